Background: an optimization exercise with open tools, aiming at small area. Do not read the settings as production practice. Function was checked by simulation only, so behaviour that the tests miss may differ from the original. Runs are listed by start time; runs that overlapped did not see each other's results, and the first one shown may already differ from the original design. The series may have gaps, and a smaller design here may also do less where the tests do not look. No activity file was given, so power comes from the tool's default toggle rates.

## design/flow/run.sh

```bash
#!/bin/bash
# synth_recipe.tcl (not shown) runs the flow's synth.tcl, then flattens the netlist and writes it again
# the make line also repeats each setting of config.mk as NAME=value (left out here)
make -C /OpenROAD-flow-scripts/flow DESIGN_CONFIG=/design/flow/config.mk WORK_HOME=/design/flow/orfs CLKGATE_MAP_FILE= SYNTH_SCRIPT=/design/flow/synth_recipe.tcl finish
```

## design/flow/config.mk

```make
export PLATFORM = sky130hd
export DESIGN_NAME = regfile_scoreboard
export DESIGN_NICKNAME = regfile_scoreboard
export VERILOG_FILES = /design/flow/design.v
export SDC_FILE = /design/flow/constraint.sdc
export NUM_CORES = 8
export LEC_CHECK = 0
export CAP_MARGIN = 20
export CORE_MARGIN = 2
export CORE_UTILIZATION = 40
export SLEW_MARGIN = 20
```

## design/flow/constraint.sdc

```tcl
create_clock -name core_clock -period 8.0 [get_ports {Clk}]
set_input_delay 1.6000 -clock core_clock [delete_from_list [all_inputs] [get_ports {Clk}]]
set_output_delay 1.6000 -clock core_clock [all_outputs]
set_load 0.01 [all_outputs]
```

## design/flow/design.v

```verilog
module regfile_scoreboard #(
  parameter int WIDTH     = 32,
  parameter int ADDR_BITS = 5,
  parameter int ZERO_REG  = 1,
  parameter int BYPASS    = 1
) (
  input  logic                 Clk,
  input  logic                 Reset,
  input  logic [ADDR_BITS-1:0] RA,
  input  logic [ADDR_BITS-1:0] RB,
  output logic [WIDTH-1:0]     BusA,
  output logic [WIDTH-1:0]     BusB,
  output logic                 BusyA,
  output logic                 BusyB,
  input  logic [ADDR_BITS-1:0] RW,
  input  logic [WIDTH-1:0]     BusW,
  input  logic                 RegWr,
  input  logic [ADDR_BITS-1:0] IssueRd,
  input  logic                 IssueEn
);
  localparam int DEPTH = 2 ** ADDR_BITS;
  logic [WIDTH-1:0] regs_q [DEPTH];
  logic [WIDTH-1:0] regs_d [DEPTH];
  logic [DEPTH-1:0] busy_q;
  logic [DEPTH-1:0] busy_d;
  function automatic logic is_zero_reg(input logic [ADDR_BITS-1:0] addr);
    is_zero_reg = (ZERO_REG != 0) && (addr == '0);
  endfunction
  logic wr_eff;
  logic set_eff;
  assign wr_eff  = RegWr && !is_zero_reg(RW);
  assign set_eff = IssueEn && !is_zero_reg(IssueRd);
  always_comb begin
    for (int i = 0; i < DEPTH; i++) begin
      regs_d[i] = regs_q[i];
    end
    busy_d = busy_q;
    if (wr_eff) begin
      regs_d[RW] = BusW;
      busy_d[RW] = 1'b0;
    end
    if (set_eff) begin
      busy_d[IssueRd] = 1'b1;
    end
  end
  always_ff @(posedge Clk) begin
    if (Reset) begin
      for (int i = 0; i < DEPTH; i++) begin
        regs_q[i] <= '0;
      end
      busy_q <= '0;
    end else begin
      for (int i = 0; i < DEPTH; i++) begin
        regs_q[i] <= regs_d[i];
      end
      busy_q <= busy_d;
    end
  end
  logic             hit_a;
  logic [WIDTH-1:0] bus_a;
  logic             busy_a;
  always_comb begin
    hit_a = wr_eff && (RW == RA);
    if (is_zero_reg(RA)) begin
      bus_a = '0;
    end else if ((BYPASS != 0) && hit_a) begin
      bus_a = BusW;
    end else begin
      bus_a = regs_q[RA];
    end
    busy_a = busy_q[RA] && !((BYPASS != 0) && hit_a);
  end
  logic             hit_b;
  logic [WIDTH-1:0] bus_b;
  logic             busy_b;
  always_comb begin
    hit_b = wr_eff && (RW == RB);
    if (is_zero_reg(RB)) begin
      bus_b = '0;
    end else if ((BYPASS != 0) && hit_b) begin
      bus_b = BusW;
    end else begin
      bus_b = regs_q[RB];
    end
    busy_b = busy_q[RB] && !((BYPASS != 0) && hit_b);
  end
  assign BusA  = bus_a;
  assign BusB  = bus_b;
  assign BusyA = busy_a;
  assign BusyB = busy_b;
endmodule
```

==> summary.txt, run 1 <==
Outcome
  – Status: complete, no violations

Synth
  – Biggest area consumer among synthesized cells: dfxtp_1
  – Post-synthesis area per instance: 7.72 sq um
  – Most used DFF post-synth: dfxtp_1
  – Top-area cell type share of the netlist area: between 30% and 40%
  – Sequential-to-total area share from yosys stat: roughly two fifths
  – Dominant cells by area after synthesis: dfxtp_1 39%, nand2_1 11%, a22oi_1 8.5%, mux2i_1 7.0%, a21oi_1 7.0%
  – Post-synth EDFFs: 0
  – Synth warn: 3
  – Syn Inst Count: between 6,000 and 7,000
  – Synth Register Bits: between 1,000 and 1,500
  – Post-synthesis cell type count: 87
  – FFs w/ async S/R, synth: 0%
  – Synthesized area: 0.0519 sq mm

Clock tree
  – CTS clk-pin slew, worst paths: around 0.06 ns
  – # Post-CTS Setup Buffers: 0
  – CTS tree: built
  – Num CTS Buffers: 112
  – H-tree depth: 3
  – CTS Buffer Depth: 3
  – CTS Sinks: about 1,000
  – Worst-Skew Late Latency: 0.73 ns
  – Clock Tree Root: clkbuf_16
  – # resized after CTS: 0
  – CTS Hold Bufs: 0

Routing
  – Post-route ant nets: 0
  – Routed len/inst: 39.7 um
  – DR iter-0 viols: 15,600
  – DRC Markers: 0
  – Drt pass-1 iters: 14
  – Routed wire length: around 340,000 um
  – Vias/cell: 7.38
  – Total number of vias: just over 60,000

Global route
  – Vias in the first global route: around 54,000
  – Initial antenna violation count: 43
  – First-pass GRT wire length: roughly 450,000 um
  – GRT overflow: 0
  – Pin count of the biggest net entering global routing: 212
  – GRT Total Usage: 48.3%

Cells and area
  – Final Core Density: a little under half
  – Final non-filler cell area: roughly 0.06 sq mm
  – Filler Cell Count: 12,800
  – Area grow syn2layout: 15.6%
  – Commonest non-fill, non-tap cells in the layout: 1,472 x nand2_1, 1,024 x dfxtp_1, 720 x a21oi_1
  – Commonest non-fill, non-tap cell in the layout: nand2_1
  – Nets: 6,621
  – Share of post-route cells with drive strength above 1: between 10% and 20%

Timing
  – Final Critical Period: between 7 and 8 ns
  – Slew Viols, Final: 0
  – Final Setup Violations: 0
  – Least-Margin Pin Slew: 1.39 ns
  – Worst rel slew slack: under 10%
  – Fmax: between 0.1 and 0.15 GHz
  – Unrepaired setup endpoints after global routing: no
  – Fin Setup TNS: 0 ns
  – Final hold vios: 0
  – Final setup skew: 0 ns
  – Final period utilization: between 90% and 100%

Die
  – Row count: 132
  – Chip height: approximately 360 um
  – Die area: around 0.13 sq mm
  – Initial core utilization: between 40 and 50%
  – Core Area: around 0.13 sq mm
  – Ports: 122
  – Die Wd: 364 um

Placed design
  – HPWL after DPL: around 200,000 um
  – GPL Wtd Cong: 1.05
  – # port buffers: between 100 and 150
  – Area post-placement: 0.0558 sq mm

Critical path
  – R2R depth: 2
  – Worst endpoint required time: approximately 6.4 ns
  – CP Max Fanout: 28
  – Startpoint types: primary input
  – CP delay by family, top: simple AND/OR/NAND/NOR gates
  – Critical R2R Launch: regs_q[31][1]$_SDFFE_PP0P_
  – Crit. End Element: primary output
  – R2R Setup Slk: roughly 7.2 ns
  – Worst-path cell chain: buf_2, nand3_1, nor2_4, buf_4, a22oi_1, nand4_1, nor3_1, o21ai_0, clkdlybuf4s50_1
  – Slowest stage cell, crit path: nor2_4
  – Reg-to-Reg End: regs_q[31][1]$_SDFFE_PP0P_
  – CP Buf/Inv Count: 3
  – CP arrival: roughly 6 ns
  – Max incr delay on CP: 1.05 ns
  – WS Path Type: in -> out

Power
  – Power density over the cells: 233 mW/mm^2
  – P_leak: 23.1 nW
  – Peak supply drop: 0.172 mV

Min path
  – Hold Path Depth: 2
  – Min-delay src: regs_q[17][3]$_SDFFE_PP0P_
  – Hold Path End: regs_q[17][3]$_SDFFE_PP0P_
  – Hold Path Class: reg -> reg

Job
  – Max Cap Violations: 0
flip-flops by register name, summed over array words and instances, names as in the netlist:
signal  count
regs_q    992
busy_q     32
worst max path at each step:
stage               cells after the start        to  slack [ns]  startpoint
floorplan                              15  BusA[10]        1.80       RW[0]
global placement                       13  BusA[31]        0.82       RW[0]
detailed placement                      8  BusB[24]        0.97       RB[2]
CTS                                     8  BusB[24]        0.91       RB[0]
global route                            9  BusB[18]        0.61       RB[0]
finish                                  9  BusB[24]        0.48       RB[1]
stage by stage:
stage / std cells / hold WS [ns] / total power [W] / worst slack [ns]
finish: 8449 / 0.466 / 0.0140 / 0.476
global placement: 8175 / 0.448 / 0.00806 / 0.820
global route: 8397 / 0.484 / 0.0141 / 0.615
CTS: 8387 / 0.463 / 0.0137 / 0.910
detailed placement: 8179 / 0.455 / 0.00809 / 0.965
floorplan: 6726 / 0.436 / 0.00687 / 1.80
final cells by class:
type	instances	area, sq um	share of cell area, %
multi-input cells	4982	29400	49.0
flip-flops and latches	1024	20500	34.2
repair buffers	416	3740	6.24
clock buffers	154	3210	5.35
well taps	1742	2180	3.63
clock inverters	54	771	1.28
diodes	58	145	0.242
inverters	19	71.3	0.119
Yosys cell counts, drive strengths merged, types with 15 or more instances:
cell type,number
nand2,1472
dfxtp,1024
a21oi,724
a22oi,588
clkbuf,541
nor2,465
and3,393
mux2i,363
o21ai,165
buf,160
nand3,132
a2111oi,123
nand4,121
nor4,60
nor3,29
a221oi,24
nand2b,21
mux4,20
nor2b,20
inv,17
nor3b,17
a32oi,15
cells by family after synthesis:
kind of cell | after synthesis | share of synthesized area (%)
buffers and inverters | 720 | 5.66
adders and majority gates | 10 | 0.241
xor gates and xnor gates | 18 | 0.304
DFF | 1024 | 39.5
and+or+nand+nor | 2826 | 24.8
muxes | 385 | 7.91
AOI/OAI and AO/OA | 1743 | 21.6
report_power, final:
part | switching, W | leakage, nW | internal (W)
Combinational | 0.00183 | 12.8 | 0.000627
Clock | 0.00242 | 1.95 | 0.00336
Sequential | 0.000336 | 8.36 | 0.00543
Total | 0.00459 | 23.1 | 0.00941
metal layers:
metal | wire length, um | vias up | GRT usage, %
met5 | 303 | - | 0.508
met4 | 36300 | 34 | 37.6
met3 | 59000 | 2397 | 24.6
met2 | 122000 | 7042 | 62.7
met1 | 118000 | 29200 | 59.4
li1 | - | 23700 | -
worst register-to-register path: cells and delay by family (launching register included):
kind / cells / cell delay (ns)
AO/OA/AOI/OAI: 1 / 0.17
flip-flops: 1 / 0.48
AND/OR/NAND/NOR: 1 / 0.09
==> inputs of run 2 (changes only) <==
==> design/flow/design.v (replaced) <==
module regfile_scoreboard #(
  parameter int WIDTH     = 32,
  parameter int ADDR_BITS = 5
) (
  input  logic                 Clk,
  input  logic                 Reset,
  input  logic [ADDR_BITS-1:0] RA,
  input  logic [ADDR_BITS-1:0] RB,
  output logic [WIDTH-1:0]     BusA,
  output logic [WIDTH-1:0]     BusB,
  output logic                 BusyA,
  output logic                 BusyB,
  input  logic [ADDR_BITS-1:0] RW,
  input  logic [WIDTH-1:0]     BusW,
  input  logic                 RegWr,
  input  logic [ADDR_BITS-1:0] IssueRd,
  input  logic                 IssueEn
);
  localparam int DEPTH = 2 ** ADDR_BITS;
  localparam int NREG  = DEPTH - 1;    
  logic [WIDTH-1:0] regs_q [NREG];
  logic [WIDTH-1:0] regs_d [NREG];
  logic [NREG-1:0]  valid_q, valid_d;
  logic [NREG-1:0]  busy_q, busy_d;
  logic [3:0] nlo_w, nlo_s, nlo_a, nlo_b;
  logic [7:0] nhi_w, nhi_s, nhi_a, nhi_b;
  rf_predec #(.HAS_EN(1)) u_pd_w (.a(RW),      .en(RegWr),   .nlo(nlo_w), .nhi(nhi_w));
  rf_predec #(.HAS_EN(1)) u_pd_s (.a(IssueRd), .en(IssueEn), .nlo(nlo_s), .nhi(nhi_s));
  rf_predec #(.HAS_EN(0)) u_pd_a (.a(RA),      .en(1'b1),    .nlo(nlo_a), .nhi(nhi_a));
  rf_predec #(.HAS_EN(0)) u_pd_b (.a(RB),      .en(1'b1),    .nlo(nlo_b), .nhi(nhi_b));
  logic [NREG-1:0] we, nwe, set, dec_a, dec_b, nsel_a, nsel_b, sel_a, sel_b;
  for (genvar i = 0; i < NREG; i++) begin : g_reg
    localparam int J = (i + 1) % 4;
    localparam int K = (i + 1) / 4;
    rf_nor2  u_we   (.a(nlo_w[J]), .b(nhi_w[K]), .y(we[i]));
    rf_nor2  u_set  (.a(nlo_s[J]), .b(nhi_s[K]), .y(set[i]));
    rf_nor2  u_deca (.a(nlo_a[J]), .b(nhi_a[K]), .y(dec_a[i]));
    rf_nor2  u_decb (.a(nlo_b[J]), .b(nhi_b[K]), .y(dec_b[i]));
    rf_inv   u_nwe  (.a(we[i]), .y(nwe[i]));
    rf_nand3 u_nsa  (.a(dec_a[i]), .b(valid_q[i]), .c(nwe[i]), .y(nsel_a[i]));
    rf_nand3 u_nsb  (.a(dec_b[i]), .b(valid_q[i]), .c(nwe[i]), .y(nsel_b[i]));
    rf_inv   u_sa   (.a(nsel_a[i]), .y(sel_a[i]));
    rf_inv   u_sb   (.a(nsel_b[i]), .y(sel_b[i]));
    logic nvw;
    rf_nor2  u_nvw  (.a(valid_q[i]), .b(we[i]), .y(nvw));
    rf_nor2  u_vd   (.a(Reset), .b(nvw), .y(valid_d[i]));
    rf_busyd u_bd   (.busy(busy_q[i]), .nwe(nwe[i]), .set(set[i]), .rst(Reset), .y(busy_d[i]));
    for (genvar b = 0; b < WIDTH; b++) begin : g_wb
      rf_a22o u_wm (.a1(we[i]), .a2(BusW[b]), .b1(nwe[i]), .b2(regs_q[i][b]), .y(regs_d[i][b]));
    end
  end
  always_ff @(posedge Clk) begin
    for (int i = 0; i < NREG; i++) begin
      regs_q[i] <= regs_d[i];
    end
  end
  always_ff @(posedge Clk) begin
    valid_q <= valid_d;
    busy_q  <= busy_d;
  end
  logic hit_a, hit_b;
  rf_hit u_hit_a (.rw(RW), .rr(RA), .en(RegWr), .hit(hit_a));
  rf_hit u_hit_b (.rw(RW), .rr(RB), .en(RegWr), .hit(hit_b));
  logic [NREG:0] col [WIDTH];
  always_comb begin
    for (int b = 0; b < WIDTH; b++) begin
      for (int i = 0; i < NREG; i++) col[b][i] = regs_q[i][b];
      col[b][NREG] = BusW[b];
    end
  end
  for (genvar b = 0; b < WIDTH; b++) begin : g_bit
    rf_andor #(.N(NREG + 1)) u_a (.sel({hit_a, sel_a}), .d(col[b]), .y(BusA[b]));
    rf_andor #(.N(NREG + 1)) u_b (.sel({hit_b, sel_b}), .d(col[b]), .y(BusB[b]));
  end
  logic busy_rd_a, busy_rd_b;
  rf_andor #(.N(NREG)) u_busy_a (.sel(dec_a), .d(busy_q), .y(busy_rd_a));
  rf_andor #(.N(NREG)) u_busy_b (.sel(dec_b), .d(busy_q), .y(busy_rd_b));
  rf_andnot u_ba (.a(busy_rd_a), .b(hit_a), .y(BusyA));
  rf_andnot u_bb (.a(busy_rd_b), .b(hit_b), .y(BusyB));
endmodule
module rf_predec #(
  parameter int HAS_EN = 1
) (
  input  logic [4:0] a,
  input  logic       en,
  output logic [3:0] nlo,
  output logic [7:0] nhi
);
  always_comb begin
    for (int j = 0; j < 4; j++) nlo[j] = !(a[1:0] == 2'(j));
    for (int k = 0; k < 8; k++) nhi[k] = !(((HAS_EN == 0) || en) && (a[4:2] == 3'(k)));
  end
endmodule
module rf_hit (
  input  logic [4:0] rw,
  input  logic [4:0] rr,
  input  logic       en,
  output logic       hit
);
  assign hit = en && (rw != '0) && (rw == rr);
endmodule
module rf_andnot (
  input  logic a, b,
  output logic y
);
  assign y = a & ~b;
endmodule
module rf_inv (
  input  logic a,
  output logic y
);
  assign y = ~a;
endmodule
module rf_nor2 (
  input  logic a, b,
  output logic y
);
  assign y = ~(a | b);
endmodule
module rf_nand3 (
  input  logic a, b, c,
  output logic y
);
  assign y = ~(a & b & c);
endmodule
module rf_busyd (
  input  logic busy, nwe, set, rst,
  output logic y
);
  assign y = ~rst & (set | (busy & nwe));
endmodule
module rf_a22o (
  input  logic a1, a2, b1, b2,
  output logic y
);
  assign y = (a1 & a2) | (b1 & b2);
endmodule
module rf_andor #(
  parameter int N = 32
) (
  input  logic [N-1:0] sel,
  input  logic [N-1:0] d,
  output logic         y
);
  localparam int G3 = N / 3;
  localparam int G1 = N - 3 * G3;
  logic [G3+G1-1:0] g_n;
  for (genvar g = 0; g < G3; g++) begin : g_aoi
    rf_aoi222 u (.a0(sel[3*g]), .b0(d[3*g]), .a1(sel[3*g+1]), .b1(d[3*g+1]),
                 .a2(sel[3*g+2]), .b2(d[3*g+2]), .y(g_n[g]));
  end
  for (genvar g = 0; g < G1; g++) begin : g_nand
    rf_nand2 u (.a(sel[3*G3+g]), .b(d[3*G3+g]), .y(g_n[G3+g]));
  end
  rf_nandn #(.N(G3 + G1)) u_or (.x(g_n), .y(y));
endmodule
module rf_aoi222 (
  input  logic a0, b0, a1, b1, a2, b2,
  output logic y
);
  assign y = ~((a0 & b0) | (a1 & b1) | (a2 & b2));
endmodule
module rf_nand2 (
  input  logic a, b,
  output logic y
);
  assign y = ~(a & b);
endmodule
module rf_nandn #(
  parameter int N = 11
) (
  input  logic [N-1:0] x,
  output logic         y
);
  assign y = ~&x;
endmodule
==> design/flow/flow/run.sh (new file) <==
#!/bin/bash
# Own layout flow: the standard synthesis and layout steps (standard.sh), with two
# changes to how the layout is built:
#  - port buffers use the smallest buffer (buf_1) instead of the default delay buffer;
#  - clock tree: clkbuf_16 only, sink clusters of up to 25, no dummy loads.
# Each tool's output goes to a log in this folder.
set -euo pipefail
export BUFFER_PORTS_ARGS="-buffer_cell sky130_fd_sc_hd__buf_1"
export CTS_ARGS="-sink_clustering_enable -repair_clock_nets -dont_use_dummy_load -buf_list {sky130_fd_sc_hd__clkbuf_16} -sink_clustering_size 25 -sink_clustering_max_diameter 100"
bash standard.sh synth > synth.log 2>&1
bash standard.sh > layout.log 2>&1
==> design/flow/standard.sh (new file) <==
#!/bin/bash
# synth_recipe.tcl (not shown) runs the flow's synth.tcl, then flattens the netlist and writes it again
# the make line also repeats each setting of config.mk as NAME=value (left out here)
make -C /OpenROAD-flow-scripts/flow DESIGN_CONFIG=/design/flow/config.mk WORK_HOME=/design/flow/orfs CLKGATE_MAP_FILE= SYNTH_SCRIPT=/design/flow/synth_recipe.tcl "${@:-finish}"
--- a/design/flow/config.mk
+++ b/design/flow/config.mk
@@ -8,4 +8,6 @@
 export CAP_MARGIN = 20
 export CORE_MARGIN = 2
-export CORE_UTILIZATION = 40
+export CORE_UTILIZATION = 45
+export PLACE_DENSITY = 0.55
 export SLEW_MARGIN = 20
+export SYNTH_HIERARCHICAL = 1
removed: design/flow/run.sh
==> run 2 against run 1 <==
Compared with the run above: still clean; register-to-register slack gained 0.12 ns; first-iteration DRC count shrank 41%; synthesized area shrank 22%; non-clock buffer count shrank 131; fmax grew 1.0%; utilization grew 4.0 points; clock skew is the same; clock-buffer cell count shrank 105; combinational power shrank 54%; sequential power grew 22%; critical path type unchanged; highest routed layer unchanged.
==> summary.txt, run 2 <==
Outcome
  – Status: complete, no violations

Routing
  – DR iter-0 viols: 9,274
  – Routed len/inst: 41.0 um
  – Total number of vias: 42,000
  – DRC Markers: 0
  – Routed wire length: approximately 210,000 um
  – Drt pass-1 iters: 14
  – Vias/cell: around 8.2
  – Post-route ant nets: 0

Clock tree
  – # Post-CTS Setup Buffers: 0
  – CTS Hold Bufs: 0
  – Worst-Skew Late Latency: between 0.6 and 0.7 ns
  – CTS Sinks: between 1,000 and 1,500
  – Clock Tree Root: clkbuf_16
  – Num CTS Buffers: between 40 and 50
  – H-tree depth: 2
  – CTS clk-pin slew, worst paths: 0.09 ns
  – CTS Buffer Depth: 3
  – # resized after CTS: 0
  – CTS tree: built

Die
  – Chip height: slightly above 300 um
  – Ports: between 100 and 150
  – Initial core utilization: about 45%
  – Die Wd: 305 um
  – Core Area: ~0.090 sq mm
  – Row count: between 100 and 150
  – Die area: between 0.09 and 0.1 sq mm

Global route
  – GRT Total Usage: between 40% and 50%
  – Initial antenna violation count: 8
  – GRT overflow: 0
  – First-pass GRT wire length: around 290,000 um
  – Vias in the first global route: approximately 41,000
  – Pin count of the biggest net entering global routing: 63

Job
  – Max Cap Violations: 0

Cells and area
  – Register with the most flip-flops: regs_q
  – Max FFs per register: a little under 1,000
  – Regs by FF count: regs_q x992, busy_q x31, valid_q x31
  – Commonest non-fill, non-tap cells in the layout: 1,054 x dfxtp_1, 992 x a22o_1, 660 x a222oi_1
  – Area grow syn2layout: 11.5%
  – Nets: between 3,000 and 4,000
  – Filler Cell Count: about 8,000
  – Commonest non-fill, non-tap cell in the layout: dfxtp_1
  – Final Non-Filler Cells: 5,088
  – Share of post-route cells with drive strength above 1: around 7.2%

Critical path
  – CP Max Fanout: 19
  – R2R depth: 2
  – WS Path Type: in -> out
  – Crit. End Element: primary output
  – Startpoint types: primary input
  – CP arrival: 5.85 ns
  – Worst endpoint required time: 6.40 ns

Timing
  – Least-Margin Pin Slew: between 1 and 1.5 ns
  – Final Critical Period: between 7 and 8 ns
  – Final hold vios: 0
  – Final Setup Violations: 0
  – Slew Viols, Final: 0
  – Worst rel slew slack: between 20% and 30%
  – Final period utilization: roughly 93%
  – Fin Setup TNS: 0 ns
  – Fmax: roughly 0.13 GHz
  – Final setup skew: 0 ns
  – Unrepaired setup endpoints after global routing: no

Synth
  – Post-synthesis area per instance: between 10 and 15 sq um
  – Syn Inst Count: 3,573
  – Synthesized area: 0.0407 sq mm
  – Synth warn: 14

Placed design
  – # port buffers: about 120
  – GPL Wtd Cong: about 0.95
  – Placed insts: 5,032
  – HPWL after DPL: roughly 120,000 um

Power
  – Power Total: approximately 0.011 W
  – Power density over the cells: 242 mW/mm^2
  – P_leak: between 15 and 20 nW
  – Peak supply drop: ~0.16 mV

Min path
  – Hold Path Depth: 2
  – Hold Path Class: reg -> reg
## run 2: final timing paths
check                      start             endpoint  slack, ns
max reg2reg   busy_q[26]$_DFF_P_   busy_q[26]$_DFF_P_       7.29
max                        RW[2]             BusB[19]       0.55
min          valid_q[20]$_DFF_P_  valid_q[20]$_DFF_P_       0.50
min reg2reg  valid_q[20]$_DFF_P_  valid_q[20]$_DFF_P_       0.50
## run 2: where the power goes
part	internal (W)	switching [W]	leakage, nW
clock	0.00110	0.00173	0.604
combinational	0.000673	0.000458	8.73
sequential	0.00624	0.000807	8.76
total	0.00801	0.00299	18.1
## run 2: layout make-up
cell class	count	area, sq um	area share (%)
Antenna cell	5	12.5	0.0276
Clock buffer	49	1230	2.70
Inverter	93	349	0.769
Multi-Input combinational cell	2426	19500	42.9
Sequential cell	1054	21100	46.5
Tap cell	1176	1470	3.24
Timing Repair Buffer	285	1730	3.82
## run 2: through the flow
step | setup WS [ns] | utilization, % | instance area, sq um | hold slack [ns]
floorplan | 0.905 | - | 40700 | 0.460
global placement | 0.959 | 49.1 | 44100 | 0.472
CTS | 0.950 | 50.4 | 45300 | 0.496
detailed placement | 0.969 | 49.1 | 44100 | 0.475
global route | 0.446 | 50.5 | 45400 | 0.517
finish | 0.553 | 50.5 | 45400 | 0.498
## run 2: critical path, stage by stage
cell and delay [ns]:
buf_1 0.44, nand4bb_1 0.52, nor2_4 0.26, inv_2 0.06, nand3_1 0.10, clkinv_1 0.87
buf_4 0.61, a222oi_1 0.37, nand4_1 0.34, or3_1 0.47, buf_1 0.15
## run 2: metal layers
| layer | part of all wire (%) | vias up | wire, um | global-route usage (%) |
|---|---|---|---|---|
| met1 | 37 | 20600 | 76700 | 55.6 |
| met4 | 7.6 | 6 | 15900 | 27.9 |
| met2 | 40 | 3983 | 84100 | 60.3 |
| li1 | - | 16600 | - | - |
| met3 | 15 | 764 | 31900 | 13.9 |
| met5 | 0.051 | - | 107 | 0.775 |
==> inputs of run 3 (changes only) <==
--- a/design/flow/design.v
+++ b/design/flow/design.v
@@ -23,21 +23,22 @@
   logic [NREG-1:0]  valid_q, valid_d;
   logic [NREG-1:0]  busy_q, busy_d;
-  logic [3:0] nlo_w, nlo_s, nlo_a, nlo_b;
-  logic [7:0] nhi_w, nhi_s, nhi_a, nhi_b;
-  rf_predec #(.HAS_EN(1)) u_pd_w (.a(RW),      .en(RegWr),   .nlo(nlo_w), .nhi(nhi_w));
-  rf_predec #(.HAS_EN(1)) u_pd_s (.a(IssueRd), .en(IssueEn), .nlo(nlo_s), .nhi(nhi_s));
-  rf_predec #(.HAS_EN(0)) u_pd_a (.a(RA),      .en(1'b1),    .nlo(nlo_a), .nhi(nhi_a));
-  rf_predec #(.HAS_EN(0)) u_pd_b (.a(RB),      .en(1'b1),    .nlo(nlo_b), .nhi(nhi_b));
-  logic [NREG-1:0] we, nwe, set, dec_a, dec_b, nsel_a, nsel_b, sel_a, sel_b;
+  logic [3:0] lo_w, nlo_s, nlo_a, nlo_b;
+  logic [7:0] hi_w, nhi_s, nhi_a, nhi_b;
+  rf_predec #(.HAS_EN(1), .ACT_LOW(0)) u_pd_w (.a(RW),      .en(RegWr),   .lo(lo_w),  .hi(hi_w));
+  rf_predec #(.HAS_EN(1), .ACT_LOW(1)) u_pd_s (.a(IssueRd), .en(IssueEn), .lo(nlo_s), .hi(nhi_s));
+  rf_predec #(.HAS_EN(0), .ACT_LOW(1)) u_pd_a (.a(RA),      .en(1'b1),    .lo(nlo_a), .hi(nhi_a));
+  rf_predec #(.HAS_EN(0), .ACT_LOW(1)) u_pd_b (.a(RB),      .en(1'b1),    .lo(nlo_b), .hi(nhi_b));
+  logic [NREG-1:0] we_n, we, nwe, set, dec_a, dec_b, nsel_a, nsel_b, sel_a, sel_b;
   for (genvar i = 0; i < NREG; i++) begin : g_reg
     localparam int J = (i + 1) % 4;
     localparam int K = (i + 1) / 4;
-    rf_nor2  u_we   (.a(nlo_w[J]), .b(nhi_w[K]), .y(we[i]));
+    rf_nand2 u_wen  (.a(lo_w[J]), .b(hi_w[K]), .y(we_n[i]));
+    rf_inv   u_we   (.a(we_n[i]), .y(we[i]));
     rf_nor2  u_set  (.a(nlo_s[J]), .b(nhi_s[K]), .y(set[i]));
     rf_nor2  u_deca (.a(nlo_a[J]), .b(nhi_a[K]), .y(dec_a[i]));
     rf_nor2  u_decb (.a(nlo_b[J]), .b(nhi_b[K]), .y(dec_b[i]));
     rf_inv   u_nwe  (.a(we[i]), .y(nwe[i]));
-    rf_nand3 u_nsa  (.a(dec_a[i]), .b(valid_q[i]), .c(nwe[i]), .y(nsel_a[i]));
-    rf_nand3 u_nsb  (.a(dec_b[i]), .b(valid_q[i]), .c(nwe[i]), .y(nsel_b[i]));
+    rf_nand3 u_nsa  (.a(dec_a[i]), .b(valid_q[i]), .c(we_n[i]), .y(nsel_a[i]));
+    rf_nand3 u_nsb  (.a(dec_b[i]), .b(valid_q[i]), .c(we_n[i]), .y(nsel_b[i]));
     rf_inv   u_sa   (.a(nsel_a[i]), .y(sel_a[i]));
     rf_inv   u_sb   (.a(nsel_b[i]), .y(sel_b[i]));
@@ -45,5 +46,5 @@
     rf_nor2  u_nvw  (.a(valid_q[i]), .b(we[i]), .y(nvw));
     rf_nor2  u_vd   (.a(Reset), .b(nvw), .y(valid_d[i]));
-    rf_busyd u_bd   (.busy(busy_q[i]), .nwe(nwe[i]), .set(set[i]), .rst(Reset), .y(busy_d[i]));
+    rf_busyd u_bd   (.busy(busy_q[i]), .nwe(we_n[i]), .set(set[i]), .rst(Reset), .y(busy_d[i]));
     for (genvar b = 0; b < WIDTH; b++) begin : g_wb
       rf_a22o u_wm (.a1(we[i]), .a2(BusW[b]), .b1(nwe[i]), .b2(regs_q[i][b]), .y(regs_d[i][b]));
@@ -80,14 +81,15 @@
 endmodule
 module rf_predec #(
-  parameter int HAS_EN = 1
+  parameter int HAS_EN  = 1,
+  parameter int ACT_LOW = 1
 ) (
   input  logic [4:0] a,
   input  logic       en,
-  output logic [3:0] nlo,
-  output logic [7:0] nhi
+  output logic [3:0] lo,
+  output logic [7:0] hi
 );
   always_comb begin
-    for (int j = 0; j < 4; j++) nlo[j] = !(a[1:0] == 2'(j));
-    for (int k = 0; k < 8; k++) nhi[k] = !(((HAS_EN == 0) || en) && (a[4:2] == 3'(k)));
+    for (int j = 0; j < 4; j++) lo[j] = (a[1:0] == 2'(j)) ^ (ACT_LOW != 0);
+    for (int k = 0; k < 8; k++) hi[k] = (((HAS_EN == 0) || en) && (a[4:2] == 3'(k))) ^ (ACT_LOW != 0);
   end
 endmodule
==> design/flow/flow/run.sh (replaced) <==
#!/bin/bash
# Own layout flow: the standard synthesis and layout steps (standard.sh), with these
# changes to how the layout is built:
#  - port buffers use the smallest buffer (buf_1) instead of the default delay buffer;
#  - before global placement, inverters that drive high-fanout nets are given the x2 size
#    (same area as x1), so that repair_design needs fewer buffers (size_drivers.tcl);
#  - clock tree: clkbuf_16 only, sink clusters of up to 25, no dummy loads.
# Each tool's output goes to a log in this folder.
set -euo pipefail
export BUFFER_PORTS_ARGS="-buffer_cell sky130_fd_sc_hd__buf_1"
export PRE_GLOBAL_PLACE_TCL="$PWD/flow/size_drivers.tcl"
export CTS_ARGS="-sink_clustering_enable -repair_clock_nets -dont_use_dummy_load -buf_list {sky130_fd_sc_hd__clkbuf_16} -sink_clustering_size 25 -sink_clustering_max_diameter 100"
bash standard.sh synth > synth.log 2>&1
bash standard.sh > layout.log 2>&1
==> design/flow/flow/size_drivers.tcl (new file) <==
# Before global placement: give every inverter that drives a high-fanout net the x2 size,
# which has the same area as x1 (sky130hd inv_1 and inv_2 are both 3.75 um2).
set db [ord::get_db]
set inv2 [$db findMaster sky130_fd_sc_hd__inv_2]
set n 0
foreach inst [[ord::get_db_block] getInsts] {
  if {[[$inst getMaster] getName] ne "sky130_fd_sc_hd__inv_1"} { continue }
  set net [[$inst findITerm Y] getNet]
  if {$net eq "NULL"} { continue }
  if {[llength [$net getITerms]] > 8} {
    $inst swapMaster $inv2
    incr n
  }
}
puts "size_drivers: $n inverters sized to inv_2"
--- a/design/flow/config.mk
+++ b/design/flow/config.mk
@@ -6,8 +6,9 @@
 export NUM_CORES = 8
 export LEC_CHECK = 0
-export CAP_MARGIN = 20
+export CAP_MARGIN = 10
 export CORE_MARGIN = 2
 export CORE_UTILIZATION = 45
+export GPL_TIMING_DRIVEN = 0
 export PLACE_DENSITY = 0.55
-export SLEW_MARGIN = 20
+export SLEW_MARGIN = 10
 export SYNTH_HIERARCHICAL = 1
==> run 3 against run 2 <==
Compared with the run above: first-iteration DRC count rose by 9.0%; still clean on timing, DRC and antenna; non-clock buffer count fell by 161; final area fell by 2.8%.
==> summary.txt, run 3 <==
Critical path
  – Critical Path Source: RW[0]
  – CP arrival: roughly 5.6 ns
  – Worst endpoint required time: between 6 and 7 ns
  – Crit. End Element: primary output
  – WS Path Type: in -> out
  – CP Max Fanout: 32
  – Startpoint types: primary input
  – Critical R2R Launch: busy_q[26]$_DFF_P_

Routing
  – Total number of vias: 40,600
  – Routed met1 length: ~73,000 um
  – Max Used Layer: met4
  – DR iter-0 viols: 10,100
  – Routed wire length: 194,000 um
  – Post-route ant nets: 0
  – Vias/cell: ~8.2
  – Drt pass-1 iters: 10
  – Routed wl met2: 81,300 um
  – Routed len/inst: between 30 and 40 um
  – DRC Markers: 0
  – Met3 wire length: 28,000 um

Cells and area
  – Final Core Density: 49.0%
  – Commonest non-fill, non-tap cell in the layout: dfxtp_1
  – Register with the most flip-flops: regs_q
  – Commonest non-fill, non-tap cells in the layout: 1,054 x dfxtp_1, 992 x a22o_1, 660 x a222oi_1
  – Share of post-route cells with drive strength above 1: 5.98%
  – Final Non-Filler Cells: around 5,000
  – Area grow syn2layout: 7.99%
  – Max FFs per register: a little under 1,000
  – Regs by FF count: regs_q x992, busy_q x31, valid_q x31
  – Filler Cell Count: 8,090
  – Nets: between 3,000 and 4,000

Die
  – Row count: 110
  – Die area: 0.0932 sq mm
  – Chip height: between 300 and 400 um
  – Ports: around 120
  – Core Area: 0.0900 sq mm
  – Initial core utilization: 45.4%
  – Die Wd: around 310 um

Clock tree
  – CTS Sinks: approximately 1,100
  – CTS tree: built
  – Worst-Skew Late Latency: roughly 0.63 ns
  – CTS Hold Bufs: 0
  – Clock Tree Root: clkbuf_16
  – CTS clk-pin slew, worst paths: approximately 0.07 ns
  – H-tree depth: 2
  – # resized after CTS: 0
  – Num CTS Buffers: between 40 and 50
  – # Post-CTS Setup Buffers: 0
  – CTS Buffer Depth: 3

Power
  – Int Pwr: between 0.007 and 0.008 W
  – Part of the power in the clock network: between 20 and 30%
  – Switching part of the total: 27.0%
  – Switch Pwr: roughly 0.003 W
  – Comb pwr share: roughly a tenth
  – P_leak: around 17 nW
  – Power density over the cells: 248 mW/mm^2
  – Peak supply drop: 0.153 mV
  – Sequential power share: roughly 64%

Timing
  – Final hold slack: between 0.4 and 0.5 ns
  – Fin Setup TNS: 0 ns
  – Unrepaired setup endpoints after global routing: no
  – Final Setup Violations: 0
  – Least-Margin Pin Slew: approximately 1.2 ns
  – Final setup skew: 0 ns
  – Fmax: 0.139 GHz
  – Final period utilization: 89.8%
  – Setup ws final: between 0.8 and 0.9 ns
  – Worst rel slew slack: just over 20%
  – Slew Viols, Final: 0
  – Final Critical Period: 7.18 ns
  – Final hold vios: 0

Synth
  – Post-synthesis area per instance: around 11 sq um
  – Synthesized area: between 0.04 and 0.05 sq mm
  – Synth warn: 15
  – Syn Inst Count: 3,604

Global route
  – GRT Total Usage: between 30 and 40%
  – GRT overflow: 0
  – Initial antenna violation count: 2
  – First-pass GRT wire length: between 200,000 and 300,000 um
  – Pin count of the biggest net entering global routing: 35
  – Vias in the first global route: a little under 40,000

Min path
  – Min-delay src: valid_q[7]$_DFF_P_
  – Hold Path Class: reg -> reg

Placed design
  – GPL Wtd Cong: ~1.1
  – HPWL after DPL: ~110,000 um
  – Post-Place Worst Slack: 1.10 ns
  – # port buffers: ~120
  – Placed insts: between 4,000 and 5,000

Outcome
  – Status: complete, no violations

Job
  – Max Cap Violations: 0
-- run 3: path summary, 6_finish.rpt --
kind                        endpoint  slack (ns)  depth (start not counted)
setup reg to reg  busy_q[26]$_DFF_P_        7.33                          2
hold reg to reg   valid_q[7]$_DFF_P_        0.50                          2
hold / removal    valid_q[7]$_DFF_P_        0.50                          2
setup / recovery            BusB[26]        0.82                          9
-- run 3: final cells by class --
class | instances | area, sq um | share of cell area, %
sequential | 1054 | 21100 | 47.8
clock buffer | 49 | 1230 | 2.78
timing repair buffer | 124 | 556 | 1.26
multi-input combinational | 2426 | 19300 | 43.7
tap | 1176 | 1470 | 3.34
antenna | 3 | 7.51 | 0.0170
inverter | 124 | 465 | 1.06
-- run 3: routing by layer --
layer  global-route usage, %  vias to the layer above
met5                       0                        -
met4                    22.1                        0
met3                    11.3                      569
met2                    57.0                     3588
met1                    51.5                    20100
li1                        -                    16400
-- run 3: power by group through the flow --
stage          sequential [W]  clock, W  combinational [W]
2_1_floorplan         0.00688         0           0.000808
3_3_place_gp          0.00698         0            0.00102
3_5_place_dp          0.00707         0            0.00108
4_1_cts               0.00697   0.00284            0.00108
5_1_grt               0.00711   0.00301            0.00119
6_report              0.00701   0.00283            0.00111
-- run 3: critical path, cell delays in order --
cell and delay, ns:
buf_1 0.32, nor2b_1 0.96, nand2_1 0.33, nand3_1 0.20, inv_2 0.42, a222oi_1 0.52
nand4_1 0.49, or3_1 0.55, buf_1 0.16
-- run 3: through the flow --
| step | area (sq um) | total power [W] |
|---|---|---|
| 2_1_floorplan | 40800 | 0.00769 |
| 3_3_place_gp | 42800 | 0.00800 |
| 3_5_place_dp | 42900 | 0.00815 |
| 4_1_cts | 44100 | 0.0109 |
| 5_1_grt | 44100 | 0.0113 |
| 6_report | 44100 | 0.0110 |
==> inputs of run 4 (changes only) <==
==> design/flow/design.v (replaced) <==
module regfile_scoreboard #(
  parameter int WIDTH     = 32,
  parameter int ADDR_BITS = 5
) (
  input  logic                 Clk,
  input  logic                 Reset,
  input  logic [ADDR_BITS-1:0] RA,
  input  logic [ADDR_BITS-1:0] RB,
  output logic [WIDTH-1:0]     BusA,
  output logic [WIDTH-1:0]     BusB,
  output logic                 BusyA,
  output logic                 BusyB,
  input  logic [ADDR_BITS-1:0] RW,
  input  logic [WIDTH-1:0]     BusW,
  input  logic                 RegWr,
  input  logic [ADDR_BITS-1:0] IssueRd,
  input  logic                 IssueEn
);
  localparam int DEPTH = 2 ** ADDR_BITS;
  localparam int NREG  = DEPTH - 1;    
  logic [WIDTH-1:0] regs_q [NREG];
  logic [WIDTH-1:0] regs_d [NREG];
  logic [NREG-1:0]  busy_q, busy_d;
  logic hit_a, hit_b;
  rf_hit u_hit_a (.rw(RW), .rr(RA), .en(RegWr), .hit(hit_a));
  rf_hit u_hit_b (.rw(RW), .rr(RB), .en(RegWr), .hit(hit_b));
  logic nrst;
  rf_inv u_nrst (.a(Reset), .y(nrst));
  logic [3:0] lo_w, nlo_s, lo_a, lo_b;
  logic [7:0] hi_w, nhi_s, hi_a, hi_b;
  rf_predec #(.ACT_LOW(0)) u_pd_w (.a(RW),      .en(RegWr),   .en_n(Reset), .lo(lo_w),  .hi(hi_w));
  rf_predec #(.ACT_LOW(1)) u_pd_s (.a(IssueRd), .en(IssueEn), .en_n(Reset), .lo(nlo_s), .hi(nhi_s));
  rf_predec #(.ACT_LOW(0)) u_pd_a (.a(RA),      .en(1'b1),    .en_n(hit_a), .lo(lo_a),  .hi(hi_a));
  rf_predec #(.ACT_LOW(0)) u_pd_b (.a(RB),      .en(1'b1),    .en_n(hit_b), .lo(lo_b),  .hi(hi_b));
  logic [NREG-1:0] wr_n, wr, hold_n, hold, set, nsel_a, nsel_b, sel_a, sel_b;
  for (genvar i = 0; i < NREG; i++) begin : g_reg
    localparam int J = (i + 1) % 4;
    localparam int K = (i + 1) / 4;
    rf_nand2 u_wrn  (.a(lo_w[J]), .b(hi_w[K]), .y(wr_n[i]));
    rf_inv   u_wr   (.a(wr_n[i]), .y(wr[i]));
    rf_nand2 u_hdn  (.a(wr_n[i]), .b(nrst), .y(hold_n[i]));
    rf_inv   u_hd   (.a(hold_n[i]), .y(hold[i]));
    rf_nor2  u_set  (.a(nlo_s[J]), .b(nhi_s[K]), .y(set[i]));
    rf_a21o  u_bd   (.a1(busy_q[i]), .a2(hold[i]), .b1(set[i]), .y(busy_d[i]));
    rf_nand2 u_nsa  (.a(lo_a[J]), .b(hi_a[K]), .y(nsel_a[i]));
    rf_nand2 u_nsb  (.a(lo_b[J]), .b(hi_b[K]), .y(nsel_b[i]));
    rf_inv   u_sa   (.a(nsel_a[i]), .y(sel_a[i]));
    rf_inv   u_sb   (.a(nsel_b[i]), .y(sel_b[i]));
    for (genvar b = 0; b < WIDTH; b++) begin : g_wb
      rf_a22o u_wm (.a1(wr[i]), .a2(BusW[b]), .b1(hold[i]), .b2(regs_q[i][b]), .y(regs_d[i][b]));
    end
  end
  always_ff @(posedge Clk) begin
    for (int i = 0; i < NREG; i++) begin
      regs_q[i] <= regs_d[i];
    end
    busy_q <= busy_d;
  end
  logic [NREG:0] col [WIDTH];
  always_comb begin
    for (int b = 0; b < WIDTH; b++) begin
      for (int i = 0; i < NREG; i++) col[b][i] = regs_q[i][b];
      col[b][NREG] = BusW[b];
    end
  end
  for (genvar b = 0; b < WIDTH; b++) begin : g_bit
    rf_andor #(.N(NREG + 1)) u_a (.sel({hit_a, sel_a}), .d(col[b]), .y(BusA[b]));
    rf_andor #(.N(NREG + 1)) u_b (.sel({hit_b, sel_b}), .d(col[b]), .y(BusB[b]));
  end
  rf_andor #(.N(NREG)) u_busy_a (.sel(sel_a), .d(busy_q), .y(BusyA));
  rf_andor #(.N(NREG)) u_busy_b (.sel(sel_b), .d(busy_q), .y(BusyB));
endmodule
module rf_predec #(
  parameter int ACT_LOW = 1
) (
  input  logic [4:0] a,
  input  logic       en,
  input  logic       en_n,
  output logic [3:0] lo,
  output logic [7:0] hi
);
  always_comb begin
    for (int j = 0; j < 4; j++) lo[j] = (a[1:0] == 2'(j)) ^ (ACT_LOW != 0);
    for (int k = 0; k < 8; k++) hi[k] = (en && !en_n && (a[4:2] == 3'(k))) ^ (ACT_LOW != 0);
  end
endmodule
module rf_hit (
  input  logic [4:0] rw,
  input  logic [4:0] rr,
  input  logic       en,
  output logic       hit
);
  assign hit = en && (rw != '0) && (rw == rr);
endmodule
module rf_inv (
  input  logic a,
  output logic y
);
  assign y = ~a;
endmodule
module rf_nor2 (
  input  logic a, b,
  output logic y
);
  assign y = ~(a | b);
endmodule
module rf_nand2 (
  input  logic a, b,
  output logic y
);
  assign y = ~(a & b);
endmodule
module rf_a21o (
  input  logic a1, a2, b1,
  output logic y
);
  assign y = (a1 & a2) | b1;
endmodule
module rf_a22o (
  input  logic a1, a2, b1, b2,
  output logic y
);
  assign y = (a1 & a2) | (b1 & b2);
endmodule
module rf_andor #(
  parameter int N = 32
) (
  input  logic [N-1:0] sel,
  input  logic [N-1:0] d,
  output logic         y
);
  localparam int G3 = N / 3;
  localparam int G1 = N - 3 * G3;
  logic [G3+G1-1:0] g_n;
  for (genvar g = 0; g < G3; g++) begin : g_aoi
    rf_aoi222 u (.a0(sel[3*g]), .b0(d[3*g]), .a1(sel[3*g+1]), .b1(d[3*g+1]),
                 .a2(sel[3*g+2]), .b2(d[3*g+2]), .y(g_n[g]));
  end
  for (genvar g = 0; g < G1; g++) begin : g_nand
    rf_nand2 u (.a(sel[3*G3+g]), .b(d[3*G3+g]), .y(g_n[G3+g]));
  end
  rf_nandn #(.N(G3 + G1)) u_or (.x(g_n), .y(y));
endmodule
module rf_aoi222 (
  input  logic a0, b0, a1, b1, a2, b2,
  output logic y
);
  assign y = ~((a0 & b0) | (a1 & b1) | (a2 & b2));
endmodule
module rf_nandn #(
  parameter int N = 11
) (
  input  logic [N-1:0] x,
  output logic         y
);
  assign y = ~&x;
endmodule
==> run 4 against run 3 <==
Compared with the run above: clock skew stayed put; critical path type unchanged; largest cell class unchanged; non-clock buffer count shrank 1; largest power group unchanged; power shrank 24%.
==> summary.txt, run 4 <==
Global route
  – Pin count of the biggest net entering global routing: 34
  – GRT Total Usage: between 40 and 50%
  – Initial antenna violation count: 15
  – First-pass GRT wire length: around 280,000 um
  – GRT overflow: 0
  – Vias in the first global route: 39,500

Timing
  – Final setup skew: 0 ns
  – Slew Viols, Final: 0
  – Unrepaired setup endpoints after global routing: no
  – Worst rel slew slack: ~8.7%
  – Final hold vios: 0
  – Final hold slack: 0.490 ns
  – Final period utilization: 95.0%
  – Final Setup Violations: 0
  – Fin Setup TNS: 0 ns
  – Fmax: about 0.13 GHz
  – Final Critical Period: about 7.6 ns
  – Least-Margin Pin Slew: 1.37 ns

Critical path
  – CP arrival: about 6 ns
  – Crit. End Element: primary output
  – CP Max Fanout: 33
  – Slowest stage cell, crit path: a222oi_1
  – Worst endpoint required time: approximately 6.4 ns
  – Max incr delay on CP: 0.70 ns
  – WS Path Type: in -> out
  – Startpoint types: primary input
  – Worst-path cell chain: buf_1, xor2_1, nor3_1, and4_2, nand3b_1, nor3_1, nand2_1, inv_2, a222oi_1, nand4_1, or3_1, buf_1

Clock tree
  – H-tree depth: 2
  – CTS tree: built
  – Worst-Skew Late Latency: 0.63 ns
  – # Post-CTS Setup Buffers: 0
  – CTS Sinks: approximately 1,000
  – CTS Buffer Depth: 3
  – Num CTS Buffers: between 40 and 50
  – # resized after CTS: 0
  – CTS clk-pin slew, worst paths: approximately 0.10 ns
  – Clock Tree Root: clkbuf_16
  – CTS Hold Bufs: 0

Cells and area
  – Max FFs per register: 992
  – Regs by FF count: regs_q x992, busy_q x31
  – Commonest non-fill, non-tap cells in the layout: 1,023 x dfxtp_1, 992 x a22o_1, 660 x a222oi_1
  – Multi-input gate area: 0.0188 sq mm
  – Share of post-route cells with drive strength above 1: about 6.0%
  – Register with the most flip-flops: regs_q
  – Commonest non-fill, non-tap cell in the layout: dfxtp_1
  – Area grow syn2layout: 8.02%
  – Nets: approximately 3,700
  – Filler Cell Count: between 7,000 and 8,000
  – Reg area: ~0.020 sq mm

Synth
  – Post-synthesis cell type count: 27
  – Syn Inst Count: between 3,000 and 4,000
  – Post-synthesis area per instance: 11.5 sq um
  – Simple-gate portion of the synthesized area: approximately 8%
  – Top cells by count, synth: 1,023 x dfxtp_1, 992 x a22o_1, 660 x a222oi_1, 266 x nand2_1, 196 x nand4_1
  – Compound-gate portion of the synthesized area: 39.1%
  – Dominant cells by area after synthesis: dfxtp_1 52%, a22o_1 22%, a222oi_1 17%, nand4_1 3.1%, nand2_1 2.5%
  – FFs w/ async S/R, synth: 0%
  – Post-synth EDFFs: 0
  – Synth warn: 14
  – Count leader, synth: dfxtp_1
  – Synthesized area: just under 0.04 sq mm
  – Sequential-to-total area share from yosys stat: 51.5%
  – Synth Register Bits: between 1,000 and 1,500
  – Largest family of logic cells by synthesized area: compound AO/OA/AOI/OAI gates
  – Multiplexer share of the synthesized area: 0%
  – Post-synthesis xor/xnor area fraction: less than 1%
  – Top-area cell type share of the netlist area: around half
  – Adder-Cell Fraction of Synth Area: 0%
  – Biggest area consumer among synthesized cells: dfxtp_1
  – Most used DFF post-synth: dfxtp_1

Min path
  – Hold Path Class: reg -> reg

Die
  – Die Wd: 301 um
  – Initial core utilization: a little under half
  – Chip height: 301 um
  – Core Area: 0.0872 sq mm
  – Row count: around 110
  – Ports: around 120
  – Die area: 0.0907 sq mm

Job
  – Max Cap Violations: 0

Power
  – Peak supply drop: between 0.2 and 0.25 mV
  – Power Total: around 0.0084 W
  – P_leak: ~16 nW
  – Power density over the cells: just under 200 mW/mm^2

Placed design
  – HPWL after DPL: between 100,000 and 150,000 um
  – GPL Wtd Cong: 0.912
  – # port buffers: around 120

Outcome
  – Status: complete, no violations

Routing
  – Routed len/inst: around 42 um
  – Drt pass-1 iters: 14
  – DR iter-0 viols: 8,343
  – Routed wire length: 202,000 um
  – DRC Markers: 0
  – Post-route ant nets: 0
  – Total number of vias: a little over 40,000
  – Vias/cell: 8.38
==> run 4: path summary, 6_finish.rpt <==
| check | startpoint | end | slack [ns] | cells after the start |
|---|---|---|---|---|
| setup reg to reg | regs_q[1][21]$_DFF_P_ | regs_q[1][21]$_DFF_P_ | 7.35 | 1 |
| hold reg to reg | busy_q[1]$_DFF_P_ | busy_q[1]$_DFF_P_ | 0.49 | 1 |
| setup / recovery | RW[3] | BusB[2] | 0.40 | 12 |
| hold / removal | busy_q[1]$_DFF_P_ | busy_q[1]$_DFF_P_ | 0.49 | 1 |
==> run 4: metal layers <==
metal	global-route usage (%)	vias to the layer above	routed length (um)
li1	-	15900	-
met1	51.0	19700	71900
met2	63.3	3724	85500
met3	12.9	919	28100
met4	32.6	14	16700
met5	0.688	-	150
==> run 4: layout make-up <==
type | count | share of cell area, %
sequential | 1023 | 47.7
multi-input combinational | 2324 | 43.8
tap | 1155 | 3.37
clock buffer | 47 | 2.74
timing repair buffer | 123 | 1.24
inverter | 125 | 1.09
antenna | 7 | 0.0408
==> run 4: kinds of logic (layout without fill, tap and decap cells) <==
| family | Yosys count | in the layout |
|---|---|---|
| buffers and inverters | 125 | 295 |
| other | 1 | 11 |
| AND/OR/NAND/NOR | 627 | 627 |
| flip-flops | 1023 | 1023 |
| XOR/XNOR | 8 | 8 |
| AO/OA/AOI/OAI | 1685 | 1685 |
==> run 4: power breakdown <==
part / leakage [nW] / internal (W) / total (W) / switching [W]
Combinational: 6.98 / 0.0000642 / 0.000479 / 0.000414
Sequential: 8.25 / 0.00513 / 0.00516 / 0.0000311
Clock: 0.579 / 0.00106 / 0.00274 / 0.00168
==> run 4: per-module statistics from Yosys, one instance, submodules excluded, a selection <==
module,cells inside,flops+latches
rf_a21o,1,0
rf_nand2,1,0
rf_hit,10,0
rf_aoi222,1,0
rf_a22o,1,0
regfile_scoreboard,1024,1023
rf_inv,1,0
rf_nor2,1,0
==> run 4: metrics by stage <==
stage,std cells,utilization (%),area [sq um],setup WS (ns)
6_report,4804,49.2,42900,0.403
2_1_floorplan,3472,-,39700,2.18
5_1_grt,4798,49.2,42900,0.362
4_1_cts,4797,49.2,42900,0.701
3_3_place_gp,4748,47.8,41600,-0.461
3_5_place_dp,4750,47.9,41700,0.711
==> run 4: worst max-delay path: cells and delay by family <==
| family | cells | cell delay [ns] |
|---|---|---|
| AO/OA/AOI/OAI | 1 | 0.70 |
| XOR/XNOR | 1 | 0.13 |
| buffers and inverters | 3 | 1.04 |
| AND/OR/NAND/NOR | 7 | 2.48 |
==> inputs of run 5 (changes only) <==
==> design/flow/flow/run.sh (replaced) <==
#!/bin/bash
# Own layout flow: the standard synthesis and layout steps (standard.sh), with these
# changes to how the layout is built:
#  - port buffers use the smallest buffer (buf_1) instead of the default delay buffer;
#  - before global placement, inverters that drive high-fanout nets are given the x2 size
#    (same area as x1), so that repair_design needs fewer buffers (size_drivers.tcl);
#  - clock tree: clkbuf_16 only, sink clusters of up to 28, no dummy loads.
# Each tool's output goes to a log in this folder.
set -euo pipefail
export BUFFER_PORTS_ARGS="-buffer_cell sky130_fd_sc_hd__buf_1"
export PRE_GLOBAL_PLACE_TCL="$PWD/flow/size_drivers.tcl"
export CTS_ARGS="-sink_clustering_enable -repair_clock_nets -dont_use_dummy_load -buf_list {sky130_fd_sc_hd__clkbuf_16} -sink_clustering_size 28 -sink_clustering_max_diameter 120"
bash standard.sh synth > synth.log 2>&1
bash standard.sh > layout.log 2>&1
==> run 5 against run 4 <==
Compared with the run above: still clean; global-route usage is 0.11 points lower; clock-buffer cell count is 5 lower; worst setup slack worse by 0.13 ns; synthesized area stayed put; via count is 0.36% higher; clock skew stayed put; sequential share of layout area is 0.13 points higher; synthesized cell count stayed put; combinational power hardly changed; power is 1.6% lower; flip-flop and latch count stayed put; utilization is 0.13 points lower; largest cell class unchanged.
==> summary.txt, run 5 <==
Clock tree
  – H-tree depth: 2
  – CTS Sinks: just over 1,000
  – # Post-CTS Setup Buffers: 0
  – CTS clk-pin slew, worst paths: roughly 0.11 ns
  – CTS tree: built
  – Worst-Skew Late Latency: ~0.63 ns
  – CTS Buffer Depth: 3
  – Num CTS Buffers: 42
  – Clock Tree Root: clkbuf_16
  – CTS Hold Bufs: 0
  – # resized after CTS: 0

Synth
  – Most used DFF post-synth: dfxtp_1
  – Post-synthesis area per instance: 11.5 sq um
  – Dominant cells by area after synthesis: dfxtp_1 52%, a22o_1 22%, a222oi_1 17%, nand4_1 3.1%, nand2_1 2.5%
  – Count leader, synth: dfxtp_1
  – Biggest area consumer among synthesized cells: dfxtp_1
  – Top cells by count, synth: 1,023 x dfxtp_1, 992 x a22o_1, 660 x a222oi_1, 266 x nand2_1, 196 x nand4_1
  – Synthesized area: between 0.03 and 0.04 sq mm
  – Post-synthesis cell type count: 27
  – Synth warn: 14
  – Post-synth EDFFs: 0
  – Sequential-to-total area share from yosys stat: about half
  – FFs w/ async S/R, synth: 0%
  – Syn Inst Count: roughly 3,500
  – Top-area cell type share of the netlist area: 51.5%
  – Synth Register Bits: 1,023

Outcome
  – Status: complete, no violations

Power
  – Power Total: 0.00825 W
  – Switch Pwr: approximately 0.0021 W
  – Power density over the cells: 193 mW/mm^2
  – Part of the power in the clock network: 31.6%
  – Int Pwr: between 0.006 and 0.007 W
  – Peak supply drop: 0.190 mV
  – Comb pwr share: just under 6%
  – Sequential power share: 62.6%
  – P_leak: around 16 nW
  – Switching part of the total: around a quarter

Die
  – Chip height: approximately 300 um
  – Row count: 108
  – Core Area: between 0.08 and 0.09 sq mm
  – Ports: between 100 and 150
  – Die area: about 0.091 sq mm
  – Die Wd: between 300 and 400 um
  – Initial core utilization: 45.6%

Placed design
  – GPL Wtd Cong: roughly 0.9
  – Post-Place Worst Slack: 0.711 ns
  – HPWL after DPL: about 110,000 um
  – # port buffers: about 120

Cells and area
  – Share of post-route cells with drive strength above 1: approximately 5.9%
  – Reg area: 0.0205 sq mm
  – Commonest non-fill, non-tap cell in the layout: dfxtp_1
  – Register with the most flip-flops: regs_q
  – Commonest non-fill, non-tap cells in the layout: 1,023 x dfxtp_1, 992 x a22o_1, 660 x a222oi_1
  – Area grow syn2layout: 7.73%
  – Nets: 3,695
  – Max FFs per register: 992
  – Regs by FF count: regs_q x992, busy_q x31
  – Multi-input gate area: around 0.019 sq mm
  – Filler Cell Count: about 8,000

Critical path
  – Crit. End Element: primary output
  – WS Path Type: in -> out
  – CP Max Fanout: 33
  – R2R Setup Slk: about 7.3 ns
  – Startpoint types: primary input
  – CP arrival: roughly 6 ns
  – Worst endpoint required time: around 6.4 ns

Routing
  – Post-route ant nets: 0
  – Routed len/inst: ~42 um
  – Vias/cell: between 8 and 9
  – DRC Markers: 0
  – Routed wire length: slightly above 200,000 um
  – DR iter-0 viols: approximately 8,200
  – Drt pass-1 iters: 14
  – Total number of vias: 40,400

Timing
  – Unrepaired setup endpoints after global routing: no
  – Least-Margin Pin Slew: 1.35 ns
  – Final Setup Violations: 0
  – Final period utilization: between 90% and 100%
  – Slew Viols, Final: 0
  – Final setup skew: 0 ns
  – Fmax: 0.129 GHz
  – Final hold vios: 0
  – Worst rel slew slack: 10.1%
  – Setup ws final: ~0.28 ns
  – Final Critical Period: slightly below 8 ns

Global route
  – Pin count of the biggest net entering global routing: 34
  – Vias in the first global route: 39,500
  – First-pass GRT wire length: between 200,000 and 300,000 um
  – GRT Total Usage: a little over two fifths
  – GRT overflow: 0
  – Initial antenna violation count: 16

Job
  – Max Cap Violations: 0

Min path
  – Hold Path Class: reg -> reg
==> run 5: cell counts after synthesis <==
No cell type changed its count.
==> run 5: area by class of cell <==
| type | count | area share [%] |
|---|---|---|
| flip-flops and latches | 1023 | 47.8 |
| multi-input cells | 2324 | 43.9 |
| well taps | 1155 | 3.38 |
| clock buffers | 42 | 2.46 |
| repair buffers | 123 | 1.25 |
| inverters | 125 | 1.10 |
| diodes | 10 | 0.0585 |
==> run 5: power groups by stage <==
| stage | combinational, W | clock, W | sequential (W) |
|---|---|---|---|
| after CTS | 0.000445 | 0.00261 | 0.00516 |
| final | 0.000478 | 0.00261 | 0.00516 |
| after detailed placement | 0.000445 | 0 | 0.00527 |
| after floorplan | 0.000159 | 0 | 0.00527 |
| after global placement | 0.000432 | 0 | 0.00527 |
| after global routing | 0.000471 | 0.00277 | 0.00517 |
==> run 5: kinds of logic (layout without fill, tap and decap cells) <==
group,after synthesis,in the layout,synth area share [%]
compound gates,1685,1685,39.1
flops,1023,1023,51.5
simple gates,627,627,7.98
buf+inv,125,290,1.18
xor+xnor,8,8,0.176
other cells,1,14,0.00944
==> run 5: critical path: stages <==
cell and delay, ns:
buf_1 0.50, xor2_1 0.13, nor3_1 0.20, and4_2 0.68
nand3b_1 0.26, nor2_1 0.12, nand2_1 0.09, inv_2 0.43
a222oi_1 0.53, nand4_1 0.72, or3_1 0.65, buf_1 0.17
==> run 5: final timing paths <==
check                                           start               endpoint  cells after the start
worst max-delay path                            RW[3]               BusA[14]                     12
worst min-delay path                busy_q[3]$_DFF_P_      busy_q[3]$_DFF_P_                      1
worst max register to register  regs_q[1][21]$_DFF_P_  regs_q[1][21]$_DFF_P_                      1
worst min register to register      busy_q[3]$_DFF_P_      busy_q[3]$_DFF_P_                      1
==> run 5: metrics by stage <==
step                      hold WS [ns]  std cells  cell area [sq um]  utilization [%]  setup TNS [ns]
after detailed placement         0.467       4750              41700             47.9               0
after CTS                        0.493       4792              42800             49.1               0
after floorplan                  0.450       3472              39700                -               0
final                            0.495       4802              42800             49.1               0
after global placement           0.457       4748              41600             47.8          -17.37
after global routing             0.505       4792              42800             49.1               0
==> run 5: metal layers <==
| layer | GRT usage (%) | part of all wire, % | up-vias |
|---|---|---|---|
| met2 | 63.6 | 42 | 3658 |
| met4 | 31.4 | 8.3 | 16 |
| met3 | 12.9 | 14 | 942 |
| met1 | 50.9 | 36 | 19900 |
| li1 | - | - | 15900 |
| met5 | 0.106 | 0.054 | - |
==> run 5: per-module statistics from Yosys (local to each module, per instance), excerpt <==
module	cells	flops+latches	cell area, sq um
regfile_scoreboard	1024	1023	20500
rf_hit	10	0	76.3
rf_aoi222	1	0	10.0
rf_a22o	1	0	8.76
rf_a21o	1	0	7.51
rf_inv	1	0	3.75
rf_nand2	1	0	3.75
rf_nor2	1	0	3.75
==> inputs of run 6 (changes only) <==
--- a/design/flow/design.v
+++ b/design/flow/design.v
@@ -131,14 +131,23 @@
 );
   localparam int G3 = N / 3;
-  localparam int G1 = N - 3 * G3;
-  logic [G3+G1-1:0] g_n;
+  localparam int R  = N - 3 * G3;
+  localparam int G  = G3 + (R > 0 ? 1 : 0);
+  logic [G-1:0] g_n;
   for (genvar g = 0; g < G3; g++) begin : g_aoi
     rf_aoi222 u (.a0(sel[3*g]), .b0(d[3*g]), .a1(sel[3*g+1]), .b1(d[3*g+1]),
                  .a2(sel[3*g+2]), .b2(d[3*g+2]), .y(g_n[g]));
   end
-  for (genvar g = 0; g < G1; g++) begin : g_nand
-    rf_nand2 u (.a(sel[3*G3+g]), .b(d[3*G3+g]), .y(g_n[G3+g]));
+  if (R == 2) begin : g_r2
+    rf_aoi22 u (.a0(sel[3*G3]), .b0(d[3*G3]), .a1(sel[3*G3+1]), .b1(d[3*G3+1]), .y(g_n[G3]));
+  end else if (R == 1) begin : g_r1
+    rf_nand2 u (.a(sel[3*G3]), .b(d[3*G3]), .y(g_n[G3]));
   end
-  rf_nandn #(.N(G3 + G1)) u_or (.x(g_n), .y(y));
+  rf_nandn #(.N(G)) u_or (.x(g_n), .y(y));
+endmodule
+module rf_aoi22 (
+  input  logic a0, b0, a1, b1,
+  output logic y
+);
+  assign y = ~((a0 & b0) | (a1 & b1));
 endmodule
 module rf_aoi222 (
==> design/flow/flow/run.sh (replaced) <==
#!/bin/bash
# Own layout flow: the standard synthesis and layout steps (standard.sh), with these
# changes to how the layout is built:
#  - port buffers use the smallest buffer (buf_1) instead of the default delay buffer;
#  - before global placement (size_cells.tcl), lightly loaded combinational cells get the
#    smallest size of their function, and inverters that drive high-fanout nets get the x2
#    size (same area as x1), so that repair_design needs fewer buffers;
#  - clock tree: clkbuf_16 only, sink clusters of up to 27, no dummy loads.
# Each tool's output goes to a log in this folder.
set -euo pipefail
export BUFFER_PORTS_ARGS="-buffer_cell sky130_fd_sc_hd__buf_1"
export PRE_GLOBAL_PLACE_TCL="$PWD/flow/size_cells.tcl"
export CTS_ARGS="-sink_clustering_enable -repair_clock_nets -dont_use_dummy_load -buf_list {sky130_fd_sc_hd__clkbuf_16} -sink_clustering_size 27 -sink_clustering_max_diameter 120"
bash standard.sh synth > synth.log 2>&1
bash standard.sh > layout.log 2>&1
==> design/flow/flow/size_cells.tcl (new file) <==
# Before global placement:
#  2. inverters that drive high-fanout nets get the x2 size, which has the same area as x1
#     (sky130hd inv_1 and inv_2 are both 3.75 um2), so repair_design needs fewer buffers.
set db [ord::get_db]
array set best {}
foreach lib [$db getLibs] {
  foreach m [$lib getMasters] {
    set name [$m getName]
    if {![regexp {^sky130_fd_sc_hd__(.+)_(\d+)$} $name -> base drive]} { continue }
    set a [expr {[$m getWidth] * [$m getHeight]}]
    if {![info exists best($base)] || $a < [lindex $best($base) 1]} {
      set best($base) [list $m $a]
    }
  }
}
set skip {^(df|edf|sdf|sedf|dl|clk|tap|fill|decap|conb|diode|buf|inv|probe|lpflow|ha|fa|maj)}
set n1 0
set n2 0
set inv2 [$db findMaster sky130_fd_sc_hd__inv_2]
foreach inst [[ord::get_db_block] getInsts] {
  set m [$inst getMaster]
  set name [$m getName]
  if {![regexp {^sky130_fd_sc_hd__(.+)_(\d+)$} $name -> base drive]} { continue }
  set out ""
  foreach it [$inst getITerms] {
    if {[$it isOutputSignal]} { set out [$it getNet] }
  }
  if {$out eq "" || $out eq "NULL"} { continue }
  set fo [expr {[llength [$out getITerms]] - 1}]
  if {$name eq "sky130_fd_sc_hd__inv_1" && $fo > 8} {
    $inst swapMaster $inv2
    incr n2
    continue
  }
  if {[regexp $skip $base]} { continue }
  if {$fo > 4 || ![info exists best($base)]} { continue }
  set bm [lindex $best($base) 0]
  if {[$bm getName] ne $name && [lindex $best($base) 1] < [$m getWidth] * [$m getHeight]} {
    $inst swapMaster $bm
    incr n1
  }
}
puts "size_cells: $n1 cells downsized, $n2 inverters sized to inv_2"
removed: design/flow/flow/size_drivers.tcl
==> run 6 against run 5 <==
Compared with the run above: clock power up 2%; first-iteration DRC count up 9.4%; synthesized cell count down 1.8%; utilization shrank 0.67 points; global-route usage up 0.13 points; fmax rose by 6.0%; critical path depth unchanged; combinational power barely moved; flip-flop and latch count unchanged; clock skew did not move; synthesized area up 0.60%; highest routed layer unchanged.
==> summary.txt, run 6 <==
Outcome
  – Status: complete, no violations

Power
  – Part of the power in the clock network: approximately 32%
  – Int Pwr: a little over 0.006 W
  – Power density over the cells: roughly 200 mW/mm^2
  – Switch Pwr: ~0.0021 W
  – Sequential power share: 62.1%
  – P_leak: about 16 nW
  – Peak supply drop: 0.161 mV
  – Comb pwr share: about 5.8%
  – Switching part of the total: 25.6%

Die
  – Row count: 109
  – Ports: approximately 120
  – Die area: roughly 0.091 sq mm
  – Die Wd: about 300 um
  – Core Area: between 0.08 and 0.09 sq mm
  – Chip height: between 300 and 400 um
  – Initial core utilization: between 40% and 50%

Critical path
  – CP arrival: ~5.7 ns
  – CP Buf/Inv Count: 3
  – R2R Setup Slk: 7.35 ns
  – WS Path Type: in -> out
  – Slowest stage cell, crit path: or3_1
  – Worst-path cell chain: buf_1, xor2_1, nor3_1, and4_2, nand3b_1, nor2_1, nand2_1, inv_2, a222oi_1, nand4_1, or3_1, buf_1
  – R2R depth: 1
  – Top cell by count, worst path: buf_1
  – CP Max Fanout: 33
  – Worst endpoint required time: 6.40 ns
  – CP delay by family, top: simple AND/OR/NAND/NOR gates
  – Reg-to-Reg End: regs_q[17][6]$_DFF_P_
  – Max incr delay on CP: slightly above 0.6 ns
  – Critical R2R Launch: regs_q[17][6]$_DFF_P_
  – Startpoint types: primary input
  – Crit. End Element: primary output

Timing
  – Final setup skew: 0 ns
  – Setup ws final: about 0.7 ns
  – Final period utilization: approximately nine tenths
  – Worst rel slew slack: under 10%
  – Final Critical Period: between 7 and 8 ns
  – Slew Viols, Final: 0
  – Final hold vios: 0
  – Fmax: approximately 0.14 GHz
  – Least-Margin Pin Slew: around 1.4 ns
  – Final Setup Violations: 0
  – Unrepaired setup endpoints after global routing: no

Synth
  – Biggest area consumer among synthesized cells: dfxtp_1
  – Post-synth EDFFs: 0
  – Count leader, synth: dfxtp_1
  – Post-synthesis area per instance: 11.7 sq um
  – Synthesized area: ~0.04 sq mm
  – Top cells by count, synth: 1,023 x dfxtp_1, 992 x a22o_1, 660 x a222oi_1, 138 x nand2_1, 132 x nand4_1
  – FFs w/ async S/R, synth: 0%
  – Syn Inst Count: roughly 3,400
  – Synth Register Bits: approximately 1,000
  – Most used DFF post-synth: dfxtp_1
  – Top-area cell type share of the netlist area: approximately half
  – Post-synthesis cell type count: 28
  – Sequential-to-total area share from yosys stat: 51.2%
  – Dominant cells by area after synthesis: dfxtp_1 51%, a22o_1 22%, a222oi_1 17%, nand4_1 2.1%, a22oi_2 2.0%
  – Synth warn: 14

Clock tree
  – Num CTS Buffers: 44
  – Worst-Skew Late Latency: ~0.66 ns
  – CTS Hold Bufs: 0
  – CTS tree: built
  – # resized after CTS: 0
  – Clock Tree Root: clkbuf_16
  – # Post-CTS Setup Buffers: 0
  – CTS clk-pin slew, worst paths: 0.11 ns
  – CTS Sinks: 1,023
  – H-tree depth: 2
  – CTS Buffer Depth: 3

Routing
  – Post-route ant nets: 0
  – Drt pass-1 iters: 14
  – DR iter-0 viols: 9,010
  – DRC Markers: 0
  – Routed wire length: slightly above 200,000 um
  – Total number of vias: about 40,000
  – Vias/cell: 8.48
  – Routed len/inst: 43.0 um

Cells and area
  – Share of post-route cells with drive strength above 1: about 5.7%
  – Final Non-Filler Cells: about 4,800
  – Area grow syn2layout: 6.93%
  – Regs by FF count: regs_q x992, busy_q x31
  – Commonest non-fill, non-tap cells in the layout: 1,023 x dfxtp_1, 992 x a22o_1, 660 x a222oi_1
  – Register with the most flip-flops: regs_q
  – Nets: 3,633
  – Max FFs per register: between 900 and 1,000
  – Commonest non-fill, non-tap cell in the layout: dfxtp_1
  – Final non-filler cell area: 0.0427 sq mm

Min path
  – Min-delay src: busy_q[7]$_DFF_P_
  – Hold Path End: busy_q[7]$_DFF_P_
  – Hold Path Depth: 1
  – Hold Path Class: reg -> reg

Placed design
  – # port buffers: ~120
  – Placed insts: around 4,700
  – Area post-placement: ~0.042 sq mm
  – GPL Wtd Cong: between 0.9 and 1
  – Post-Place Worst Slack: about 0.94 ns
  – HPWL after DPL: between 100,000 and 150,000 um

Global route
  – Vias in the first global route: roughly 39,000
  – Initial antenna violation count: 16
  – GRT overflow: 0
  – GRT Total Usage: about 42%
  – First-pass GRT wire length: ~280,000 um
  – Pin count of the biggest net entering global routing: 34

Job
  – Max Cap Violations: 0
[run 6: area by class of cell]
| class | count | area (sq um) |
|---|---|---|
| repair buffers | 123 | 534 |
| diodes | 10 | 25.0 |
| multi-input cells | 2260 | 18700 |
| fillers | 7965 | 45500 |
| flip-flops and latches | 1023 | 20500 |
| clock buffers | 44 | 1100 |
| well taps | 1165 | 1460 |
| inverters | 125 | 469 |
[run 6: layer usage]
layer	global-route usage, %	wire [um]
met1	52.4	72400
met2	61.5	85000
met4	29.1	15900
met3	15.4	31100
met5	0.259	131
[run 6: logic make-up (layout without fill, tap and decap cells)]
| logic type | count (synthesis) | in the layout | share of synthesized area [%] |
|---|---|---|---|
| and+or+nand+nor | 499 | 499 | 6.53 |
| AOI/OAI and AO/OA | 1749 | 1749 | 40.9 |
| other | 1 | 14 | 0.00938 |
| DFF | 1023 | 1023 | 51.2 |
| xor gates and xnor gates | 8 | 8 | 0.175 |
| buffers and inverters | 125 | 292 | 1.17 |
[run 6: per-module statistics from Yosys (local to each module, per instance), a selection]
module,times used,area [sq um],cells inside,flip-flops and latches
rf_nand2,126,3.75,1,0
rf_aoi222,660,10.0,1,0
rf_inv,125,3.75,1,0
rf_a21o,31,7.51,1,0
rf_a22o,992,8.76,1,0
rf_aoi22,64,12.5,1,0
rf_nor2,31,3.75,1,0
[run 6: power groups by stage]
| stage | registers (W) | logic [W] | clock network [W] |
|---|---|---|---|
| floorplan | 0.00527 | 0.000163 | 0 |
| detailed placement | 0.00527 | 0.000446 | 0 |
| global route | 0.00517 | 0.000472 | 0.00284 |
| finish | 0.00516 | 0.000480 | 0.00267 |
| CTS | 0.00516 | 0.000445 | 0.00267 |
| global placement | 0.00527 | 0.000431 | 0 |
[run 6: how the worst max path moves through the flow]
| stage | to | slack, ns | depth (start not counted) | start |
|---|---|---|---|---|
| after floorplan | BusA[0] | 1.66 | 10 | RA[3] |
| after global placement | BusA[4] | -0.37 | 12 | RW[3] |
| after detailed placement | BusB[4] | 0.94 | 12 | RW[3] |
| after CTS | BusB[4] | 0.93 | 12 | RW[3] |
| after global routing | BusB[11] | 0.54 | 12 | RW[3] |
| final | BusA[9] | 0.71 | 12 | RW[3] |
[run 6: stage by stage]
step	power (W)	hold slack, ns	TNS (ns)	util (%)
2_1_floorplan	0.00543	0.450	0	-
4_1_cts	0.00827	0.494	0	48.4
3_5_place_dp	0.00572	0.468	0	47.2
3_3_place_gp	0.00570	0.456	-8.96	47.1
6_report	0.00832	0.496	0	48.4
5_1_grt	0.00848	0.511	0	48.4

[re-timing with driven ports]
The results above use ideal ports. As a check the final layouts listed here were re-extracted and re-timed, cells and wires unchanged.
Step 1, drivers: a clkbuf_16 drives Clk and a buf_2 each remaining input, both assumed.
Step 2, shift: input delay + t, output delay - t, t = (earliest + latest rising clock arrival at the registers) / 2. This alone moves slack from input paths to output paths.
a / b / c = no drivers / after step 1 / after step 2; a / b = the first two.
run	shift t [ns]	slack for setup (ns)	worst setup path at the end	latest minus earliest clock arrival (ns)	cell pins on the clock port's net
run 1	0.826	0.476 / 0.447 / 0.447	input to output	0.055 / 0.055	1
run 2	0.714	0.553 / 0.527 / 0.527	input to output	0.035 / 0.035	1
run 3	0.710	0.816 / 0.793 / 0.793	input to output	0.061 / 0.061	1
run 4	0.726	0.403 / 0.365 / 0.365	input to output	0.061 / 0.061	1
run 5	0.708	0.276 / 0.241 / 0.241	input to output	0.039 / 0.039	1
run 6	0.718	0.714 / 0.685 / 0.685	input to output	0.054 / 0.053	1
After both steps every run listed still meets setup and hold. For run 4, which loses most, drivers alone change the setup slack by -0.038 ns; drivers and shift together by -0.038 ns.
